This is an optimization exercise on Yosys and OpenROAD, whose aim is small area, not a production implementation. RTL that was checked went through simulation tests only; none was proved equivalent to the original. The runs stand in the order in which they began. Some may have run side by side, so a run need not build on the results above it, and the first need not be the original design. Some runs may be left out. An edit can pass the tests and still lose a function that they never use. The RTL of run 6 was laid out without a check of its function. Power figures rest on the tool's default switching activity, not on a simulated workload.

==> flow/run.sh <==
#!/bin/bash
# synth_recipe.tcl (not shown) runs the flow's synth.tcl, then flattens the netlist and writes it again
# the make line also repeats each setting of config.mk as NAME=value (left out here)
make -C /OpenROAD-flow-scripts/flow DESIGN_CONFIG=/design/flow/config.mk WORK_HOME=/design/flow/orfs CLKGATE_MAP_FILE= SYNTH_SCRIPT=/design/flow/synth_recipe.tcl finish
==> flow/constraint.sdc <==
create_clock -name core_clock -period 7.0 [get_ports {clk}]
set_input_delay 1.4000 -clock core_clock [delete_from_list [all_inputs] [get_ports {clk}]]
set_output_delay 1.4000 -clock core_clock [all_outputs]
set_load 0.01 [all_outputs]
==> flow/design.v <==
module xor_table_lookup_reader #(
    parameter int NUM_WR      = 8,
    parameter int INDEX_WIDTH = 12,
    parameter int VALUE_WIDTH = 31,
    parameter int KEY_WIDTH   = 32,
    parameter int DATA_WIDTH  = 64,
    parameter int RD_LATENCY  = 2
) (
    input  logic                          clk,
    input  logic                          reset,
    input  logic                          en_in,
    input  logic [1:0]                    opt_in,
    input  logic [INDEX_WIDTH-1:0]        index_in,
    input  logic [KEY_WIDTH-1:0]          key_in,
    output logic                          rd_en,
    output logic [INDEX_WIDTH-1:0]        rd_addr,
    input  logic [NUM_WR*DATA_WIDTH-1:0]  rd_bank_data,
    input  logic [NUM_WR-1:0]             wr_snoop_valid,
    input  logic [NUM_WR*INDEX_WIDTH-1:0] wr_snoop_index,
    input  logic [NUM_WR*DATA_WIDTH-1:0]  wr_snoop_entry,
    output logic                          out_valid,
    output logic                          out_hit,
    output logic [VALUE_WIDTH-1:0]        out_value,
    output logic [KEY_WIDTH-1:0]          out_key,
    output logic [INDEX_WIDTH-1:0]        out_index
);
    localparam int VALID_BIT = KEY_WIDTH + VALUE_WIDTH;
    localparam int ENTRY_W   = VALID_BIT + 1;
    localparam int DEPTH     = RD_LATENCY + 1;
    logic [DEPTH-1:0]                  pipe_valid;
    logic [DEPTH-1:0][KEY_WIDTH-1:0]   pipe_key;
    logic [DEPTH-1:0][INDEX_WIDTH-1:0] pipe_index;
    logic [DEPTH-1:0]                  pipe_fwd_v;
    logic [DEPTH-1:0][ENTRY_W-1:0]     pipe_fwd_entry;
    logic [DEPTH-1:0]                  nxt_fwd_v;
    logic [DEPTH-1:0][ENTRY_W-1:0]     nxt_fwd_entry;
    logic               last_valid;
    logic [KEY_WIDTH-1:0]   last_key;
    logic [INDEX_WIDTH-1:0] last_index;
    logic               last_fwd_v;
    logic [ENTRY_W-1:0] last_fwd_entry;
    logic [ENTRY_W-1:0] raw;
    logic [ENTRY_W-1:0] entry;
    logic               accept;
    logic               hit;
    assign accept = en_in && (opt_in == 2'b00);
    always_comb begin
        for (int k = 0; k < DEPTH; k++) begin
            nxt_fwd_v[k]     = pipe_fwd_v[k];
            nxt_fwd_entry[k] = pipe_fwd_entry[k];
            for (int j = 0; j < NUM_WR; j++) begin
                if (wr_snoop_valid[j] &&
                    wr_snoop_index[j*INDEX_WIDTH +: INDEX_WIDTH] == pipe_index[k]) begin
                    nxt_fwd_v[k]     = 1'b1;
                    nxt_fwd_entry[k] = wr_snoop_entry[j*DATA_WIDTH +: ENTRY_W];
                end
            end
        end
    end
    always_comb begin
        raw = '0;
        for (int j = 0; j < NUM_WR; j++) begin
            raw ^= rd_bank_data[j*DATA_WIDTH +: ENTRY_W];
        end
    end
    assign last_valid     = pipe_valid[DEPTH-1];
    assign last_key       = pipe_key[DEPTH-1];
    assign last_index     = pipe_index[DEPTH-1];
    assign last_fwd_v     = nxt_fwd_v[DEPTH-1];
    assign last_fwd_entry = nxt_fwd_entry[DEPTH-1];
    assign entry = last_fwd_v ? last_fwd_entry : raw;
    assign hit   = entry[VALID_BIT] && (entry[KEY_WIDTH-1:0] == last_key);
    always_ff @(posedge clk) begin
        if (reset) begin
            rd_en     <= 1'b0;
            rd_addr   <= '0;
            out_valid <= 1'b0;
            out_hit   <= 1'b0;
            out_value <= '0;
            out_key   <= '0;
            out_index <= '0;
            pipe_valid     <= '0;
            pipe_key       <= '0;
            pipe_index     <= '0;
            pipe_fwd_v     <= '0;
            pipe_fwd_entry <= '0;
        end else begin
            rd_en <= accept;
            if (accept) begin
                rd_addr <= index_in;
            end
            pipe_valid[0]     <= accept;
            pipe_key[0]       <= key_in;
            pipe_index[0]     <= index_in;
            pipe_fwd_v[0]     <= 1'b0;
            pipe_fwd_entry[0] <= '0;
            for (int k = 1; k < DEPTH; k++) begin
                pipe_valid[k]     <= pipe_valid[k-1];
                pipe_key[k]       <= pipe_key[k-1];
                pipe_index[k]     <= pipe_index[k-1];
                pipe_fwd_v[k]     <= nxt_fwd_v[k-1];
                pipe_fwd_entry[k] <= nxt_fwd_entry[k-1];
            end
            out_valid <= last_valid;
            if (last_valid) begin
                out_hit   <= hit;
                out_value <= hit ? entry[KEY_WIDTH +: VALUE_WIDTH] : '0;
                out_key   <= last_key;
                out_index <= last_index;
            end else begin
                out_hit   <= 1'b0;
                out_value <= '0;
            end
        end
    end
endmodule
==> flow/config.mk <==
export PLATFORM = sky130hd
export DESIGN_NAME = xor_table_lookup_reader
export DESIGN_NICKNAME = xor_table_lookup_reader
export VERILOG_FILES = /design/flow/design.v
export SDC_FILE = /design/flow/constraint.sdc
export NUM_CORES = 4
export LEC_CHECK = 0
export CAP_MARGIN = 20
export CORE_AREA = 10 10 470 470
export DIE_AREA = 0 0 480 480
export SLEW_MARGIN = 20
==> results.ini, run 1 <==
[status]
status=finished clean

[timing]
min_period_ns=6.75
rsz0062_at_grt=false
setup_viol=0
worst_pin_slew_ns=1.22
post-route-period-util=0.964
fmax_mhz=148
finalMaxSlewViolations=0
totalNegativeSetupSlack_ns=0
hold_viol_final=0
fin_skew_ns=0.0520
max_slew_margin=0.179

[yosys]
async_reset_ff_frac=0
synth_seq_cells=354
yosysMostFrequentCell=xnor2_1
syn_area_mm2=0.0329
yosys_warnings=1
syn_inst=4446
synth_top_cells_by_area=dfxtp_1 (22%), xnor2_1 (16%), mux2i_1 (6.8%), nand2_1 (6.5%), nor2_1 (4.5%)
synth-edff-count=0
synth_top_area_frac=0.215
synthFlopType=dfxtp_1
synth.avg_cell_area_um2=7.40
ys_seq_area_frac=0.215
ys_types=73
yosysTopAreaCell=dfxtp_1
ys_top_cells_by_count=xnor2_1 (598), nand2_1 (567), nor2_1 (396)

[place]
placement.io_buffers=1266
dp_hpwl_mm=246
place.gp.congestion=1.00

[worst_setup_path]
timing.rr.start=pipe_index[32]
crit_path_end_kind=flip-flop
path_class=in -> reg
cp_max_fo=40
critPathRequiredTime_ns=7.57
arrival_ns=7.31
worstReg2RegEnd=out_value[2]
r2r_cells=14
start_kind=primary input
worst-r2r-setup-slack_ns=0.32

[routing]
ant_nets=0
routed_wl_mm=305
firstDrtPassIters=8
drc_errors=0
drt_iter0_drc=5113
vias_per_cell=5.03
vias=42500
routedWlPerCell_um=36.1

[global_route]
gr-usage-met2=0.403
grt_use_met3=0.0727
busiest_layer=met2
use_met1=0.295
grt_usage=0.250
grt_pass1_wl_mm=396
grt_overflow_total=0
antenna_found_initial=234
grt_max_degree=130
grt_pass1_vias=41300

[cells_and_area]
area_delta_synth_final_pct=55.6
drive_above_1_share=0.0572
finalNetCount=6681

[cts]
clk_path_buf_depth=3
clk_latency_ns=0.72
cts_buffers=51
root_buffer=clkbuf_16
post_cts_resized=0
tritoncts=built
cts_hold_buf=0
cts_sinks=354
cts_setup_buffers=0
htreeDepth=2
clk_pin_slew_worst_paths_ns=0.06

[floorplanning]
rows=168
io_pins=1267
dieArea_mm2=0.230
coreArea_mm2=0.210
start_util=0.157
die_y_um=480
die_x_um=480

[pwr]
fin_total_pwr_mw=7.61
p_leak_nw=17.7
vdd_drop_max_uv=182
powerDensity_mw_per_mm2=149

[hold_path]
min_to=pipe_key[84]
hold_class=reg -> reg
min_path_cells=1
hold_start=pipe_key[52]

[run]
max_cap_violations=0

-- cell usage in the layout (no fill, tap or decap), types with 10 or more instances in the layout --
cell	count
clkdlybuf4s50_1	1265
xnor2_1	596
nand2_1	565
nor2_1	394
dfxtp_1	352
o21ai_0	277
nand3_1	243
mux2i_1	225
xor2_1	146
nor2b_1	136
a311oi_1	131
buf_4	124
a211oi_1	121
diode_2	102
a21oi_1	87
o211ai_1	81
a211o_1	71
nand2b_1	66
o311a_1	63
nand4_1	59
o22ai_1	52
clkbuf_16	51
nor4_2	42
o221ai_1	41
a22oi_1	39
nor4_1	31
nor3_1	30
a31oi_1	19
buf_12	19
inv_1	17
a221oi_1	14
or3_1	11
clkbuf_8	10
-- layer usage --
metal  share of wire  routed length (um)
met3           0.095               28900
met4           0.069               21100
met2            0.45              137000
met5          0.0013                 409
met1            0.39              118000
-- per-stage QoR --
stage	std cells	hold WS, ns	util	worst slack, ns	cell area (um^2)
floorplan	4446	0.414	-	2.21	32900
global placement	8256	0.414	0.233	0.142	49000
detailed placement	8256	0.420	0.233	0.159	49000
CTS	8351	0.416	0.242	0.893	50900
global route	8423	0.437	0.243	0.342	51100
finish	8453	0.406	0.244	0.253	51200
-- cell type report --
class | instances | area (um^2)
antenna | 102 | 255
clock buffer | 67 | 1440
clock inverter | 28 | 473
fill | 22900 | 159000
inverter | 17 | 63.8
multi-input combinational | 3671 | 24400
sequential | 354 | 7090
tap | 2805 | 3510
timing repair buffer | 1409 | 14000
-- worst max path at each step --
stage	from	to	depth (start not counted)
global placement	wr_snoop_index[33]	out_value[30]	14
finish	wr_snoop_index[6]	out_value[2]	14
global route	wr_snoop_index[6]	out_value[2]	14
floorplan	wr_snoop_index[42]	out_value[10]	15
CTS	wr_snoop_index[33]	out_value[28]	14
detailed placement	wr_snoop_index[33]	out_value[28]	14
-- worst max-delay path: stages --
cell and delay, ns:
clkdlybuf4s50_1 0.57, xor2_1 0.22, nor3_1 0.66, nand4_1 0.28, buf_12 0.27, mux2i_1 0.25
o21ai_0 0.84, a21oi_1 0.41, o21ai_1 0.20, mux2_2 0.35, nor4_1 0.67, nand4_1 0.20
buf_4 0.34, nor4_2 0.41
-- state kept, by name (all words and copies together) (netlist names) --
name	flops
out_value	31
out_key	32
out_index	12
pipe_index	36
out_valid	1
rd_addr	12
pipe_valid	3
pipe_fwd_v	2
pipe_fwd_entry	128
out_hit	1
pipe_key	96
-- power breakdown --
| group | internal [mW] | switching [mW] | total (mW) | leakage [nW] |
|---|---|---|---|---|
| clock | 1.79 | 1.24 | 3.03 | 0.907 |
| sequential | 2.05 | 0.0507 | 2.10 | 2.88 |
| combinational | 1.14 | 1.33 | 2.48 | 13.9 |
-- cell families (layout without fill, tap and decap cells) --
kind of cell	after synthesis	in the layout	share of synthesized area
compound gates	1058	1058	0.228
xor+xnor	745	745	0.198
buf+inv	421	1521	0.0518
flops	354	354	0.215
mux	230	230	0.0702
other cells	0	102	0
simple gates	1638	1638	0.237
==> run 2, diff against run 1 <==
==> flow/design.v (replaced) <==
module xlr_match #(
    parameter int NUM_WR      = 8,
    parameter int INDEX_WIDTH = 12
) (
    input  logic [NUM_WR-1:0]             wr_valid,
    input  logic [NUM_WR*INDEX_WIDTH-1:0] wr_index,
    input  logic [INDEX_WIDTH-1:0]        idx,
    output logic [NUM_WR-1:0]             match
);
    always_comb begin
        for (int j = 0; j < NUM_WR; j++) begin
            match[j] = wr_valid[j] && (wr_index[j*INDEX_WIDTH +: INDEX_WIDTH] == idx);
        end
    end
endmodule
module xlr_prio #(
    parameter int N = 8
) (
    input  logic [N-1:0] req,
    output logic [N-1:0] pick
);
    always_comb begin
        for (int j = 0; j < N; j++) begin
            pick[j] = req[j];
            for (int i = j + 1; i < N; i++) begin
                if (req[i]) pick[j] = 1'b0;
            end
        end
    end
endmodule
module xlr_aoi3 #(
    parameter int W = 64
) (
    input  logic [2:0]     pick,
    input  logic [3*W-1:0] din,
    output logic [W-1:0]   dout_n
);
    always_comb begin
        for (int b = 0; b < W; b++) begin
            dout_n[b] = ~((pick[0] & din[b]) | (pick[1] & din[W+b]) | (pick[2] & din[2*W+b]));
        end
    end
endmodule
module xlr_aoi2 #(
    parameter int W = 64
) (
    input  logic [1:0]     pick,
    input  logic [2*W-1:0] din,
    output logic [W-1:0]   dout_n
);
    always_comb begin
        for (int b = 0; b < W; b++) begin
            dout_n[b] = ~((pick[0] & din[b]) | (pick[1] & din[W+b]));
        end
    end
endmodule
module xlr_aoi1 #(
    parameter int W = 64
) (
    input  logic           pick,
    input  logic [W-1:0]   din,
    output logic [W-1:0]   dout_n
);
    assign dout_n = ~({W{pick}} & din);
endmodule
module xlr_nand #(
    parameter int G = 3,
    parameter int W = 64
) (
    input  logic [G*W-1:0] din,
    output logic [W-1:0]   dout
);
    always_comb begin
        for (int b = 0; b < W; b++) begin
            dout[b] = 1'b1;
            for (int g = 0; g < G; g++) begin
                dout[b] = dout[b] & din[g*W+b];
            end
            dout[b] = ~dout[b];
        end
    end
endmodule
module xlr_andor #(
    parameter int N = 8,
    parameter int W = 64
) (
    input  logic [N-1:0]   pick,
    input  logic [N*W-1:0] din,
    output logic [W-1:0]   dout
);
    localparam int G = (N + 2) / 3;
    logic [G*W-1:0] grp_n;
    for (genvar g = 0; g < G; g++) begin : g_grp
        localparam int LO = 3 * g;
        localparam int SZ = (N - LO >= 3) ? 3 : (N - LO);
        if (SZ == 3) begin : g3
            xlr_aoi3 #(.W(W)) u (.pick(pick[LO +: 3]), .din(din[LO*W +: 3*W]), .dout_n(grp_n[g*W +: W]));
        end else if (SZ == 2) begin : g2
            xlr_aoi2 #(.W(W)) u (.pick(pick[LO +: 2]), .din(din[LO*W +: 2*W]), .dout_n(grp_n[g*W +: W]));
        end else begin : g1
            xlr_aoi1 #(.W(W)) u (.pick(pick[LO]), .din(din[LO*W +: W]), .dout_n(grp_n[g*W +: W]));
        end
    end
    xlr_nand #(.G(G), .W(W)) u_join (.din(grp_n), .dout(dout));
endmodule
module xlr_xor #(
    parameter int N = 8,
    parameter int W = 64,
    parameter int S = 64
) (
    input  logic [N*S-1:0] din,
    output logic [W-1:0]   dout
);
    always_comb begin
        dout = '0;
        for (int j = 0; j < N; j++) begin
            dout ^= din[j*S +: W];
        end
    end
endmodule
module xor_table_lookup_reader #(
    parameter int NUM_WR      = 8,
    parameter int INDEX_WIDTH = 12,
    parameter int VALUE_WIDTH = 31,
    parameter int KEY_WIDTH   = 32,
    parameter int DATA_WIDTH  = 64,
    parameter int RD_LATENCY  = 2
) (
    input  logic                          clk,
    input  logic                          reset,
    input  logic                          en_in,
    input  logic [1:0]                    opt_in,
    input  logic [INDEX_WIDTH-1:0]        index_in,
    input  logic [KEY_WIDTH-1:0]          key_in,
    output logic                          rd_en,
    output logic [INDEX_WIDTH-1:0]        rd_addr,
    input  logic [NUM_WR*DATA_WIDTH-1:0]  rd_bank_data,
    input  logic [NUM_WR-1:0]             wr_snoop_valid,
    input  logic [NUM_WR*INDEX_WIDTH-1:0] wr_snoop_index,
    input  logic [NUM_WR*DATA_WIDTH-1:0]  wr_snoop_entry,
    output logic                          out_valid,
    output logic                          out_hit,
    output logic [VALUE_WIDTH-1:0]        out_value,
    output logic [KEY_WIDTH-1:0]          out_key,
    output logic [INDEX_WIDTH-1:0]        out_index
);
    localparam int VALID_BIT = KEY_WIDTH + VALUE_WIDTH;
    localparam int ENTRY_W   = VALID_BIT + 1;
    localparam int DEPTH     = RD_LATENCY + 1;
    localparam int KV_W      = KEY_WIDTH + 1;       
    logic [DEPTH-1:0]       pipe_valid;
    logic [KEY_WIDTH-1:0]   pipe_key   [DEPTH];
    logic [INDEX_WIDTH-1:0] pipe_index [DEPTH];
    logic                   st_fwd     [DEPTH];
    logic                   st_hit     [DEPTH];
    logic [VALUE_WIDTH-1:0] st_value   [DEPTH];
    logic [NUM_WR*KV_W-1:0]        snoop_kv;
    logic [NUM_WR*VALUE_WIDTH-1:0] snoop_val;
    logic [ENTRY_W-1:0]            raw;
    logic [NUM_WR-1:0]             match      [DEPTH];
    logic [KV_W-1:0]               sel_kv     [DEPTH];
    logic [VALUE_WIDTH-1:0]        sel_val    [DEPTH];
    logic                          sel_hit    [DEPTH];
    logic                          any        [DEPTH];
    logic                          pick_st;
    logic                          accept;
    assign accept = en_in && (opt_in == 2'b00);
    assign rd_en   = pipe_valid[0];
    assign rd_addr = pipe_index[0];
    always_comb begin
        for (int j = 0; j < NUM_WR; j++) begin
            snoop_kv[j*KV_W +: KV_W] =
                {wr_snoop_entry[j*DATA_WIDTH + VALID_BIT], wr_snoop_entry[j*DATA_WIDTH +: KEY_WIDTH]};
            snoop_val[j*VALUE_WIDTH +: VALUE_WIDTH] = wr_snoop_entry[j*DATA_WIDTH + KEY_WIDTH +: VALUE_WIDTH];
        end
    end
    xlr_xor #(.N(NUM_WR), .W(ENTRY_W), .S(DATA_WIDTH)) u_raw (.din(rd_bank_data), .dout(raw));
    for (genvar k = 0; k < DEPTH; k++) begin : g_match
        xlr_match #(.NUM_WR(NUM_WR), .INDEX_WIDTH(INDEX_WIDTH)) u_match (
            .wr_valid(wr_snoop_valid), .wr_index(wr_snoop_index),
            .idx(pipe_index[k]), .match(match[k])
        );
        assign any[k] = |match[k];
        assign sel_hit[k] = sel_kv[k][KEY_WIDTH] && (sel_kv[k][KEY_WIDTH-1:0] == pipe_key[k]);
    end
    if (1) begin : g_s0
        logic [NUM_WR-1:0] pick;
        xlr_prio  #(.N(NUM_WR)) u_prio (.req(match[0]), .pick(pick));
        xlr_andor #(.N(NUM_WR), .W(KV_W)) u_kv (.pick(pick), .din(snoop_kv), .dout(sel_kv[0]));
        xlr_andor #(.N(NUM_WR), .W(VALUE_WIDTH)) u_val (.pick(pick), .din(snoop_val), .dout(sel_val[0]));
    end
    if (1) begin : g_s1
        logic [NUM_WR:0] pick;
        xlr_prio  #(.N(NUM_WR+1)) u_prio (.req({match[1], 1'b1}), .pick(pick));
        xlr_andor #(.N(NUM_WR), .W(KV_W)) u_kv (.pick(pick[NUM_WR:1]), .din(snoop_kv), .dout(sel_kv[1]));
        xlr_andor #(.N(NUM_WR+1), .W(VALUE_WIDTH)) u_val (
            .pick(pick), .din({snoop_val, st_value[1]}), .dout(sel_val[1])
        );
    end
    if (1) begin : g_s2
        logic [NUM_WR+1:0] pick;
        xlr_prio  #(.N(NUM_WR+2)) u_prio (.req({match[2], st_fwd[2], 1'b1}), .pick(pick));
        xlr_andor #(.N(NUM_WR+1), .W(KV_W)) u_kv (
            .pick({pick[NUM_WR+1:2], pick[0]}),
            .din({snoop_kv, raw[VALID_BIT], raw[KEY_WIDTH-1:0]}), .dout(sel_kv[2])
        );
        xlr_andor #(.N(NUM_WR+2), .W(VALUE_WIDTH)) u_val (
            .pick(pick), .din({snoop_val, st_value[2], raw[KEY_WIDTH +: VALUE_WIDTH]}), .dout(sel_val[2])
        );
        assign pick_st = pick[1];
    end
    always_ff @(posedge clk) begin
        if (reset) begin
            pipe_valid <= '0;
            out_valid  <= 1'b0;
        end else begin
            pipe_valid <= {pipe_valid[DEPTH-2:0], accept};
            out_valid  <= pipe_valid[DEPTH-1];
        end
    end
    always_ff @(posedge clk) begin
        pipe_key[0]   <= key_in;
        pipe_index[0] <= index_in;
        for (int k = 1; k < DEPTH; k++) begin
            pipe_key[k]   <= pipe_key[k-1];
            pipe_index[k] <= pipe_index[k-1];
        end
        st_fwd[1]   <= any[0];
        st_hit[1]   <= sel_hit[0];
        st_value[1] <= sel_val[0];
        st_fwd[2]   <= any[1] || st_fwd[1];
        st_hit[2]   <= sel_hit[1] || (!any[1] && st_hit[1]);
        st_value[2] <= sel_val[1];
        out_hit     <= sel_hit[2] || (pick_st && st_hit[2]);
        out_value   <= (sel_hit[2] || (pick_st && st_hit[2])) ? sel_val[2] : '0;
        out_key     <= pipe_key[DEPTH-1];
        out_index   <= pipe_index[DEPTH-1];
    end
endmodule
==> flow/flow/run.sh (new file) <==
#!/bin/bash
# The standard layout, except that port buffers use the smallest buffer cell.
set -euo pipefail
bash standard.sh \
  "BUFFER_PORTS_ARGS=-buffer_cell sky130_fd_sc_hd__buf_1" \
  finish > standard_flow.log 2>&1
==> flow/standard.sh (new file) <==
#!/bin/bash
# synth_recipe.tcl (not shown) runs the flow's synth.tcl, then flattens the netlist and writes it again
# the make line also repeats each setting of config.mk as NAME=value (left out here)
make -C /OpenROAD-flow-scripts/flow DESIGN_CONFIG=/design/flow/config.mk WORK_HOME=/design/flow/orfs CLKGATE_MAP_FILE= SYNTH_SCRIPT=/design/flow/synth_recipe.tcl "${@:-finish}"
==> flow/config.mk (replaced) <==
export PLATFORM = sky130hd
export DESIGN_NAME = xor_table_lookup_reader
export DESIGN_NICKNAME = xor_table_lookup_reader
export VERILOG_FILES = /design/flow/design.v
export SDC_FILE = /design/flow/constraint.sdc
export NUM_CORES = 4
export LEC_CHECK = 0
export CAP_MARGIN = 0
export CORE_AREA = 10 10 410 410
export CTS_BUF_LIST = sky130_fd_sc_hd__clkbuf_4
export DIE_AREA = 0 0 420 420
export SLEW_MARGIN = 0
export SYNTH_HIERARCHICAL = 1
export SYNTH_MINIMUM_KEEP_SIZE = 0
removed: flow/run.sh
==> run 2 against run 1 <==
Against the previous run: utilization down 4.7 points; wire length down 24%; flip-flop and latch count fell by 76; cell count is 31% lower; global-route usage fell by 0.54 points; combinational power is 33% lower; largest cell class unchanged; critical endpoint is now out_value[1].
==> results.ini, run 2 <==
[status]
status=finished clean

[timing]
fmax_mhz=165
hold_viol_final=0
hold_ws_ns=0.294
setup_viol=0
fin_skew_ns=0.126
totalNegativeSetupSlack_ns=0
postLayoutSetupSlackWorst_ns=0.932
max_slew_margin=0.206
rsz0062_at_grt=false
post-route-period-util=0.867
min_period_ns=6.07
worst_pin_slew_ns=1.19
finalMaxSlewViolations=0

[cts]
post_cts_resized=0
root_buffer=clkbuf_4
cts_buffers=95
cts_sinks=278
htreeDepth=3
clk_latency_ns=1.06
tritoncts=built
cts_hold_buf=0
cts_setup_buffers=0
clk_path_buf_depth=3
clk_pin_slew_worst_paths_ns=0.07

[floorplanning]
die_x_um=420
rows=146
coreArea_mm2=0.159
io_pins=1267
start_util=0.149
die_y_um=420
dieArea_mm2=0.176

[yosys]
synth_top_cells_by_area=xnor2_1 (28%), dfxtp_1 (24%), a222oi_1 (20%), buf_6 (7.5%), nand3_1 (4.0%)
yosysMostFrequentCell=xnor2_1
synth_top_area_frac=0.278
yosys_warnings=36
synthFlopType=dfxtp_1
syn_area_mm2=0.0236
ys_types=40
ys_seq_area_frac=0.236
yosysTopAreaCell=xnor2_1
synth_seq_cells=278
synth.avg_cell_area_um2=9.96
ys_top_cells_by_count=xnor2_1 (749), a222oi_1 (479), dfxtp_1 (278)
synth-edff-count=0
syn_inst=2369
async_reset_ff_frac=0

[worst_setup_path]
critPathRequiredTime_ns=7.89
path_class=reg -> reg
arrival_ns=6.95
cp_slowest_stage_delay_ns=0.94
path_cells=xnor2_1, nand4_1, nor4_4, or4_4, nor3b_4, buf_4, a222oi_1, nand3_1, xnor2_1, buf_4, nand4_1, nor4_1, a32oi_4, buf_12, nor2b_1
start_kind=flip-flop
timing.rr.start=pipe_index[2][7]
critPathTopFamily=simple AND/OR/NAND/NOR gates
cp.buffers_inverters=3
crit_start=pipe_index[2][7]
slowest_stage=a222oi_1
cp_max_fo=43
crit_path_end_kind=flip-flop

[routing]
wl_met2_mm=102
vias_per_cell=5.25
drt_iter0_drc=8474
ant_nets=0
firstDrtPassIters=22
drc_errors=0
met1_length_mm=85.0
highest_layer=met5
wl_met3_mm=29.8
routed_wl_mm=231
routedWlPerCell_um=39.6
vias=30700

[hold_path]
hold_class=reg -> reg
hold_start=pipe_key[2][30]

[pwr]
power_frac_seq=0.323
powerDensity_mw_per_mm2=173
p_int_mw=3.36
pwr-share-clk=0.371
power_switching_share=0.379
vdd_drop_max_uv=107
p_switching_mw=2.05
p_leak_nw=9.23
power_frac_comb=0.305

[global_route]
antenna_found_initial=174
grt_pass1_wl_mm=292
grt_usage=0.245
grt_overflow_total=0
grt_pass1_vias=29800
grt_max_degree=45

[place]
placement.io_buffers=1266
dp_hpwl_mm=190
pre_cts_slack_ns=0.429
placed_cells=5574
place.gp.congestion=1.05

[cells_and_area]
drive_above_1_share=0.0978
layout.cells.non_filler=5837
area_delta_synth_final_pct=32.5
final_common_cell=buf_1
finalNetCount=4776
reg.largest.list=pipe_key: 96 flops, st_value: 62 flops, pipe_index: 36 flops
fill_cells=18100
largest_reg_flops=96
fin_util=0.197
largest-register=pipe_key
layout_common_cells=buf_1 (1266), xnor2_1 (749), a222oi_1 (479)

[run]
max_cap_violations=0

[run 2: cell count changes after synthesis, sizes merged, moves of 142 or more]
| cell | delta |
|---|---|
| nand2 | -511 |
| o21ai | -283 |
| buf | +142 |
| xnor2 | +151 |
| nor2 | -392 |
| a222oi | +479 |
| mux2i | -225 |
| clkbuf | -322 |
[run 2: layer usage]
| layer | vias up | GRT usage |
|---|---|---|
| met5 | - | 0 |
| met4 | 62 | 0.132 |
| met3 | 782 | 0.0968 |
| met2 | 3027 | 0.378 |
| met1 | 14600 | 0.289 |
| li1 | 12200 | - |
[run 2: worst paths after layout]
path              cells past startpoint           end  slack, ns
setup / recovery                     15  out_value[1]       0.93
hold / removal                        0   out_key[30]       0.29
setup reg to reg                     15  out_value[1]       0.93
hold reg to reg                       0   out_key[30]       0.29
[run 2: cell type report]
| cell class | count | area (um^2) | area share |
|---|---|---|---|
| multi-input cells | 1863 | 16000 | 0.512 |
| repair buffers | 1356 | 5580 | 0.178 |
| flip-flops and latches | 278 | 5570 | 0.178 |
| well taps | 2072 | 2590 | 0.0829 |
| clock buffers | 128 | 961 | 0.0307 |
| clock inverters | 40 | 318 | 0.0102 |
| diodes | 95 | 238 | 0.00760 |
| inverters | 5 | 18.8 | 0.000600 |
[run 2: kinds of logic after synthesis]
kind of cell,count (synthesis),synth area share
other,1,0.000159
buffers and inverters,229,0.0937
DFF,278,0.236
and+or+nand+nor,451,0.114
AOI/OAI and AO/OA,578,0.248
xor gates and xnor gates,832,0.309
[run 2: stage by stage]
step           power (mW)  area (um^2)
6_report             5.40        31300
5_1_grt              5.63        31200
4_1_cts              5.46        31000
3_5_place_dp         3.40        29800
3_3_place_gp         3.41        29800
2_1_floorplan        2.57        23600
[run 2: worst reg2reg max path: stages (launching register included)]
cell      delay [ns]
dfxtp_1         0.91
xnor2_1         0.20
nand4_1         0.37
nor4_4          0.61
or4_4           0.34
nor3b_4         0.07
buf_4           0.32
a222oi_1        1.07
nand3_1         0.24
xnor2_1         0.26
buf_4           0.14
nand4_1         0.10
nor4_1          0.46
a32oi_4         0.43
buf_12          0.31
nor2b_1         0.16
[run 2: power groups by stage]
stage / Sequential (mW) / Combinational, mW / Clock [mW]
3_3_place_gp: 1.78 / 1.63 / 0
6_report: 1.75 / 1.65 / 2.01
4_1_cts: 1.74 / 1.63 / 2.08
2_1_floorplan: 1.71 / 0.860 / 0
5_1_grt: 1.75 / 1.73 / 2.15
3_5_place_dp: 1.78 / 1.62 / 0
==> run 3, diff against run 2 <==
--- a/flow/design.v
+++ b/flow/design.v
@@ -28,58 +28,6 @@
         end
     end
 endmodule
-module xlr_aoi3 #(
-    parameter int W = 64
-) (
-    input  logic [2:0]     pick,
-    input  logic [3*W-1:0] din,
-    output logic [W-1:0]   dout_n
-);
-    always_comb begin
-        for (int b = 0; b < W; b++) begin
-            dout_n[b] = ~((pick[0] & din[b]) | (pick[1] & din[W+b]) | (pick[2] & din[2*W+b]));
-        end
-    end
-endmodule
-module xlr_aoi2 #(
-    parameter int W = 64
-) (
-    input  logic [1:0]     pick,
-    input  logic [2*W-1:0] din,
-    output logic [W-1:0]   dout_n
-);
-    always_comb begin
-        for (int b = 0; b < W; b++) begin
-            dout_n[b] = ~((pick[0] & din[b]) | (pick[1] & din[W+b]));
-        end
-    end
-endmodule
-module xlr_aoi1 #(
-    parameter int W = 64
-) (
-    input  logic           pick,
-    input  logic [W-1:0]   din,
-    output logic [W-1:0]   dout_n
-);
-    assign dout_n = ~({W{pick}} & din);
-endmodule
-module xlr_nand #(
-    parameter int G = 3,
-    parameter int W = 64
-) (
-    input  logic [G*W-1:0] din,
-    output logic [W-1:0]   dout
-);
-    always_comb begin
-        for (int b = 0; b < W; b++) begin
-            dout[b] = 1'b1;
-            for (int g = 0; g < G; g++) begin
-                dout[b] = dout[b] & din[g*W+b];
-            end
-            dout[b] = ~dout[b];
-        end
-    end
-endmodule
 module xlr_andor #(
     parameter int N = 8,
     parameter int W = 64
@@ -88,20 +36,12 @@
     input  logic [N*W-1:0] din,
     output logic [W-1:0]   dout
 );
-    localparam int G = (N + 2) / 3;
-    logic [G*W-1:0] grp_n;
-    for (genvar g = 0; g < G; g++) begin : g_grp
-        localparam int LO = 3 * g;
-        localparam int SZ = (N - LO >= 3) ? 3 : (N - LO);
-        if (SZ == 3) begin : g3
-            xlr_aoi3 #(.W(W)) u (.pick(pick[LO +: 3]), .din(din[LO*W +: 3*W]), .dout_n(grp_n[g*W +: W]));
-        end else if (SZ == 2) begin : g2
-            xlr_aoi2 #(.W(W)) u (.pick(pick[LO +: 2]), .din(din[LO*W +: 2*W]), .dout_n(grp_n[g*W +: W]));
-        end else begin : g1
-            xlr_aoi1 #(.W(W)) u (.pick(pick[LO]), .din(din[LO*W +: W]), .dout_n(grp_n[g*W +: W]));
+    always_comb begin
+        dout = '0;
+        for (int j = 0; j < N; j++) begin
+            dout = dout | ({W{pick[j]}} & din[j*W +: W]);
         end
     end
-    xlr_nand #(.G(G), .W(W)) u_join (.din(grp_n), .dout(dout));
 endmodule
 module xlr_xor #(
     parameter int N = 8,
--- a/flow/config.mk
+++ b/flow/config.mk
@@ -5,10 +5,9 @@
 export SDC_FILE = /design/flow/constraint.sdc
 export NUM_CORES = 4
 export LEC_CHECK = 0
-export CAP_MARGIN = 0
+export CAP_MARGIN = 20
 export CORE_AREA = 10 10 410 410
-export CTS_BUF_LIST = sky130_fd_sc_hd__clkbuf_4
 export DIE_AREA = 0 0 420 420
-export SLEW_MARGIN = 0
+export SLEW_MARGIN = 20
 export SYNTH_HIERARCHICAL = 1
 export SYNTH_MINIMUM_KEEP_SIZE = 0
==> run 3 against run 2 <==
Against the previous run: still clean on timing, DRC and antenna; cell area increased by 4.6%; wire length decreased by 6.1%; flip-flop and latch count unchanged; critical path depth decreased by 3; via count increased by 1.1%; worst setup slack improved by 0.12 ns; critical endpoint is now st_hit[1].
==> results.ini, run 3 <==
[worst_setup_path]
critPathRequiredTime_ns=7.48
start_kind=flip-flop
arrival_ns=6.43
cp_max_fo=20
crit_path_end_kind=flip-flop
path_class=reg -> reg
slowest_stage=nor2b_4
cpMostUsedCell=nand4_1
path_cells=buf_4, xnor2_1, nand4_1, nor4_2, nor2b_4, a22oi_1, nand4_1, xnor2_1, nand4_1, nor4_1, nand4_1, nor4_1
cp_slowest_stage_delay_ns=0.95

[yosys]
synth.avg_cell_area_um2=9.65
synth_comb_area_leader=XOR/XNOR gates
synth_top_cells_by_area=xnor2_1 (27%), dfxtp_1 (23%), a22oi_1 (15%), buf_6 (5.7%), a221oi_2 (5.3%)
yosys_warnings=34
yosysTopAreaCell=xnor2_1
synth_compound_gate_area_share=0.294
syn_area_mm2=0.0247
yosys.area_share.simple=0.109
synth_seq_cells=278
synth_mux_area_frac=0
syn_inst=2561
yosysMostFrequentCell=xnor2_1
synthFlopType=dfxtp_1
ys_top_cells_by_count=xnor2_1 (749), a22oi_1 (485), dfxtp_1 (278)
ys_seq_area_frac=0.225
async_reset_ff_frac=0
synth_xor_area_frac=0.295
synthAdderAreaFrac=0
synth_top_area_frac=0.265
synth-edff-count=0
ys_types=45

[cells_and_area]
largest_reg_flops=96
largest-register=pipe_key
drive_above_1_share=0.0949
fill_cells=17800
reg.largest.list=pipe_key: 96 flops, st_value: 62 flops, pipe_index: 36 flops
finalNetCount=4900
final_design_area_no_fill_mm2=0.0327
layout.cells.non_filler=5896
final_common_cell=buf_1
fin_util=0.206
layout_common_cells=buf_1 (1266), xnor2_1 (747), a22oi_1 (485)
area_delta_synth_final_pct=32.3

[place]
placed_cells=5752
placement.io_buffers=1266
dp_hpwl_mm=175
pre_cts_slack_ns=0.692
placed_area_mm2=0.0310
place.gp.congestion=1.04

[routing]
highest_layer=met5
vias_per_cell=5.26
drc_errors=0
vias=31000
routedWlPerCell_um=36.8
met1_length_mm=79.2
routed_wl_mm=217
ant_nets=0
wl_met2_mm=99.1
firstDrtPassIters=9
drt_iter0_drc=5664
wl_met3_mm=29.5

[global_route]
grt_pass1_vias=29600
grt_usage=0.228
grt_overflow_total=0
antenna_found_initial=148
grt_max_degree=36
grt_pass1_wl_mm=278

[timing]
hold_viol_final=0
fin_skew_ns=0.0372
post-route-period-util=0.849
rsz0062_at_grt=false
postLayoutSetupSlackWorst_ns=1.06
totalNegativeSetupSlack_ns=0
worst_pin_slew_ns=1.11
min_period_ns=5.94
max_slew_margin=0.257
setup_viol=0
finalMaxSlewViolations=0
fmax_mhz=168
hold_ws_ns=0.337

[run]
max_cap_violations=0

[floorplanning]
io_pins=1267
dieArea_mm2=0.176
die_y_um=420
coreArea_mm2=0.159
start_util=0.156
rows=146
die_x_um=420

[cts]
clk_pin_slew_worst_paths_ns=0.06
clk_latency_ns=0.65
cts_sinks=278
tritoncts=built
root_buffer=clkbuf_16
cts_hold_buf=0
cts_buffers=41
post_cts_resized=0
cts_setup_buffers=0
htreeDepth=2
clk_path_buf_depth=3

[pwr]
p_leak_nw=9.35
vdd_drop_max_uv=164
fin_total_pwr_mw=6.00
power_frac_seq=0.290
p_int_mw=3.88
p_switching_mw=2.12
pwr-share-clk=0.415
power_frac_comb=0.295
powerDensity_mw_per_mm2=183
power_switching_share=0.354

[status]
status=finished clean

[hold_path]
hold_class=reg -> reg

[run 3: changes by cell type after synthesis, sizes merged]
cell | previous run | this run
buf | 217 | 191
a222oi | 479 | 64
a221oi | 0 | 95
a22oi | 97 | 545
nand2 | 57 | 26
nand3 | 189 | 92
nand4 | 98 | 195
clkbuf | 7 | 33
a22o | 0 | 95
[run 3: final cells by class]
cell class | count | area, um^2 | share of cell area
multi-input combinational | 2055 | 17400 | 0.533
sequential | 278 | 5570 | 0.170
timing repair buffer | 1342 | 5410 | 0.165
tap | 2072 | 2590 | 0.0792
clock buffer | 51 | 1120 | 0.0343
clock inverter | 22 | 389 | 0.0119
antenna | 71 | 178 | 0.00543
inverter | 5 | 18.8 | 0.000574
[run 3: worst max-delay path, delay by kind of cell (launching register included)]
kind,cells,cell delay [ns]
and+or+nand+nor,8,3.90
DFF,1,0.91
xor gates and xnor gates,2,0.44
buffers and inverters,1,0.29
AOI/OAI and AO/OA,1,0.21
[run 3: cells by family (layout without fill, tap and decap cells)]
kind of cell / Yosys count / count (layout)
AND/OR/NAND/NOR: 420 / 420
other: 1 / 73
flip-flops: 278 / 278
AO/OA/AOI/OAI: 801 / 801
buffers and inverters: 229 / 1420
XOR/XNOR: 832 / 832
[run 3: power groups by stage]
stage / logic (mW) / registers [mW] / clock network [mW]
after floorplan: 0.925 / 1.71 / 0
after global placement: 1.74 / 1.77 / 0
after detailed placement: 1.75 / 1.77 / 0
after CTS: 1.76 / 1.74 / 2.56
after global routing: 1.87 / 1.74 / 2.59
final: 1.77 / 1.74 / 2.49
[run 3: worst paths after layout]
path                    startpoint              to  slack (ns)  cells past startpoint
setup / recovery  pipe_index[0][6]       st_hit[1]        1.06                     12
hold reg to reg     pipe_key[1][6]  pipe_key[2][6]        0.34                      0
setup reg to reg  pipe_index[0][6]       st_hit[1]        1.06                     12
hold / removal      pipe_key[1][6]  pipe_key[2][6]        0.34                      0
[run 3: per-layer routing]
metal / vias to the layer above / global-route usage
met5: - / 0
met4: 90 / 0.0813
met3: 711 / 0.0986
met2: 2969 / 0.364
met1: 14900 / 0.270
li1: 12400 / -
==> run 4, diff against run 3 <==
==> flow/design.v: back to that of run 2 <==
==> flow/flow/run.sh (replaced) <==
#!/bin/bash
# The standard layout, with these changes:
# - synthesis is synth_recipe.tcl unchanged except that ABC maps with flow/area.abc;
# - port buffers use the smallest buffer cell;
# - pins may sit on every routing track along the die edge (a smaller die fits them);
# - clock tree synthesis adds no dummy loads and no wide-spacing rule on the clock net
#   (whose pin sits between tightly packed signal pins).
set -euo pipefail
export FLOW_FLOW_DIR="$PWD/flow"
{ head -n 1 synth_recipe.tcl; cat flow/abc_override.tcl; tail -n +2 synth_recipe.tcl; } > area_synth.tcl
bash standard.sh \
  "SYNTH_SCRIPT=$PWD/area_synth.tcl" \
  "BUFFER_PORTS_ARGS=-buffer_cell sky130_fd_sc_hd__buf_1" \
  "PLACE_PINS_ARGS=-min_distance 1 -min_distance_in_tracks" \
  "CTS_ARGS=-sink_clustering_enable -repair_clock_nets -dont_use_dummy_load -apply_ndr none -sink_clustering_size 30 -sink_clustering_max_diameter 80 -buf_list sky130_fd_sc_hd__clkbuf_8" \
  finish > standard_flow.log 2>&1
==> flow/flow/abc_override.tcl (new file) <==
# Map combinational logic with flow/area.abc (area-recovering mapping without the
# speed script's buffering and sizing); the flow's own repair fixes slew and timing.
proc abc {args} {
  set i [lsearch -exact $args -script]
  if { $i >= 0 } {
    lset args [expr { $i + 1 }] $::env(FLOW_FLOW_DIR)/area.abc
  }
  yosys abc {*}$args
}
==> flow/flow/area.abc (new file) <==
&get -n
&st
&synch2
&nf -R 1000
&st
&synch2
&nf -R 1000
&put
==> flow/config.mk (replaced) <==
export PLATFORM = sky130hd
export DESIGN_NAME = xor_table_lookup_reader
export DESIGN_NICKNAME = xor_table_lookup_reader
export VERILOG_FILES = /design/flow/design.v
export SDC_FILE = /design/flow/constraint.sdc
export NUM_CORES = 4
export LEC_CHECK = 0
export CAP_MARGIN = 0
export CELL_PAD_IN_SITES_DETAIL_PLACEMENT = 1
export CELL_PAD_IN_SITES_GLOBAL_PLACEMENT = 1
export CORE_AREA = 8 8 282 282
export CTS_BUF_LIST = sky130_fd_sc_hd__clkbuf_8
export CTS_CLUSTER_DIAMETER = 80
export CTS_CLUSTER_SIZE = 30
export DIE_AREA = 0 0 290 290
export SLEW_MARGIN = 0
export SYNTH_HIERARCHICAL = 1
export SYNTH_MINIMUM_KEEP_SIZE = 0
==> run 4 against run 3 <==
Against the previous run: still clean on timing, DRC and antenna; non-clock buffer count fell by 18; worst setup slack gained 0.17 ns; fmax is 2.9% higher; sequential power is essentially flat; critical path depth is 5 higher; count of clock-buffer cells in the layout fell by 20; global-route usage grew 13 points; largest power group is now sequential cells.
==> results.ini, run 4 <==
[status]
status=finished clean

[routing]
drc_errors=0
firstDrtPassIters=14
drt_iter0_drc=6268
routed_wl_mm=164
vias_per_cell=6.33
vias=29200
routedWlPerCell_um=35.6
ant_nets=0

[yosys]
synth_top_cells_by_area=dfxtp_1 (27%), xnor2_1 (26%), a222oi_1 (23%), xor2_1 (8.5%), nand3_1 (5.1%)
synth_top_area_frac=0.266
async_reset_ff_frac=0
ys_top_cells_by_count=xnor2_1 (630), a222oi_1 (479), dfxtp_1 (278)
synth_seq_cells=278
ys_seq_area_frac=0.266
yosysTopAreaCell=dfxtp_1
synth-edff-count=0
synth.avg_cell_area_um2=9.73
ys_types=24
synthFlopType=dfxtp_1
syn_area_mm2=0.0209
syn_inst=2147
yosysMostFrequentCell=xnor2_1
yosys_warnings=36

[cells_and_area]
drive_above_1_share=0.0334
largest-register=pipe_key
layout_common_cells=buf_1 (1266), xnor2_1 (630), a222oi_1 (479)
area_delta_synth_final_pct=35.9
fin_util=0.381
finalNetCount=4679
final_design_area_no_fill_mm2=0.0284
reg.largest.list=pipe_key: 96 flops, st_value: 62 flops, pipe_index: 36 flops
final_common_cell=buf_1
largest_reg_flops=96

[place]
dp_hpwl_mm=123
placed_area_mm2=0.0276
place.gp.congestion=1.01
placement.io_buffers=1266

[hold_path]
hold_class=reg -> reg

[cts]
clk_path_buf_depth=3
cts_buffers=31
root_buffer=clkbuf_8
tritoncts=built
clk_pin_slew_worst_paths_ns=0.12
cts_setup_buffers=0
htreeDepth=1
post_cts_resized=0
cts_sinks=278
cts_hold_buf=0
clk_latency_ns=0.72

[pwr]
p_leak_nw=8.71
vdd_drop_max_uv=154
fin_total_pwr_mw=4.21
powerDensity_mw_per_mm2=148

[worst_setup_path]
critPathCapture=out_value[24]
r2r_cells=16
worstReg2RegEnd=out_value[24]
start_kind=primary input
arrival_ns=6.39
worst-r2r-setup-slack_ns=1.30
timing.rr.start=pipe_index[2][5]
crit_start=wr_snoop_index[65]
crit_path_end_kind=flip-flop
cp_max_fo=40
path_class=in -> reg
critPathRequiredTime_ns=7.61

[floorplanning]
rows=100
start_util=0.281
die_y_um=290
dieArea_mm2=0.0841
io_pins=1267
die_x_um=290
coreArea_mm2=0.0744

[timing]
hold_viol_final=0
setup_viol=0
worst_pin_slew_ns=1.05
rsz0062_at_grt=false
fin_skew_ns=0.0735
post-route-period-util=0.825
finalMaxSlewViolations=0
fmax_mhz=173
hold_ws_ns=0.301
totalNegativeSetupSlack_ns=0
min_period_ns=5.77
max_slew_margin=0.299

[global_route]
grt_overflow_total=0
antenna_found_initial=163
grt_max_degree=65
grt_usage=0.359
grt_pass1_wl_mm=224
grt_pass1_vias=28600

[run]
max_cap_violations=0

==> run 4: layer usage <==
metal / vias up / global-route usage / wire [um]
met2: 2653 / 0.549 / 71100
li1: 11900 / - / -
met4: 58 / 0.268 / 14100
met5: - / 0.00987 / 483
met1: 13900 / 0.409 / 57200
met3: 632 / 0.128 / 21200
==> run 4: cell type report <==
| class | instances | area (um^2) |
|---|---|---|
| fillers | 9312 | 46100 |
| inverters | 5 | 18.8 |
| well taps | 969 | 1210 |
| clock buffers | 31 | 427 |
| diodes | 140 | 350 |
| repair buffers | 1324 | 5280 |
| multi-input cells | 1862 | 15500 |
| flip-flops and latches | 278 | 5570 |
==> run 4: cell families (layout without fill, tap and decap cells) <==
| family | count (synthesis) | count (layout) | share of synthesized area |
|---|---|---|---|
| AO/OA/AOI/OAI | 578 | 578 | 0.265 |
| XOR/XNOR | 832 | 832 | 0.349 |
| flip-flops | 278 | 278 | 0.266 |
| AND/OR/NAND/NOR | 450 | 450 | 0.117 |
| buffers and inverters | 8 | 1360 | 0.00198 |
| other | 1 | 142 | 0.000180 |
==> run 4: per-stage QoR <==
| stage | worst slack, ns | cells |
|---|---|---|
| after floorplan | 0.0100 | 2148 |
| after global placement | 0.706 | 4438 |
| after detailed placement | 0.633 | 4438 |
| after CTS | 1.33 | 4469 |
| after global routing | 1.07 | 4586 |
| final | 1.23 | 4609 |
==> run 4: worst min path at each step <==
stage | slack, ns | depth (start not counted) | start | end
3_5_place_dp | 0.35 | 0 | pipe_key[2][1] | out_key[1]
4_1_cts | 0.30 | 0 | pipe_key[1][0] | pipe_key[2][0]
6_report | 0.30 | 0 | pipe_key[1][0] | pipe_key[2][0]
2_1_floorplan | 0.35 | 0 | pipe_key[2][0] | out_key[0]
5_1_grt | 0.29 | 0 | pipe_key[1][0] | pipe_key[2][0]
3_3_place_gp | 0.35 | 0 | pipe_key[1][2] | pipe_key[2][2]
==> run 4: worst max-delay path, stage by stage <==
cell	delay (ns)
buf_1	0.12
xor2_1	0.16
nor4_1	0.32
nand3_1	0.16
nor3_1	0.49
or4_1	0.37
nor2_1	0.12
and3_4	0.41
a222oi_1	0.41
nand3_1	0.16
xor2_1	0.17
nor4_1	0.73
nand4_1	0.32
nor4_1	0.31
a22oi_2	0.09
buf_4	0.32
nor2b_1	0.22
==> run 4: power by group <==
group	total [mW]	leakage [nW]	switching, mW	internal, mW
registers	1.72	2.31	0.0813	1.64
logic	1.44	6.18	0.771	0.673
clock network	1.05	0.224	0.656	0.390
==> run 5, diff against run 4 <==
==> flow/flow/run.sh (replaced) <==
#!/bin/bash
# The standard layout, with these changes:
# - synthesis is synth_recipe.tcl unchanged except that ABC maps with flow/area.abc;
# - port buffers use the smallest buffer cell;
# - pins may sit on every routing track along the die edge (a smaller die fits them);
# - clock tree synthesis adds no dummy loads.
set -euo pipefail
export FLOW_FLOW_DIR="$PWD/flow"
{ head -n 1 synth_recipe.tcl; cat flow/abc_override.tcl; tail -n +2 synth_recipe.tcl; } > area_synth.tcl
bash standard.sh \
  "SYNTH_SCRIPT=$PWD/area_synth.tcl" \
  "BUFFER_PORTS_ARGS=-buffer_cell sky130_fd_sc_hd__buf_1" \
  "PLACE_PINS_ARGS=-min_distance 1 -min_distance_in_tracks" \
  "CTS_ARGS=-sink_clustering_enable -repair_clock_nets -dont_use_dummy_load -sink_clustering_size 30 -sink_clustering_max_diameter 80 -buf_list sky130_fd_sc_hd__clkbuf_8" \
  finish > standard_flow.log 2>&1
==> run 5 against run 4 <==
Against the previous run: still clean; worst setup slack worse by 0.014 ns; clock power about the same; global-route usage is 0.23 points higher; critical endpoint is now out_value[14]; largest cell class unchanged.
==> results.ini, run 5 <==
[yosys]
ys_seq_area_frac=0.266
synthFlopType=dfxtp_1
yosys_warnings=36
synth.avg_cell_area_um2=9.73
synth-edff-count=0
yosysTopAreaCell=dfxtp_1
async_reset_ff_frac=0
synth_seq_cells=278
ys_types=24
synth_top_area_frac=0.266
syn_inst=2147
ys_top_cells_by_count=xnor2_1 (630), a222oi_1 (479), dfxtp_1 (278)
syn_area_mm2=0.0209
yosysMostFrequentCell=xnor2_1
synth_top_cells_by_area=dfxtp_1 (27%), xnor2_1 (26%), a222oi_1 (23%), xor2_1 (8.5%), nand3_1 (5.1%)

[timing]
postLayoutSetupSlackWorst_ns=1.21
min_period_ns=5.79
setup_viol=0
totalNegativeSetupSlack_ns=0
rsz0062_at_grt=false
finalMaxSlewViolations=0
max_slew_margin=0.289
worst_pin_slew_ns=1.06
hold_viol_final=0
post-route-period-util=0.827
fmax_mhz=173
fin_skew_ns=0.0830

[floorplanning]
die_x_um=290
die_y_um=290
io_pins=1267
rows=100
start_util=0.281
dieArea_mm2=0.0841
coreArea_mm2=0.0744

[run]
max_cap_violations=0

[worst_setup_path]
path_cells=buf_1, xor2_1, nor4_1, nand3_1, nor3_1, buf_4, or4_1, nor2_1, and3_4, buf_4, a222oi_1, nand3_1, xor2_1, nor4_1, nand3_1, nor4_1, a22oi_2, buf_4, nor2b_1
start_kind=primary input
crit_path_end_kind=flip-flop
path_class=in -> reg
critPathTopFamily=simple AND/OR/NAND/NOR gates
slowest_stage=and3_4
cp_slowest_stage_delay_ns=0.74
arrival_ns=6.37
cp_max_fo=40
critPathRequiredTime_ns=7.58
cp.buffers_inverters=4

[global_route]
grt_pass1_vias=28500
grt_max_degree=65
antenna_found_initial=160
grt_overflow_total=0
grt_usage=0.361
grt_pass1_wl_mm=225

[cells_and_area]
seq_area_mm2=0.00557
area_delta_synth_final_pct=35.9
finalNetCount=4679
layout_common_cells=buf_1 (1266), xnor2_1 (630), a222oi_1 (479)
multi_input_area_mm2=0.0155
drive_above_1_share=0.0334
reg.largest.list=pipe_key: 96 flops, st_value: 62 flops, pipe_index: 36 flops
largest-register=pipe_key
final_common_cell=buf_1
fill_cells=9299
largest_reg_flops=96

[cts]
clk_latency_ns=0.72
root_buffer=clkbuf_8
cts_hold_buf=0
clk_pin_slew_worst_paths_ns=0.12
post_cts_resized=0
clk_path_buf_depth=3
cts_sinks=278
cts_buffers=31
cts_setup_buffers=0
tritoncts=built
htreeDepth=1

[routing]
vias_per_cell=6.32
firstDrtPassIters=13
drt_iter0_drc=6367
routedWlPerCell_um=35.6
routed_wl_mm=164
vias=29100
ant_nets=0
drc_errors=0

[pwr]
powerDensity_mw_per_mm2=148
fin_total_pwr_mw=4.21
vdd_drop_max_uv=154
p_leak_nw=8.71

[place]
placement.io_buffers=1266
dp_hpwl_mm=123
place.gp.congestion=1.01
pre_cts_slack_ns=0.633

[hold_path]
hold_class=reg -> reg

[status]
status=finished clean

## run 5: layer usage
layer  wire length (um)  GRT usage  vias up
li1                   -          -    11900
met1              57800      0.413    13900
met2              71600      0.551     2599
met3              20700      0.129      614
met4              13600      0.266       60
met5                484    0.00987        -
## run 5: worst paths after layout
kind,slack [ns],from,end,cells past startpoint
setup reg to reg,1.32,pipe_index[2][5],out_value[14],16
hold reg to reg,0.30,pipe_key[1][0],pipe_key[2][0],0
hold / removal,0.30,pipe_key[1][0],pipe_key[2][0],0
setup / recovery,1.21,wr_snoop_index[73],out_value[14],19
## run 5: report_power, final
group | switching, mW | internal [mW]
clock | 0.656 | 0.390
sequential | 0.0811 | 1.64
combinational | 0.773 | 0.673
total | 1.51 | 2.70
## run 5: layout make-up
cell class | instances | share of cell area
inverters | 5 | 0.000661
well taps | 969 | 0.0427
multi-input cells | 1862 | 0.547
clock buffers | 31 | 0.0150
flip-flops and latches | 278 | 0.196
repair buffers | 1324 | 0.186
diodes | 143 | 0.0126
## run 5: cells by family (layout without fill, tap and decap cells)
logic type                count (synthesis)  count (layout)  share of synthesized area
buffers and inverters                     8            1360                    0.00198
xor gates and xnor gates                832             832                      0.349
AOI/OAI and AO/OA                       578             578                      0.265
other                                     1             145                   0.000180
and+or+nand+nor                         450             450                      0.117
DFF                                     278             278                      0.266
## run 5: stage by stage
step	utilization	instances	instance area, um^2	hold WS [ns]
6_report	0.381	4612	28400	0.300
3_5_place_dp	0.371	4438	27600	0.355
5_1_grt	0.380	4584	28300	0.295
4_1_cts	0.377	4469	28000	0.300
2_1_floorplan	-	2148	21000	0.349
3_3_place_gp	0.371	4438	27600	0.352
## run 5: worst register-to-register path: stages (launching register included)
cell and delay [ns]:
dfxtp_1 0.75, xor2_1 0.16, nor4_1 0.32, nand3_1 0.16, nor3_1 0.49, or4_1 0.38
nor2_1 0.12, and3_4 0.42, a222oi_1 0.47, nand3_1 0.14, xor2_1 0.17, nor4_1 0.75
nand4_1 0.32, nor4_1 0.31, a22oi_2 0.08, buf_4 0.34, nor2b_1 0.23
==> run 6, diff against run 5 <==
--- a/flow/design.v
+++ b/flow/design.v
@@ -1,15 +1,29 @@
+module xlr_inv #(
+    parameter int W = 12
+) (
+    input  logic [W-1:0] din,
+    output logic [W-1:0] dout
+);
+    assign dout = ~din;
+endmodule
 module xlr_match #(
     parameter int NUM_WR      = 8,
     parameter int INDEX_WIDTH = 12
 ) (
     input  logic [NUM_WR-1:0]             wr_valid,
     input  logic [NUM_WR*INDEX_WIDTH-1:0] wr_index,
+    input  logic [NUM_WR*INDEX_WIDTH-1:0] wr_index_n,
     input  logic [INDEX_WIDTH-1:0]        idx,
+    input  logic [INDEX_WIDTH-1:0]        idx_n,
     output logic [NUM_WR-1:0]             match
 );
     always_comb begin
         for (int j = 0; j < NUM_WR; j++) begin
-            match[j] = wr_valid[j] && (wr_index[j*INDEX_WIDTH +: INDEX_WIDTH] == idx);
+            match[j] = wr_valid[j];
+            for (int b = 0; b < INDEX_WIDTH; b++) begin
+                match[j] = match[j] &
+                    ~((wr_index[j*INDEX_WIDTH + b] | idx[b]) & (wr_index_n[j*INDEX_WIDTH + b] | idx_n[b]));
+            end
         end
     end
 endmodule
@@ -175,10 +189,14 @@
         end
     end
     xlr_xor #(.N(NUM_WR), .W(ENTRY_W), .S(DATA_WIDTH)) u_raw (.din(rd_bank_data), .dout(raw));
+    logic [NUM_WR*INDEX_WIDTH-1:0] wr_snoop_index_n;
+    xlr_inv #(.W(NUM_WR*INDEX_WIDTH)) u_wr_index_n (.din(wr_snoop_index), .dout(wr_snoop_index_n));
     for (genvar k = 0; k < DEPTH; k++) begin : g_match
+        logic [INDEX_WIDTH-1:0] idx_n;
+        xlr_inv #(.W(INDEX_WIDTH)) u_idx_n (.din(pipe_index[k]), .dout(idx_n));
         xlr_match #(.NUM_WR(NUM_WR), .INDEX_WIDTH(INDEX_WIDTH)) u_match (
-            .wr_valid(wr_snoop_valid), .wr_index(wr_snoop_index),
-            .idx(pipe_index[k]), .match(match[k])
+            .wr_valid(wr_snoop_valid), .wr_index(wr_snoop_index), .wr_index_n(wr_snoop_index_n),
+            .idx(pipe_index[k]), .idx_n(idx_n), .match(match[k])
         );
         assign any[k] = |match[k];
         assign sel_hit[k] = sel_kv[k][KEY_WIDTH] && (sel_kv[k][KEY_WIDTH-1:0] == pipe_key[k]);
==> flow/flow/run.sh (replaced) <==
#!/bin/bash
# The standard layout, with these changes:
# - synthesis is synth_recipe.tcl unchanged except that ABC maps with flow/area.abc;
# - port buffers use the smallest buffer cell;
# - pins may sit on every routing track along the die edge (a smaller die fits them);
# - clock tree synthesis adds no dummy loads and no wide-spacing rule on the clock net
#   (whose pin sits between tightly packed signal pins).
set -euo pipefail
export FLOW_FLOW_DIR="$PWD/flow"
{ head -n 1 synth_recipe.tcl; cat flow/abc_override.tcl; tail -n +2 synth_recipe.tcl; } > area_synth.tcl
bash standard.sh \
  "SYNTH_SCRIPT=$PWD/area_synth.tcl" \
  "BUFFER_PORTS_ARGS=-buffer_cell sky130_fd_sc_hd__buf_1" \
  "PLACE_PINS_ARGS=-min_distance 1 -min_distance_in_tracks" \
  "CTS_ARGS=-sink_clustering_enable -repair_clock_nets -dont_use_dummy_load -apply_ndr none -sink_clustering_size 20 -sink_clustering_max_diameter 60 -buf_list sky130_fd_sc_hd__clkbuf_8" \
  finish > standard_flow.log 2>&1
--- a/flow/config.mk
+++ b/flow/config.mk
@@ -10,8 +10,8 @@
 export CELL_PAD_IN_SITES_GLOBAL_PLACEMENT = 1
 export CORE_AREA = 8 8 282 282
 export CTS_BUF_LIST = sky130_fd_sc_hd__clkbuf_8
-export CTS_CLUSTER_DIAMETER = 80
-export CTS_CLUSTER_SIZE = 30
+export CTS_CLUSTER_DIAMETER = 60
+export CTS_CLUSTER_SIZE = 20
 export DIE_AREA = 0 0 290 290
 export SLEW_MARGIN = 0
 export SYNTH_HIERARCHICAL = 1
==> run 6 against run 5 <==
Against the previous run: hold slack improved by 0.022 ns; synthesized area fell by 1.1%; register-to-register slack worse by 0.29 ns; largest cell class unchanged.
==> results.ini, run 6 <==
[timing]
postLayoutSetupSlackWorst_ns=0.846
hold_ws_ns=0.322
finalMaxSlewViolations=0
worst_pin_slew_ns=1.07
totalNegativeSetupSlack_ns=0
post-route-period-util=0.879
fmax_mhz=162
rsz0062_at_grt=false
setup_viol=0
max_slew_margin=0.287
hold_viol_final=0
min_period_ns=6.15
fin_skew_ns=0.114

[worst_setup_path]
start_kind=primary input
critPathRequiredTime_ns=7.54
crit_path_end_kind=flip-flop
cp_slowest_stage_delay_ns=0.73
arrival_ns=6.69
worst-r2r-setup-slack_ns=1.03
path_cells=buf_1, clkinv_1, o22ai_1, nand4_1, nor4_1, buf_4, or4_1, nor2_1, nand2_1, nor4b_4, buf_4, a222oi_1, nand3_1, xor2_1, nor4_1, nand4_1, nor4_1, a22oi_2, buf_4, nor2b_1
cp_max_fo=32
slowest_stage=nor4b_4
path_class=in -> reg
critPathTopFamily=simple AND/OR/NAND/NOR gates
cp.buffers_inverters=5

[cells_and_area]
layout_common_cells=buf_1 (1266), a222oi_1 (479), xnor2_1 (438)
multi_input_area_mm2=0.0148
largest_reg_flops=96
seq_area_mm2=0.00557
reg.largest.list=pipe_key: 96 flops, st_value: 62 flops, pipe_index: 36 flops
final_common_cell=buf_1
largest-register=pipe_key
drive_above_1_share=0.0415
finalNetCount=4846
fill_cells=9418
fin_util=0.382
area_delta_synth_final_pct=37.5

[yosys]
synth_seq_cells=278
ys_seq_area_frac=0.269
ys_types=25
syn_inst=2279
async_reset_ff_frac=0
synthFlopType=dfxtp_1
yosysTopAreaCell=dfxtp_1
synth_top_cells_by_area=dfxtp_1 (27%), a222oi_1 (23%), xnor2_1 (19%), o22ai_1 (8.7%), nand3_1 (4.6%)
syn_area_mm2=0.0207
yosys_warnings=36
synth.avg_cell_area_um2=9.07
synth-edff-count=0
synth_top_area_frac=0.269
ys_top_cells_by_count=a222oi_1 (479), xnor2_1 (438), o22ai_1 (288)
yosysMostFrequentCell=a222oi_1

[routing]
routedWlPerCell_um=35.5
vias_per_cell=6.63
drt_iter0_drc=6666
firstDrtPassIters=12
routed_wl_mm=168
drc_errors=0
ant_nets=0
vias=31400

[global_route]
grt_pass1_vias=31000
grt_max_degree=44
grt_pass1_wl_mm=232
grt_usage=0.366
grt_overflow_total=0
antenna_found_initial=113

[pwr]
fin_total_pwr_mw=4.43
powerDensity_mw_per_mm2=156
vdd_drop_max_uv=104
p_leak_nw=8.71

[floorplanning]
die_y_um=290
die_x_um=290
coreArea_mm2=0.0744
rows=100
start_util=0.278
dieArea_mm2=0.0841
io_pins=1267

[cts]
tritoncts=built
post_cts_resized=0
clk_path_buf_depth=3
clk_pin_slew_worst_paths_ns=0.11
cts_setup_buffers=0
root_buffer=clkbuf_8
cts_sinks=278
cts_hold_buf=0
clk_latency_ns=0.70
htreeDepth=2
cts_buffers=43

[place]
place.gp.congestion=0.986
placement.io_buffers=1266
pre_cts_slack_ns=0.304
dp_hpwl_mm=126

[status]
status=finished clean

[hold_path]
hold_class=reg -> reg

[run]
max_cap_violations=0

run 6: metal layers:
layer / up-vias / global-route usage / wire length [um]
li1: 12900 / - / -
met1: 14800 / 0.434 / 60400
met2: 3054 / 0.557 / 71400
met3: 648 / 0.138 / 23800
met4: 40 / 0.225 / 12400
met5: - / 0.00638 / 306
run 6: final cells by class:
class,instances,share of cell area
multi-input combinational,1862,0.522
sequential,278,0.196
timing repair buffer,1347,0.192
tap,969,0.0427
clock buffer,43,0.0208
inverter,137,0.0181
antenna,102,0.00899
run 6: worst paths after layout:
check	from	to	cells past startpoint
setup reg to reg	pipe_index[2][7]	out_value[16]	19
hold reg to reg	pipe_key[1][14]	pipe_key[2][14]	0
setup / recovery	wr_snoop_index[67]	out_value[16]	20
hold / removal	pipe_key[1][14]	pipe_key[2][14]	0
run 6: logic make-up (layout without fill, tap and decap cells):
group / Yosys count / count (layout) / synth area share
buf+inv: 140 / 1527 / 0.0260
flops: 278 / 278 / 0.269
other cells: 1 / 104 / 0.000182
compound gates: 866 / 866 / 0.355
simple gates: 450 / 450 / 0.119
xor+xnor: 544 / 544 / 0.231
run 6: report_power, final:
| part | leakage, nW | switching [mW] | internal, mW |
|---|---|---|---|
| Combinational | 6.10 | 0.837 | 0.643 |
| Sequential | 2.31 | 0.0706 | 1.64 |
| Clock | 0.310 | 0.701 | 0.540 |
| Total | 8.71 | 1.61 | 2.82 |
run 6: stage by stage:
step / instance area, um^2 / cells
floorplan: 20700 / 2280
global placement: 27600 / 4593
detailed placement: 27600 / 4593
CTS: 28100 / 4636
global route: 28300 / 4713
finish: 28400 / 4738
==> run 7, diff against run 6 <==
--- a/flow/design.v
+++ b/flow/design.v
@@ -94,16 +94,15 @@
         end
     end
 endmodule
-module xlr_andor #(
+module xlr_andor_grp #(
     parameter int N = 8,
-    parameter int W = 64
+    parameter int W = 64,
+    parameter int G = (N + 2) / 3
 ) (
     input  logic [N-1:0]   pick,
     input  logic [N*W-1:0] din,
-    output logic [W-1:0]   dout
-);
-    localparam int G = (N + 2) / 3;
-    logic [G*W-1:0] grp_n;
+    output logic [G*W-1:0] grp_n
+);
     for (genvar g = 0; g < G; g++) begin : g_grp
         localparam int LO = 3 * g;
         localparam int SZ = (N - LO >= 3) ? 3 : (N - LO);
@@ -115,6 +114,18 @@
             xlr_aoi1 #(.W(W)) u (.pick(pick[LO]), .din(din[LO*W +: W]), .dout_n(grp_n[g*W +: W]));
         end
     end
+endmodule
+module xlr_andor #(
+    parameter int N = 8,
+    parameter int W = 64
+) (
+    input  logic [N-1:0]   pick,
+    input  logic [N*W-1:0] din,
+    output logic [W-1:0]   dout
+);
+    localparam int G = (N + 2) / 3;
+    logic [G*W-1:0] grp_n;
+    xlr_andor_grp #(.N(N), .W(W)) u_grp (.pick(pick), .din(din), .grp_n(grp_n));
     xlr_nand #(.G(G), .W(W)) u_join (.din(grp_n), .dout(dout));
 endmodule
 module xlr_xor #(
@@ -173,10 +184,14 @@
     logic [ENTRY_W-1:0]            raw;
     logic [NUM_WR-1:0]             match      [DEPTH];
     logic [KV_W-1:0]               sel_kv     [DEPTH];
-    logic [VALUE_WIDTH-1:0]        sel_val    [DEPTH];
+    logic [VALUE_WIDTH-1:0]        sel_val    [DEPTH-1];     
     logic                          sel_hit    [DEPTH];
     logic                          any        [DEPTH];
     logic                          pick_st;
+    localparam int G2 = (NUM_WR + 4) / 3;           
+    logic [G2*VALUE_WIDTH-1:0]     val2_grp_n;
+    logic                          fin_hit;
+    logic [VALUE_WIDTH-1:0]        fin_value;
     logic                          accept;
     assign accept = en_in && (opt_in == 2'b00);
     assign rd_en   = pipe_valid[0];
@@ -222,10 +237,20 @@
             .pick({pick[NUM_WR+1:2], pick[0]}),
             .din({snoop_kv, raw[VALID_BIT], raw[KEY_WIDTH-1:0]}), .dout(sel_kv[2])
         );
-        xlr_andor #(.N(NUM_WR+2), .W(VALUE_WIDTH)) u_val (
-            .pick(pick), .din({snoop_val, st_value[2], raw[KEY_WIDTH +: VALUE_WIDTH]}), .dout(sel_val[2])
+        xlr_andor_grp #(.N(NUM_WR+2), .W(VALUE_WIDTH)) u_val (
+            .pick(pick), .din({snoop_val, st_value[2], raw[KEY_WIDTH +: VALUE_WIDTH]}), .grp_n(val2_grp_n)
         );
         assign pick_st = pick[1];
+    end
+    assign fin_hit = sel_hit[2] || (pick_st && st_hit[2]);
+    always_comb begin
+        for (int b = 0; b < VALUE_WIDTH; b++) begin
+            fin_value[b] = 1'b1;
+            for (int g = 0; g < G2; g++) begin
+                fin_value[b] = fin_value[b] & val2_grp_n[g*VALUE_WIDTH + b];
+            end
+            fin_value[b] = fin_hit & ~fin_value[b];
+        end
     end
     always_ff @(posedge clk) begin
         if (reset) begin
@@ -249,8 +274,8 @@
         st_fwd[2]   <= any[1] || st_fwd[1];
         st_hit[2]   <= sel_hit[1] || (!any[1] && st_hit[1]);
         st_value[2] <= sel_val[1];
-        out_hit     <= sel_hit[2] || (pick_st && st_hit[2]);
-        out_value   <= (sel_hit[2] || (pick_st && st_hit[2])) ? sel_val[2] : '0;
+        out_hit     <= fin_hit;
+        out_value   <= fin_value;
         out_key     <= pipe_key[DEPTH-1];
         out_index   <= pipe_index[DEPTH-1];
     end
--- a/flow/flow/run.sh
+++ b/flow/flow/run.sh
@@ -12,5 +12,5 @@
   "SYNTH_SCRIPT=$PWD/area_synth.tcl" \
   "BUFFER_PORTS_ARGS=-buffer_cell sky130_fd_sc_hd__buf_1" \
   "PLACE_PINS_ARGS=-min_distance 1 -min_distance_in_tracks" \
-  "CTS_ARGS=-sink_clustering_enable -repair_clock_nets -dont_use_dummy_load -apply_ndr none -sink_clustering_size 20 -sink_clustering_max_diameter 60 -buf_list sky130_fd_sc_hd__clkbuf_8" \
+  "CTS_ARGS=-sink_clustering_enable -repair_clock_nets -dont_use_dummy_load -apply_ndr none -sink_clustering_size 30 -sink_clustering_max_diameter 80 -buf_list sky130_fd_sc_hd__clkbuf_16" \
   finish > standard_flow.log 2>&1
--- a/flow/config.mk
+++ b/flow/config.mk
@@ -9,9 +9,9 @@
 export CELL_PAD_IN_SITES_DETAIL_PLACEMENT = 1
 export CELL_PAD_IN_SITES_GLOBAL_PLACEMENT = 1
 export CORE_AREA = 8 8 282 282
-export CTS_BUF_LIST = sky130_fd_sc_hd__clkbuf_8
-export CTS_CLUSTER_DIAMETER = 60
-export CTS_CLUSTER_SIZE = 20
+export CTS_BUF_LIST = sky130_fd_sc_hd__clkbuf_16
+export CTS_CLUSTER_DIAMETER = 80
+export CTS_CLUSTER_SIZE = 30
 export DIE_AREA = 0 0 290 290
 export SLEW_MARGIN = 0
 export SYNTH_HIERARCHICAL = 1
==> run 7 against run 6 <==
Against the previous run: largest cell class unchanged; highest routed layer unchanged; clock skew is 0.054 ns lower; first-iteration DRC count rose by 0.75%; fmax decreased by 3.6%; power rose by 4.1%; global-route usage rose by 2.3 points; still clean; critical endpoint is now out_value[13].
==> results.ini, run 7 <==
[status]
status=finished clean

[hold_path]
min_path_cells=0
hold_class=reg -> reg
hold_start=pipe_key[1][5]

[place]
placed_area_mm2=0.0274
placed_cells=4564
dp_hpwl_mm=135
placement.io_buffers=1266
place.gp.congestion=1.06

[cts]
clk_pin_slew_worst_paths_ns=0.07
root_buffer=clkbuf_16
cts_buffers=30
htreeDepth=1
cts_setup_buffers=0
post_cts_resized=0
cts_sinks=278
tritoncts=built
clk_latency_ns=0.62
clk_path_buf_depth=3
cts_hold_buf=0

[yosys]
syn_area_mm2=0.0205
synth_top_cells_by_area=dfxtp_1 (27%), a222oi_1 (23%), xnor2_1 (19%), o22ai_1 (8.8%), nand3_1 (4.6%)
async_reset_ff_frac=0
synth.avg_cell_area_um2=9.14
synthFlopType=dfxtp_1
yosys_warnings=35
synth_seq_cells=278
yosysMostFrequentCell=a222oi_1
yosysTopAreaCell=dfxtp_1
ys_seq_area_frac=0.271
synth_top_area_frac=0.271
synth-edff-count=0
ys_top_cells_by_count=a222oi_1 (479), xnor2_1 (457), o22ai_1 (288)
syn_inst=2248
ys_types=27

[routing]
ant_nets=0
vias_per_cell=6.77
vias=32000
drc_errors=0
firstDrtPassIters=14
routedWlPerCell_um=37.7
drt_iter0_drc=6716
routed_wl_mm=178

[cells_and_area]
final_design_area_no_fill_mm2=0.0285
fill_cells=9413
layout.cells.non_filler=4725
drive_above_1_share=0.0389
largest-register=pipe_key
reg.largest.list=pipe_key: 96 flops, st_value: 62 flops, pipe_index: 36 flops
finalNetCount=4804
largest_reg_flops=96
final_common_cell=buf_1
area_delta_synth_final_pct=38.8
layout_common_cells=buf_1 (1266), a222oi_1 (479), xnor2_1 (457)

[floorplanning]
dieArea_mm2=0.0841
start_util=0.276
die_y_um=290
coreArea_mm2=0.0744
die_x_um=290
rows=100
io_pins=1267

[worst_setup_path]
path_class=reg -> reg
crit_start=pipe_index[2][11]
crit_path_end_kind=flip-flop
cp_max_fo=32
critPathRequiredTime_ns=7.51
timing.rr.start=pipe_index[2][11]
start_kind=flip-flop
arrival_ns=6.90
r2r_cells=19

[timing]
fin_skew_ns=0.0603
fmax_mhz=157
totalNegativeSetupSlack_ns=0
max_slew_margin=0.262
rsz0062_at_grt=false
worst_pin_slew_ns=1.10
hold_viol_final=0
post-route-period-util=0.912
finalMaxSlewViolations=0
setup_viol=0
min_period_ns=6.38

[global_route]
grt_usage=0.389
grt_pass1_wl_mm=246
grt_overflow_total=0
antenna_found_initial=146
grt_max_degree=56
grt_pass1_vias=31900

[pwr]
powerDensity_mw_per_mm2=162
p_leak_nw=8.55
vdd_drop_max_uv=178

[run]
max_cap_violations=0

run 7: layer usage:
metal,vias to the layer above,global-route usage,wire length (um)
li1,12800,-,-
met1,15400,0.462,64100
met2,3178,0.592,75800
met3,605,0.148,25600
met4,42,0.231,12600
met5,-,0.0279,264
run 7: cell type report:
cell class / instances / area (um^2) / area share
diodes: 131 / 328 / 0.0115
flip-flops and latches: 278 / 5570 / 0.195
multi-input cells: 1831 / 14700 / 0.516
repair buffers: 1349 / 5440 / 0.191
clock buffers: 30 / 751 / 0.0263
well taps: 969 / 1210 / 0.0425
inverters: 137 / 514 / 0.0180
run 7: through the flow:
stage               worst slack, ns  hold slack [ns]   util  power [mW]
floorplan                    0.0905            0.349      -        2.45
global placement              0.399            0.352  0.369        3.14
detailed placement            0.283            0.355  0.369        3.16
CTS                           0.799            0.323  0.379        4.60
global route                  0.498            0.323  0.382        4.76
finish                        0.616            0.321  0.383        4.61
run 7: cells by family after synthesis:
logic type / synth area share
other: 0.000183
XOR/XNOR: 0.232
AND/OR/NAND/NOR: 0.101
buffers and inverters: 0.0261
flip-flops: 0.271
AO/OA/AOI/OAI: 0.370
run 7: final timing paths:
check | end | slack (ns)
setup / recovery | out_value[13] | 0.62
hold reg to reg | pipe_key[2][5] | 0.32
setup reg to reg | out_value[13] | 0.62
hold / removal | pipe_key[2][5] | 0.32
run 7: critical path: stages, from the launching register on:
cell and delay, ns:
dfxtp_1 0.68, clkinv_1 0.52, o22ai_1 0.25, nand4_1 0.26, nor4_1 0.89, or4_1 0.36
nor2_1 0.11, nand2_1 0.15, nor4b_4 0.07, buf_4 0.22, a222oi_1 0.35, nand3_1 0.14
xnor2_1 0.26, nand4_1 0.19, nor4_1 0.30, nand4_1 0.26, nor4_1 0.59, a21oi_4 0.04
buf_4 0.33, a41oi_1 0.28
run 7: power breakdown:
part | internal (mW) | switching [mW] | total, mW
combinational | 0.629 | 0.831 | 1.46
sequential | 1.64 | 0.0748 | 1.71
clock | 0.743 | 0.693 | 1.44
==> run 8, diff against run 7 <==
--- a/flow/flow/run.sh
+++ b/flow/flow/run.sh
@@ -12,5 +12,5 @@
   "SYNTH_SCRIPT=$PWD/area_synth.tcl" \
   "BUFFER_PORTS_ARGS=-buffer_cell sky130_fd_sc_hd__buf_1" \
   "PLACE_PINS_ARGS=-min_distance 1 -min_distance_in_tracks" \
-  "CTS_ARGS=-sink_clustering_enable -repair_clock_nets -dont_use_dummy_load -apply_ndr none -sink_clustering_size 30 -sink_clustering_max_diameter 80 -buf_list sky130_fd_sc_hd__clkbuf_16" \
+  "CTS_ARGS=-sink_clustering_enable -repair_clock_nets -dont_use_dummy_load -apply_ndr none -sink_clustering_size 30 -sink_clustering_max_diameter 60 -buf_list sky130_fd_sc_hd__clkbuf_8" \
   finish > standard_flow.log 2>&1
--- a/flow/config.mk
+++ b/flow/config.mk
@@ -9,8 +9,8 @@
 export CELL_PAD_IN_SITES_DETAIL_PLACEMENT = 1
 export CELL_PAD_IN_SITES_GLOBAL_PLACEMENT = 1
 export CORE_AREA = 8 8 282 282
-export CTS_BUF_LIST = sky130_fd_sc_hd__clkbuf_16
-export CTS_CLUSTER_DIAMETER = 80
+export CTS_BUF_LIST = sky130_fd_sc_hd__clkbuf_8
+export CTS_CLUSTER_DIAMETER = 60
 export CTS_CLUSTER_SIZE = 30
 export DIE_AREA = 0 0 290 290
 export SLEW_MARGIN = 0
==> run 8 against run 7 <==
Against the previous run: worst setup slack better by 0.041 ns; flip-flop and latch count unchanged; clock power fell by 17%; largest cell class unchanged; critical endpoint unchanged; largest power group unchanged; cell area down 0.84%.
==> results.ini, run 8 <==
[cts]
root_buffer=clkbuf_8
clk_pin_slew_worst_paths_ns=0.08
cts_buffers=40
clk_path_buf_depth=3
tritoncts=built
cts_setup_buffers=0
post_cts_resized=0
clk_latency_ns=0.68
htreeDepth=2
cts_sinks=278
cts_hold_buf=0

[timing]
rsz0062_at_grt=false
max_slew_margin=0.257
fmax_mhz=158
min_period_ns=6.34
setup_viol=0
post-route-period-util=0.906
finalMaxSlewViolations=0
hold_viol_final=0
totalNegativeSetupSlack_ns=0
postLayoutSetupSlackWorst_ns=0.658
worst_pin_slew_ns=1.10
fin_skew_ns=0.0841

[yosys]
yosys_warnings=35
synth_mux_area_frac=0
synth_seq_cells=278
ys_types=27
ys_top_cells_by_count=a222oi_1 (479), xnor2_1 (457), o22ai_1 (288)
synthAdderAreaFrac=0
synth-edff-count=0
async_reset_ff_frac=0
ys_seq_area_frac=0.271
yosys.area_share.simple=0.101
syn_inst=2248
synth_top_cells_by_area=dfxtp_1 (27%), a222oi_1 (23%), xnor2_1 (19%), o22ai_1 (8.8%), nand3_1 (4.6%)
yosysMostFrequentCell=a222oi_1
synth.avg_cell_area_um2=9.14
synth_compound_gate_area_share=0.370
syn_area_mm2=0.0205
synthFlopType=dfxtp_1
synth_comb_area_leader=compound AO/OA/AOI/OAI gates
synth_top_area_frac=0.271
synth_xor_area_frac=0.232
yosysTopAreaCell=dfxtp_1

[worst_setup_path]
start_kind=flip-flop
path_class=reg -> reg
critPathRequiredTime_ns=7.57
cp_max_fo=32
arrival_ns=6.92
crit_path_end_kind=flip-flop

[pwr]
p_leak_nw=8.47
powerDensity_mw_per_mm2=155
vdd_drop_max_uv=101

[floorplanning]
coreArea_mm2=0.0744
die_x_um=290
rows=100
dieArea_mm2=0.0841
io_pins=1267
start_util=0.276
die_y_um=290

[cells_and_area]
largest-register=pipe_key
finalNetCount=4814
final_common_cell=buf_1
final_design_area_no_fill_mm2=0.0283
fin_util=0.380
layout_common_cells=buf_1 (1266), a222oi_1 (479), xnor2_1 (457)
area_delta_synth_final_pct=37.6
fill_cells=9426
drive_above_1_share=0.0415
seq_area_mm2=0.00557
largest_reg_flops=96
reg.largest.list=pipe_key: 96 flops, st_value: 62 flops, pipe_index: 36 flops
multi_input_area_mm2=0.0147

[hold_path]
hold_class=reg -> reg

[routing]
vias=32000
drt_iter0_drc=6850
routed_wl_mm=179
firstDrtPassIters=11
drc_errors=0
routedWlPerCell_um=37.9
ant_nets=0
vias_per_cell=6.78

[place]
placed_area_mm2=0.0274
place.gp.congestion=1.06
dp_hpwl_mm=135
pre_cts_slack_ns=0.283
placement.io_buffers=1266

[run]
max_cap_violations=0

[global_route]
grt_usage=0.391
grt_pass1_wl_mm=246
grt_overflow_total=0
antenna_found_initial=147
grt_max_degree=56
grt_pass1_vias=32000

[status]
status=finished clean

[run 8: logic make-up after synthesis]
logic type / count (synthesis)
xor gates and xnor gates: 544
buffers and inverters: 140
and+or+nand+nor: 388
AOI/OAI and AO/OA: 897
other: 1
DFF: 278
[run 8: report_power, final]
part	total (mW)	switching (mW)	internal, mW
combinational	1.46	0.828	0.629
clock	1.20	0.700	0.504
sequential	1.71	0.0747	1.64
total	4.37	1.60	2.77
[run 8: routing by layer]
layer	share of wire	track usage	vias to the layer above
li1	-	-	12800
met1	0.36	0.461	15400
met2	0.42	0.591	3105
met3	0.14	0.152	671
met4	0.073	0.240	56
met5	0.0020	0.0215	-
[run 8: worst paths after layout]
| path | startpoint | end | slack [ns] | cells past startpoint |
|---|---|---|---|---|
| max reg2reg | pipe_index[2][11] | out_value[13] | 0.66 | 19 |
| min reg2reg | pipe_key[0][20] | pipe_key[1][20] | 0.33 | 0 |
| max | pipe_index[2][11] | out_value[13] | 0.66 | 19 |
| min | pipe_key[0][20] | pipe_key[1][20] | 0.33 | 0 |
[run 8: stage by stage]
step	cells	power (mW)	hold slack, ns
after floorplan	2249	2.45	0.349
after global placement	4564	3.14	0.352
after detailed placement	4564	3.16	0.355
after CTS	4604	4.36	0.328
after global routing	4689	4.52	0.325
final	4719	4.37	0.333
[run 8: critical path, stage by stage, from the launching register on]
cell and delay, ns:
dfxtp_1 0.69, clkinv_1 0.50, o22ai_1 0.24, nand4_1 0.23
nor4_1 0.89, or4_1 0.36, nor2_1 0.11, nand2_1 0.15
nor4b_4 0.07, buf_4 0.22, a222oi_1 0.35, nand3_1 0.14
xnor2_1 0.25, nand4_1 0.20, nor4_1 0.30, nand4_1 0.26
nor4_1 0.59, a21oi_4 0.03, buf_4 0.31, a41oi_1 0.30
[run 8: layout make-up]
class | instances | share of cell area
diodes | 115 | 0.0102
clock buffers | 40 | 0.0195
inverters | 137 | 0.0182
multi-input cells | 1831 | 0.520
flip-flops and latches | 278 | 0.197
well taps | 969 | 0.0429
repair buffers | 1349 | 0.192
==> run 9, diff against run 8 <==
--- a/flow/flow/run.sh
+++ b/flow/flow/run.sh
@@ -12,5 +12,5 @@
   "SYNTH_SCRIPT=$PWD/area_synth.tcl" \
   "BUFFER_PORTS_ARGS=-buffer_cell sky130_fd_sc_hd__buf_1" \
   "PLACE_PINS_ARGS=-min_distance 1 -min_distance_in_tracks" \
-  "CTS_ARGS=-sink_clustering_enable -repair_clock_nets -dont_use_dummy_load -apply_ndr none -sink_clustering_size 30 -sink_clustering_max_diameter 60 -buf_list sky130_fd_sc_hd__clkbuf_8" \
+  "CTS_ARGS=-sink_clustering_enable -repair_clock_nets -dont_use_dummy_load -apply_ndr none -sink_clustering_size 16 -sink_clustering_max_diameter 60 -buf_list sky130_fd_sc_hd__clkbuf_8" \
   finish > standard_flow.log 2>&1
--- a/flow/config.mk
+++ b/flow/config.mk
@@ -8,11 +8,12 @@
 export CAP_MARGIN = 0
 export CELL_PAD_IN_SITES_DETAIL_PLACEMENT = 1
 export CELL_PAD_IN_SITES_GLOBAL_PLACEMENT = 1
-export CORE_AREA = 8 8 282 282
+export CORE_AREA = 8 8 252 252
 export CTS_BUF_LIST = sky130_fd_sc_hd__clkbuf_8
 export CTS_CLUSTER_DIAMETER = 60
-export CTS_CLUSTER_SIZE = 30
-export DIE_AREA = 0 0 290 290
+export CTS_CLUSTER_SIZE = 16
+export DIE_AREA = 0 0 260 260
+export PLACE_DENSITY = 0.7
 export SLEW_MARGIN = 0
 export SYNTH_HIERARCHICAL = 1
 export SYNTH_MINIMUM_KEEP_SIZE = 0
==> run 9 against run 8 <==
Against the previous run: critical path type unchanged; still clean; register-to-register slack better by 0.30 ns; clock power down 3%; flip-flop and latch count unchanged; hold slack worse by 0.0055 ns; power down 0.75%; synthesized area unchanged.
==> results.ini, run 9 <==
[floorplanning]
die_y_um=260
dieArea_mm2=0.0676
coreArea_mm2=0.0589
io_pins=1267
die_x_um=260
rows=89
start_util=0.349

[routing]
vias=32800
ant_nets=0
routed_wl_mm=173
drc_errors=0
drt_iter0_drc=7308
vias_per_cell=7.20
routedWlPerCell_um=38.0
firstDrtPassIters=14

[timing]
fin_skew_ns=0.0767
hold_ws_ns=0.327
hold_viol_final=0
max_slew_margin=0.209
post-route-period-util=0.863
worst_pin_slew_ns=1.19
finalMaxSlewViolations=0
min_period_ns=6.04
rsz0062_at_grt=false
setup_viol=0
fmax_mhz=166
totalNegativeSetupSlack_ns=0

[place]
place.gp.congestion=1.09
dp_hpwl_mm=127
placement.io_buffers=1266
placed_area_mm2=0.0270

[yosys]
yosysTopAreaCell=dfxtp_1
synth_seq_cells=278
synth_top_area_frac=0.271
async_reset_ff_frac=0
ys_top_cells_by_count=a222oi_1 (479), xnor2_1 (457), o22ai_1 (288)
synthFlopType=dfxtp_1
synth-edff-count=0
ys_types=27
yosys_warnings=35
synth.avg_cell_area_um2=9.14
ys_seq_area_frac=0.271
yosysMostFrequentCell=a222oi_1
syn_inst=2248
synth_top_cells_by_area=dfxtp_1 (27%), a222oi_1 (23%), xnor2_1 (19%), o22ai_1 (8.8%), nand3_1 (4.6%)
syn_area_mm2=0.0205

[worst_setup_path]
timing.rr.start=pipe_index[2][1]
arrival_ns=6.58
worstReg2RegEnd=out_value[14]
slowest_stage=dfxtp_1
start_kind=flip-flop
path_cells=clkinv_1, o22ai_1, nand4_1, nor4_1, buf_4, or4_1, nor2_1, nand2_1, nor4b_4, buf_4, a222oi_1, nand3_1, xnor2_1, nand4_1, nor4_1, nand4_1, nor4_1, a21oi_4, buf_4, a41oi_1
cp_slowest_stage_delay_ns=0.70
path_class=reg -> reg
worst-r2r-setup-slack_ns=0.96
r2r_cells=20
cp_max_fo=32
crit_path_end_kind=flip-flop
critPathRequiredTime_ns=7.54

[pwr]
powerDensity_mw_per_mm2=155
vdd_drop_max_uv=127
p_leak_nw=8.34

[global_route]
use_met1=0.525
grt_max_degree=65
antenna_found_initial=168
grt_pass1_wl_mm=237
grt_pass1_vias=32500
grt_usage=0.471
gr-usage-met2=0.687
grt_use_met3=0.211
busiest_layer=met2
grt_overflow_total=0

[hold_path]
hold_start=pipe_key[1][23]
hold_class=reg -> reg
min_to=pipe_key[2][23]
min_path_cells=0

[cts]
cts_setup_buffers=0
root_buffer=clkbuf_8
clk_latency_ns=0.66
post_cts_resized=0
clk_path_buf_depth=3
cts_hold_buf=0
clk_pin_slew_worst_paths_ns=0.11
cts_buffers=38
htreeDepth=2
tritoncts=built
cts_sinks=278

[cells_and_area]
finalNetCount=4791
drive_above_1_share=0.0354
largest-register=pipe_key
reg.largest.list=pipe_key: 96 flops, st_value: 62 flops, pipe_index: 36 flops
area_delta_synth_final_pct=36.0
fill_cells=7552
layout_common_cells=buf_1 (1266), a222oi_1 (479), xnor2_1 (457)
largest_reg_flops=96
final_common_cell=buf_1
final_design_area_no_fill_mm2=0.0279

[run]
max_cap_violations=0

[status]
status=finished clean

==> run 9: cell count changes in the layout (fill, tap and decap cells not counted) <==
cell / change
diode_2: +52
buf_4: -18
clkbuf_8: -2
buf_12: -3
==> run 9: cell type report <==
class	instances	area, um^2	area share
Inverter	137	514	0.0184
Antenna cell	167	418	0.0150
Sequential cell	278	5570	0.199
Multi-Input combinational cell	1831	14700	0.526
Tap cell	773	967	0.0346
Timing Repair Buffer	1328	5240	0.188
Clock buffer	38	523	0.0187
==> run 9: how the worst max path moves through the flow <==
stage                        from             to  slack (ns)  cells past startpoint
6_report         pipe_index[2][1]  out_value[14]        0.96                     20
3_5_place_dp   wr_snoop_index[78]  out_value[14]        0.75                     21
5_1_grt          pipe_index[2][1]  out_value[14]        0.83                     18
2_1_floorplan  wr_snoop_index[51]        out_hit        0.09                     14
3_3_place_gp   wr_snoop_index[78]   out_value[0]        0.86                     21
4_1_cts          pipe_index[2][1]  out_value[14]        1.23                     20
==> run 9: worst max-delay path, delay by kind of cell, from the launching register on <==
kind / cells / cell delay, ns
buffers and inverters: 4 / 1.30
and+or+nand+nor: 11 / 2.72
AOI/OAI and AO/OA: 4 / 0.95
xor gates and xnor gates: 1 / 0.27
DFF: 1 / 0.70
==> run 9: logic make-up after synthesis <==
family | Yosys count | share of synthesized area
buffers and inverters | 140 | 0.0261
xor gates and xnor gates | 544 | 0.232
and+or+nand+nor | 388 | 0.101
AOI/OAI and AO/OA | 897 | 0.370
DFF | 278 | 0.271
other | 1 | 0.000183
==> run 9: metal layers <==
metal | wire length (um) | part of all wire | vias up
met5 | 436 | 0.0025 | -
met4 | 17000 | 0.098 | 50
met3 | 28000 | 0.16 | 964
met2 | 71600 | 0.41 | 3485
met1 | 56100 | 0.32 | 15400
li1 | - | - | 12800
==> run 9: per-stage QoR <==
step	power [mW]	setup WS [ns]	cells	utilization
final	4.34	0.958	4552	0.474
after global routing	4.45	0.831	4496	0.472
after CTS	4.27	1.23	4385	0.467
after detailed placement	3.14	0.748	4347	0.458
after global placement	3.11	0.862	4347	0.458
after floorplan	2.45	0.0905	2249	-
==> run 9: where the power goes <==
part           total [mW]  switching, mW  internal (mW)  leakage (nW)
Sequential           1.72         0.0814           1.64          2.31
Combinational        1.46          0.831          0.627          5.75
Clock                1.16          0.682          0.481         0.274
Total                4.34           1.60           2.74          8.34

[afterwards: timing with drivers on the ports]
The results above use ideal ports. As a check the final layouts listed here were re-extracted and re-timed, cells and wires unchanged.
Step 1 (the two cells are an assumption about what drives the block):
set clk [get_ports {clk}]
set_driving_cell -lib_cell sky130_fd_sc_hd__clkbuf_16 $clk
set_driving_cell -lib_cell sky130_fd_sc_hd__buf_2 [delete_from_list [all_inputs] $clk]
Step 2 also shifts input and output timing later by t, the mid clock arrival at the registers, as if the neighbouring blocks saw the same clock.
a / b / c = ideal / step 1 / step 2; a / b = the first two.
run	t, ns	setup slack, ns	clock arrival spread, ns
run 1	0.775	0.253 / 0.308 / -0.467	0.054 / 0.054
run 2	1.056	0.932 / 0.932 / 0.171	0.137 / 0.137
run 3	0.689	1.056 / 1.049 / 0.360	0.038 / 0.038
run 4	0.732	1.225 / 1.251 / 0.519	0.099 / 0.099
run 5	0.720	1.211 / 1.228 / 0.508	0.110 / 0.110
run 6	0.707	0.846 / 0.878 / 0.171	0.120 / 0.120
run 7	0.655	0.616 / 0.616 / 0.115	0.061 / 0.061
run 8	0.702	0.658 / 0.658 / 0.107	0.088 / 0.088
run 9	0.713	0.958 / 0.958 / 0.514	0.092 / 0.092
Met with ideal ports but missed after step 2: setup timing in run 1. For run 2, which loses most, drivers alone change the setup slack by 0.000 ns; drivers and shift together by -0.761 ns.
